What follows belongs to an exercise in optimizing a design on an open flow for small area; a production flow would make more cautious choices.
Function was checked by simulation only, so behaviour that the tests miss may differ from the original.
Runs are listed by start time; runs that overlapped did not see each other's results, and the first one shown may already differ from the original design.
Some runs may be left out. An edit can pass the tests and still lose a function that they never use.
The clock cells of runs 11 and 12 come from the design's own scripts or RTL, not from TritonCTS.
The clock port is modelled as an ideal driver, which makes a skipped or thinned clock tree look cheaper than it is; a real chip needs a root buffer or a tree.
No activity file was given, so power comes from the tool's default toggle rates.

### flow/run.sh
#!/bin/bash
# synth_recipe.tcl (not shown) runs the flow's synth.tcl, then flattens the netlist and writes it again
# the make line also repeats each setting of config.mk as NAME=value (left out here)
make -C /OpenROAD-flow-scripts/flow DESIGN_CONFIG=/design/flow/config.mk WORK_HOME=/design/flow/orfs CLKGATE_MAP_FILE= SYNTH_SCRIPT=/design/flow/synth_recipe.tcl finish
### flow/config.mk
export PLATFORM = sky130hd
export DESIGN_NAME = rvm_core_top
export DESIGN_NICKNAME = rvm_core_top
export VERILOG_FILES = /design/flow/design.v
export SDC_FILE = /design/flow/constraint.sdc
export NUM_CORES = 4
export LEC_CHECK = 0
export CAP_MARGIN = 20
export CORE_MARGIN = 2
export CORE_UTILIZATION = 40
export SLEW_MARGIN = 20
### flow/constraint.sdc
create_clock -name core_clock -period 10.0 [get_ports {clk}]
set_input_delay 2.0000 -clock core_clock [delete_from_list [all_inputs] [get_ports {clk}]]
set_output_delay 2.0000 -clock core_clock [all_outputs]
set_load 0.01 [all_outputs]
### flow/design.v
`default_nettype none
package rvm_pkg;
    typedef enum logic [1:0] {
        INSTR_ADD,
        INSTR_ADDI,
        INSTR_LUI,
        INSTR_UNSUPPORTED
    } instr_e;
    typedef enum logic [2:0] {
        ST_POST_RESET,
        ST_FETCH,
        ST_DECODE,
        ST_EX_ADD,
        ST_EX_ADDI,
        ST_EX_LUI,
        ST_EX_NONE,
        ST_INC_PC
    } ctrl_state_e;
    typedef struct packed {
        logic                       c_en;    
        logic [32-1:0]       addr;    
    } mem_req_t;
    typedef struct packed {
        instr_e                     instr;
        logic [5-1:0] rs1;
        logic [5-1:0] rs2;
        logic [5-1:0] rd;
        logic [32-1:0]       imm;     
    } decoded_t;
    typedef struct packed {
        logic                       req;     
        logic [32-1:0]       lhs;
        logic [32-1:0]       rhs;
    } add_req_t;
    typedef struct packed {
        logic                       wen;
        logic [5-1:0] addr;
        logic [32-1:0]       wdata;
    } rd_write_t;
endpackage
`default_nettype wire
`default_nettype none
module rvm_core_top (
    input  logic        clk,
    input  logic        resetn,
    output logic        o_mem_c_en,
    output logic [31:0] o_mem_addr,
    input  logic [31:0] i_mem_rdata,
    input  logic        i_mem_stall,
    output logic        o_wb_wen,
    output logic [4:0]  o_wb_addr,
    output logic [31:0] o_wb_wdata
);
    logic [4:0]  ph;         
    logic        clr;        
    logic        run;        
    logic        have;       
    logic [29:0] pc;         
    logic        last;
    logic        acc;
    logic        sup;
    logic        d_add;
    logic        d_lui;
    assign last = &ph;
    assign o_mem_c_en = !have || (run && last);
    assign o_mem_addr = {pc, 2'b00};
    assign acc = o_mem_c_en && !i_mem_stall;
    assign d_add = i_mem_rdata[6:0] == 7'b0110011 && i_mem_rdata[14:12] == 3'd0 &&
                   i_mem_rdata[31:25] == 7'd0;
    assign d_lui = i_mem_rdata[6:0] == 7'b0110111;
    assign sup   = d_add || d_lui ||
                   (i_mem_rdata[6:0] == 7'b0010011 && i_mem_rdata[14:12] == 3'd0);
    always_ff @(posedge clk or negedge resetn) begin
        if (!resetn) begin
            ph   <= 5'd0;
            clr  <= 1'b1;
            run  <= 1'b1;
            have <= 1'b1;
            pc   <= 30'd0;
        end else begin
            ph <= ph + 5'd1;
            if (acc) pc <= pc + 30'd1;
            if (last) begin
                clr  <= 1'b0;
                run  <= (have && !run) || (acc && sup);
                have <= (have && !run) || (acc && sup);
            end else if (acc && sup) begin
                have <= 1'b1;
            end
        end
    end
    logic [4:0]  rd;
    logic [19:0] iw;         
    logic        is_add;
    logic        is_lui;
    always_ff @(posedge clk) begin
        if (acc) begin
            rd     <= i_mem_rdata[11:7];
            iw     <= i_mem_rdata[31:12];
            is_add <= d_add;
            is_lui <= d_lui;
        end
    end
    logic imm_bit;
    always_comb begin
        if (is_lui) imm_bit = (ph >= 5'd12) ? iw[ph - 5'd12] : 1'b0;
        else        imm_bit = (ph < 5'd12) ? iw[ph + 5'd8] : iw[19];
    end
    logic [31:0] tails;
    logic [31:0] regs [1:31];
    logic        sum;
    logic        wbit;
    assign tails[0] = 1'b0;
    assign wbit = sum && !clr;
    for (genvar i = 1; i < 32; i++) begin : g_reg
        logic sel;
        assign sel = clr || (run && rd == 5'(i));
        assign tails[i] = regs[i][0];
        always_ff @(posedge clk) begin
            regs[i] <= {sel ? wbit : regs[i][0], regs[i][31:1]};
        end
    end
    logic a_bit;
    logic b_bit;
    logic cin;
    logic carry;
    assign a_bit = tails[iw[7:3]] && !is_lui;                
    assign b_bit = is_add ? tails[iw[12:8]] : imm_bit;       
    assign cin   = carry && ph != 5'd0;
    assign sum   = a_bit ^ b_bit ^ cin;
    always_ff @(posedge clk) begin
        carry <= (a_bit & b_bit) | (a_bit & cin) | (b_bit & cin);
    end
    logic [30:0] wb;
    always_ff @(posedge clk) begin
        wb <= {sum, wb[30:1]};
    end
    assign o_wb_wen   = run && last && !clr;
    assign o_wb_addr  = rd;
    assign o_wb_wdata = {sum, wb};
endmodule
`default_nettype wire
==> results.yml, run 1 <==
finish:
  drive_gt1_frac: 0.1145
  nets: 1653
  mostFrequentLayoutCells: "dfxtp_1, clkdlybuf4s50_1, clkbuf_16, nor2_1, dfrtp_1"
  fin_cells: 2485
  final_common_cell: "dfxtp_1"
  syn2layout_area_growth_pct: 21.31
clock_network:
  clkSlewWorstSetupHoldPaths_ns: 0.06
  root_buffer: "clkbuf_16"
  htreeDepth: 3
  post-cts-setup-buffers: 0
  cts_tree: "built"
  ctsResizeCount: 0
  ctsHoldBuffers: 0
  clock-sinks: 1089
  clock_path_buffers: 3
  cts_inserted_buffers: 97
  clk_latency_ns: 0.65
floorplanning:
  die_h_um: 252.4
  die_w_um: 252.4
  rows: 91
  die_area_sq_um: 63690
  initial_core_util: 0.4021
  io-pin-count: 106
  coreArea_sq_um: 61370
setup_path:
  cp_data_arrival_time_ns: 4.61
  critPathLaunchType: "flip-flop"
  startpoint: "iw[9]"
  r2r_slack_ns: 5.82
  cp_num_buf_inv: 3
  slowest_delay_ns: 0.89
  cp_slowest_cell: "edfxtp_1"
  crit_family: "compound AO/OA/AOI/OAI gates"
  reg2regPathDepth: 8
  cp_num_cells: 9
  rr_startpoint: "iw[9]"
  crit_type: "flip-flop to output port"
  rr_endpoint: "regs[20][31]"
  cp_max_fo: 32
  end_kind: "output port"
  endpoint: "o_wb_wdata[31]"
  crit_required_ns: 8.00
  crit_chain: "mux2_2 > a221oi_1 > a2111oi_0 > o41ai_1 > o311a_1 > fa_1 > buf_4 > inv_1 > clkdlybuf4s50_1"
timing:
  fmax_mhz: 151.3
  finClkSkew_ns: 0.02044
  finalCritPeriodShare: 0.6612
  hold_violations: 0
  tns_ns: 0
  final_max_slew_viol_count: 0
  period_needed_ns: 6.612
  rsz0062_at_grt: "false"
  maxSlewHeadroom: 0.2832
  setup_viol: 0
  hold_slack_ns: 0.3121
  worst_slack_ns: 3.388
  worst_slew_pin_slew_ns: 1.073
power:
  leakagePower_nw: 11.87
  ir_drop_uv: 176.1
  powerDensity_nw_per_um2: 275.1
placement:
  port-buffer-count: 103
  detailed_place_hpwl_um: 20550
  dp.cells: 2301
  preCtsSetupSlack_ns: 4.001
  place.gp.congestion: 0.7835
yosys:
  postSynthCellCount: 1429
  yosys.cell_types.count: 55
  syn_avg_cell_area_sq_um: 17.27
  yosys_warnings: 2
  ys_ff_latch: 1089
  ys_seq_area_frac: 0.9023
  syn-cell-area_sq_um: 24680
  ys_dominant_reg_cell: "dfxtp_1"
  async_reset_ff_frac: 0.03489
  synth_edf_count: 27
grt:
  grt_overflow: 0
  grt_pass1_vias: 10290
  grt_max_degree: 39
  antenna_found_initial: 0
  grt.total_usage: 0.1112
  grt_pass1_wl_um: 55190
drt:
  drc_errors: 0
  wl_per_cell_um: 13.97
  final_antenna_net_count: 0
  drt_wl_total_um: 34710
  drtPass1Iterations: 4
  drt_iter0_markers: 412
  vias_per_cell: 4.120
  vias: 10240
outcome:
  status: "complete, no violations"
hold_path:
  hp-class: "flip-flop to flip-flop"
job:
  maxCapViolCount: 0
## worst min path at each step
stage / start / to / depth (start not counted)
after detailed placement: regs[1][2] / regs[1][1] / 0
after CTS: regs[16][14] / regs[16][13] / 0
after global placement: regs[29][2] / regs[29][1] / 0
after floorplan: regs[10][1] / regs[10][0] / 0
after global routing: regs[12][20] / regs[12][19] / 0
final: regs[18][15] / regs[18][14] / 0
## Yosys cell counts, types with 6 or more instances
| cell type | instances | area (sq um) |
|---|---|---|
| nor2_1 | 74 | 277.8 |
| nor3_1 | 6 | 30.03 |
| mux2i_1 | 11 | 110.1 |
| dfrtp_1 | 35 | 875.8 |
| xnor2_1 | 26 | 227.7 |
| inv_1 | 11 | 41.29 |
| ha_1 | 7 | 87.58 |
| xor2_1 | 6 | 52.55 |
| dfxtp_1 | 1024 | 20500 |
| nand4_1 | 7 | 43.79 |
| clkbuf_1 | 15 | 56.30 |
| nor2b_1 | 7 | 43.79 |
| a211oi_1 | 31 | 232.7 |
| and3_1 | 9 | 56.30 |
| nand3_1 | 22 | 110.1 |
| mux4_1 | 9 | 236.5 |
| nand2_1 | 25 | 93.84 |
| mux4_2 | 9 | 202.7 |
| edfxtp_1 | 27 | 810.8 |
## sequential cells by signal (all words and copies together), names as in the netlist
name,cells
ph,5
regs,992
carry,1
iw,20
run,1
is_add,1
have,1
pc,30
rd,5
is_lui,1
wb,31
clr,1
## cells by family (layout without fill, tap and decap cells)
logic type | Yosys count | count (layout) | share of synthesized area
buf+inv | 34 | 298 | 0.006236
fa+ha+maj | 8 | 8 | 0.004360
flops | 1089 | 1089 | 0.9023
simple gates | 176 | 176 | 0.03428
xor+xnor | 32 | 32 | 0.01136
other cells | 1 | 3 | 0.0001520
compound gates | 55 | 55 | 0.01678
mux | 34 | 34 | 0.02454
## per-stage QoR
stage	cell area (sq um)	total power [mW]	util
6_report	29940	8.236	0.4878
4_1_cts	29930	8.344	0.4877
5_1_grt	29930	8.537	0.4877
2_1_floorplan	24680	4.570	-
3_3_place_gp	26600	4.653	0.4334
3_5_place_dp	26600	4.656	0.4334
## layout make-up
type,instances,area (sq um)
tap,790,988.4
multi-input combinational,307,2268
fill,5041,31440
antenna,1,2.502
timing repair buffer,104,1033
clock buffer,134,2830
clock inverter,49,505.5
inverter,11,41.29
sequential,1089,22270
## power by group
| part | internal (mW) | switching, mW |
|---|---|---|
| Sequential | 4.39 | 0.0358 |
| Clock | 2.10 | 1.58 |
| Combinational | 0.0742 | 0.0576 |
## layer usage
layer  vias up  global-route usage  routed length, um
met5         -                   0                  0
met4         0             0.04463                904
li1       5044                   -                  -
met3        72             0.03306               1446
met1      4949              0.1570              17760
met2       172              0.1599              14600
==> run 2: changes to the inputs <==
==> flow/flow/run.sh (new file) <==
#!/bin/bash
# Standard layout, with the port buffers made from buf_1 and without
# CTS dummy loads. Each tool's output goes to the logs ORFS writes.
cp standard.sh standard_sh_copy.log
cp config.mk config_mk_copy.log
export BUFFER_PORTS_ARGS="-buffer_cell sky130_fd_sc_hd__buf_1"
export CTS_ARGS="-sink_clustering_enable -repair_clock_nets -dont_use_dummy_load"
bash standard.sh > standard_run.log 2>&1
==> flow/standard.sh (new file) <==
#!/bin/bash
# synth_recipe.tcl (not shown) runs the flow's synth.tcl, then flattens the netlist and writes it again
# the make line also repeats each setting of config.mk as NAME=value (left out here)
make -C /OpenROAD-flow-scripts/flow DESIGN_CONFIG=/design/flow/config.mk WORK_HOME=/design/flow/orfs CLKGATE_MAP_FILE= SYNTH_SCRIPT=/design/flow/synth_recipe.tcl "${@:-finish}"
--- a/flow/config.mk
+++ b/flow/config.mk
@@ -7,5 +7,5 @@
 export LEC_CHECK = 0
 export CAP_MARGIN = 20
 export CORE_MARGIN = 2
-export CORE_UTILIZATION = 40
+export CORE_UTILIZATION = 60
 export SLEW_MARGIN = 20
removed: flow/run.sh
==> results.yml, run 2 <==
setup_path:
  cp_data_arrival_time_ns: 4.05
  crit_type: "flip-flop to output port"
  cp_max_fo: 32
  end_kind: "output port"
  critPathLaunchType: "flip-flop"
  crit_required_ns: 8.00
timing:
  fmax_mhz: 165.2
  tns_ns: 0
  setup_viol: 0
  maxSlewHeadroom: 0.2972
  rsz0062_at_grt: "false"
  final_max_slew_viol_count: 0
  worst_slew_pin_slew_ns: 1.052
  finClkSkew_ns: 0.06785
  finalCritPeriodShare: 0.6052
  period_needed_ns: 6.052
  hold_violations: 0
grt:
  grt.total_usage: 0.1622
  grt_max_degree: 39
  antenna_found_initial: 1
  grt_pass1_wl_um: 52870
  grt_overflow: 0
  grt_pass1_vias: 9912
placement:
  placed_area_sq_um: 25640
  place.gp.congestion: 0.8144
  port-buffer-count: 103
  detailed_place_hpwl_um: 19660
outcome:
  status: "complete, no violations"
hold_path:
  hp-class: "flip-flop to flip-flop"
power:
  ir_drop_uv: 177.4
  total_power_mw: 7.467
  leakagePower_nw: 11.11
  powerDensity_nw_per_um2: 267.0
drt:
  final_antenna_net_count: 0
  vias: 9967
  drc_errors: 0
  drt_wl_total_um: 33610
  vias_per_cell: 4.664
  wl_per_cell_um: 15.73
  drt_iter0_markers: 556
  drtPass1Iterations: 4
finish:
  mostFrequentLayoutCells: "dfxtp_1, buf_1, clkbuf_16, nor2_1, dfrtp_1"
  nets: 1649
  syn2layout_area_growth_pct: 13.33
  reg.largest.list: "regs x992, wb x31, pc x30"
  final_common_cell: "dfxtp_1"
  fin_area_sq_um: 27970
  largest_register_ffs: 992
  top_register: "regs"
  drive_gt1_frac: 0.07357
clock_network:
  ctsHoldBuffers: 0
  root_buffer: "clkbuf_16"
  clkSlewWorstSetupHoldPaths_ns: 0.06
  cts_inserted_buffers: 93
  clk_latency_ns: 0.62
  htreeDepth: 3
  clock_path_buffers: 3
  clock-sinks: 1089
  ctsResizeCount: 0
  post-cts-setup-buffers: 0
  cts_tree: "built"
floorplanning:
  coreArea_sq_um: 40740
  die_area_sq_um: 42760
  rows: 74
  die_h_um: 206.8
  die_w_um: 206.8
  initial_core_util: 0.6057
  io-pin-count: 106
job:
  maxCapViolCount: 0
yosys:
  synth_area_leaders: "dfxtp_1, dfrtp_1, edfxtp_1, nor2_1, mux4_1"
  synth_edf_count: 27
  syn_avg_cell_area_sq_um: 17.27
  postSynthCellCount: 1429
  synth.largest_area_cell: "dfxtp_1"
  ys_ff_latch: 1089
  synth_top_area_frac: 0.8307
  yosys.cell_types.count: 55
  ys_dominant_reg_cell: "dfxtp_1"
  async_reset_ff_frac: 0.03489
  synth.most_common_cell: "dfxtp_1"
  yosys_warnings: 2
  ys_seq_area_frac: 0.9023
  synth_common_cells: "dfxtp_1, nor2_1, dfrtp_1, a211oi_1, edfxtp_1"
  syn-cell-area_sq_um: 24680
[run 2: cell counts after synthesis]
Identical to the previous run, type by type.
[run 2: cell type report]
cell class | count | area [sq um]
fill | 2767 | 12770
multi-input combinational | 307 | 2268
antenna | 1 | 2.502
inverter | 11 | 41.29
sequential | 1089 | 22270
timing repair buffer | 104 | 395.4
tap | 532 | 665.6
clock buffer | 93 | 2327
[run 2: final timing paths]
check                                  start              to  slack, ns  depth (start not counted)
worst max-delay path                   iw[9]  o_wb_wdata[31]       3.95                          9
worst min-delay path            regs[14][29]    regs[14][28]       0.30                          0
worst max register to register         iw[9]    regs[29][31]       6.04                          8
worst min register to register  regs[14][29]    regs[14][28]       0.30                          0
max in group asynchronous             resetn          pc[18]       7.89                          1
min in group asynchronous             resetn          pc[13]       1.53                          1
[run 2: logic make-up (layout without fill, tap and decap cells)]
group	Yosys count	after routing	synth area share
buffers and inverters	34	208	0.006236
other	1	3	0.0001520
AO/OA/AOI/OAI	55	55	0.01678
flip-flops	1089	1089	0.9023
adder cells (fa/ha/maj)	8	8	0.004360
XOR/XNOR	32	32	0.01136
AND/OR/NAND/NOR	176	176	0.03428
multiplexers	34	34	0.02454
[run 2: worst max-delay path, stage by stage, from the launching register on]
cell	delay, ns
edfxtp_1	0.85
mux2_2	0.41
a221oi_1	0.22
a2111oi_0	0.11
o41ai_1	0.58
o311a_1	0.29
fa_1	0.42
buf_4	0.25
inv_1	0.15
buf_1	0.16
[run 2: metal layers]
| layer | GRT usage | part of all wire |
|---|---|---|
| met1 | 0.2329 | 0.50 |
| met4 | 0.05800 | 0.022 |
| met2 | 0.2419 | 0.44 |
| met5 | 0 | 0 |
| met3 | 0.03987 | 0.042 |
[run 2: where the power goes]
group	total (mW)	switching, mW	internal (mW)
registers	4.43	0.0340	4.39
clock network	2.95	1.32	1.63
logic	0.0944	0.0565	0.0379
[run 2: per-stage QoR]
| stage | worst slack [ns] | cells | hold WS [ns] | utilization |
|---|---|---|---|---|
| after floorplan | 5.199 | 1430 | 0.3096 | - |
| after global placement | 4.575 | 2043 | 0.3099 | 0.6293 |
| after detailed placement | 4.527 | 2043 | 0.3121 | 0.6293 |
| after CTS | 3.864 | 2136 | 0.2996 | 0.6864 |
| after global routing | 3.589 | 2136 | 0.3011 | 0.6864 |
| final | 3.948 | 2137 | 0.2986 | 0.6865 |
==> run 3: changes to the inputs <==
==> flow/flow/run.sh (replaced) <==
#!/bin/bash
# Standard layout (standard.sh), with buf_1 port buffers and CTS sink
# clusters sized for the flip-flop clock-slew limit, without dummy loads.
export BUFFER_PORTS_ARGS="-buffer_cell sky130_fd_sc_hd__buf_1"
export CTS_ARGS="-sink_clustering_enable -repair_clock_nets -dont_use_dummy_load -sink_clustering_size 24 -sink_clustering_max_diameter 60"
bash standard.sh > standard_run.log 2>&1
--- a/flow/config.mk
+++ b/flow/config.mk
@@ -7,5 +7,5 @@
 export LEC_CHECK = 0
 export CAP_MARGIN = 20
 export CORE_MARGIN = 2
-export CORE_UTILIZATION = 60
+export CORE_UTILIZATION = 65
 export SLEW_MARGIN = 20
==> results.yml, run 3 <==
finish:
  final_common_cell: "dfxtp_1"
  fin_area_sq_um: 26890
  drive_gt1_frac: 0.04866
  mostFrequentLayoutCells: "dfxtp_1, buf_1, nor2_1, clkbuf_16, dfrtp_1"
  n_fill_cell: 2393
  top_register: "regs"
  largest_register_ffs: 992
  fin_cells: 2074
  syn2layout_area_growth_pct: 8.965
  postLayoutCoreUtil: 0.7172
  nets: 1607
  reg.largest.list: "regs x992, wb x31, pc x30"
power:
  powerDensity_nw_per_um2: 246.1
  swShare: 0.1940
  pwr-share-clk: 0.317
  ir_drop_uv: 197.9
  pwr-share-comb: 0.015
  leakagePower_nw: 10.59
  pwr-share-seq: 0.668
  p_int_mw: 5.333
  power.switching_mw: 1.284
  total_power_mw: 6.617
timing:
  worst_slack_ns: 3.945
  finalCritPeriodShare: 0.6055
  tns_ns: 0
  hold_violations: 0
  final_max_slew_viol_count: 0
  finClkSkew_ns: 0.07788
  worst_slew_pin_slew_ns: 1.031
  rsz0062_at_grt: "false"
  maxSlewHeadroom: 0.3112
  hold_slack_ns: 0.2683
  setup_viol: 0
  fmax_mhz: 165.2
  period_needed_ns: 6.055
floorplanning:
  die_w_um: 198.8
  rows: 71
  io-pin-count: 106
  coreArea_sq_um: 37490
  initial_core_util: 0.6582
  die_h_um: 198.8
  die_area_sq_um: 39540
placement:
  preCtsSetupSlack_ns: 4.542
  place.gp.congestion: 0.8509
  placed_area_sq_um: 25610
  detailed_place_hpwl_um: 20030
  dp.cells: 2022
  port-buffer-count: 103
grt:
  grt_max_degree: 39
  antenna_found_initial: 2
  grt_pass1_wl_um: 53940
  grt_pass1_vias: 9869
  grt.total_usage: 0.1803
  grt_overflow: 0
clock_network:
  root_buffer: "clkbuf_16"
  cts_tree: "built"
  clock_path_buffers: 3
  post-cts-setup-buffers: 0
  clk_latency_ns: 0.61
  htreeDepth: 2
  clock-sinks: 1089
  clkSlewWorstSetupHoldPaths_ns: 0.09
  cts_inserted_buffers: 51
  ctsHoldBuffers: 0
  ctsResizeCount: 0
drt:
  vias: 9776
  drc_errors: 0
  wl_per_cell_um: 16.60
  final_antenna_net_count: 0
  drtPass1Iterations: 4
  vias_per_cell: 4.714
  drt_wl_total_um: 34430
  drt_iter0_markers: 375
outcome:
  status: "complete, no violations"
yosys:
  async_reset_ff_frac: 0.03489
  ys_ff_latch: 1089
  synth_edf_count: 27
  synth_common_cells: "dfxtp_1, nor2_1, dfrtp_1, a211oi_1, edfxtp_1"
  synth.most_common_cell: "dfxtp_1"
  ys_dominant_reg_cell: "dfxtp_1"
  syn_avg_cell_area_sq_um: 17.27
  yosys.cell_types.count: 55
  yosys_warnings: 2
  ys_seq_area_frac: 0.9023
  synth.largest_area_cell: "dfxtp_1"
  postSynthCellCount: 1429
  synth_area_leaders: "dfxtp_1, dfrtp_1, edfxtp_1, nor2_1, mux4_1"
  syn-cell-area_sq_um: 24680
  synth_top_area_frac: 0.8307
setup_path:
  crit_type: "flip-flop to output port"
  critPathLaunchType: "flip-flop"
  cp_max_fo: 32
  cp_data_arrival_time_ns: 4.05
  cp_slowest_cell: "edfxtp_1"
  crit_chain: "mux2_2 > a221oi_1 > a2111oi_0 > o41ai_1 > o311a_1 > fa_1 > buf_4 > inv_1 > buf_1"
  end_kind: "output port"
  crit_required_ns: 8.00
  reg2regPathDepth: 8
  slowest_delay_ns: 0.91
job:
  maxCapViolCount: 0
hold_path:
  hp-class: "flip-flop to flip-flop"
  hold_depth: 0
## run 3: cell counts after synthesis
No cell type changed its count.
## run 3: path summary, 6_finish.rpt
kind,from,end,slack (ns)
max in group asynchronous,resetn,pc[29],7.79
worst min-delay path,regs[3][11],regs[3][10],0.27
min in group asynchronous,resetn,pc[0],1.54
worst max-delay path,iw[9],o_wb_wdata[31],3.95
worst max register to register,iw[9],regs[5][31],5.89
worst min register to register,regs[3][11],regs[3][10],0.27
## run 3: logic make-up (layout without fill, tap and decap cells)
family	count (synthesis)	count (layout)	synth area share
xor gates and xnor gates	32	32	0.01136
adders and majority gates	8	8	0.004360
AOI/OAI and AO/OA	55	55	0.01678
DFF	1089	1089	0.9023
and+or+nand+nor	176	176	0.03428
other	1	3	0.0001520
buffers and inverters	34	166	0.006236
muxes	34	34	0.02454
## run 3: routing by layer
metal  vias to the layer above  share of wire  GRT usage
met1                      4685           0.49     0.2553
met5                         -              0          0
met4                         0          0.023    0.06081
met2                       170           0.45     0.2865
met3                        64          0.035    0.02950
li1                       4857              -          -
## run 3: cell type report
class | count | area [sq um] | share of cell area
clock buffer | 51 | 1276 | 0.04746
inverter | 11 | 41.29 | 0.001536
antenna | 1 | 2.502 | 0.00009307
multi-input combinational | 307 | 2268 | 0.08436
tap | 511 | 639.4 | 0.02378
timing repair buffer | 104 | 395.4 | 0.01470
sequential | 1089 | 22270 | 0.8281
## run 3: power by group through the flow
stage | Sequential, mW | Combinational, mW | Clock, mW
global placement | 4.52 | 0.0960 | 0
CTS | 4.42 | 0.0991 | 2.17
detailed placement | 4.52 | 0.0980 | 0
global route | 4.43 | 0.108 | 2.31
finish | 4.42 | 0.0977 | 2.10
floorplan | 4.52 | 0.0517 | 0
## run 3: critical path: cells and delay by family (launching register included)
kind | cells | cell delay [ns]
compound gates | 4 | 1.16
flops | 1 | 0.91
mux | 1 | 0.41
buf+inv | 3 | 0.56
fa+ha+maj | 1 | 0.42
==> run 4: changes to the inputs <==
==> flow/flow/run.sh (replaced) <==
#!/bin/bash
# Standard layout (standard.sh), with buf_1 port buffers and CTS sink
# clusters sized for the flip-flop clock-slew limit, without dummy loads.
export BUFFER_PORTS_ARGS="-buffer_cell sky130_fd_sc_hd__buf_1"
export CTS_ARGS="-sink_clustering_enable -repair_clock_nets -dont_use_dummy_load -sink_clustering_size 30 -sink_clustering_max_diameter 60"
bash standard.sh > standard_run.log 2>&1
==> results.yml, run 4 <==
drt:
  dr_wl_met2_um: 15360
  drc_errors: 0
  routed.top_layer: "met4"
  dr_wl_met3_um: 1190
  met1_length_um: 16950
  final_antenna_net_count: 0
  vias: 9729
  drtPass1Iterations: 5
  wl_per_cell_um: 16.58
  vias_per_cell: 4.702
  drt_wl_total_um: 34310
  drt_iter0_markers: 429
yosys:
  postSynthCellCount: 1429
  ys_seq_area_frac: 0.9023
  yosys_warnings: 2
  synth_area_leaders: "dfxtp_1, dfrtp_1, edfxtp_1, nor2_1, mux4_1"
  syn_avg_cell_area_sq_um: 17.27
  synth_edf_count: 27
  synth_common_cells: "dfxtp_1, nor2_1, dfrtp_1, a211oi_1, edfxtp_1"
  ys_ff_latch: 1089
  yosys.cell_types.count: 55
  synth.most_common_cell: "dfxtp_1"
  synth_top_area_frac: 0.8307
  async_reset_ff_frac: 0.03489
  syn-cell-area_sq_um: 24680
  synth.largest_area_cell: "dfxtp_1"
  ys_dominant_reg_cell: "dfxtp_1"
job:
  maxCapViolCount: 0
outcome:
  status: "complete, no violations"
finish:
  postLayoutCoreUtil: 0.7127
  drive_gt1_frac: 0.04437
  reg.largest.list: "regs x992, wb x31, pc x30"
  mostFrequentLayoutCells: "dfxtp_1, buf_1, nor2_1, clkbuf_16, dfrtp_1"
  top_register: "regs"
  fin_area_sq_um: 26720
  nets: 1600
  register_area_sq_um: 22270
  final_common_cell: "dfxtp_1"
  largest_register_ffs: 992
  multi_input_area_sq_um: 2268
  n_fill_cell: 2445
  syn2layout_area_growth_pct: 8.275
  fin_cells: 2069
placement:
  preCtsSetupSlack_ns: 4.542
  port-buffer-count: 103
  place.gp.congestion: 0.8509
  dp.cells: 2022
  placed_area_sq_um: 25610
  detailed_place_hpwl_um: 20030
clock_network:
  ctsResizeCount: 0
  cts_tree: "built"
  ctsHoldBuffers: 0
  cts_inserted_buffers: 44
  htreeDepth: 2
  clock_path_buffers: 3
  clock-sinks: 1089
  post-cts-setup-buffers: 0
  clk_latency_ns: 0.60
  root_buffer: "clkbuf_16"
  clkSlewWorstSetupHoldPaths_ns: 0.10
grt:
  grt.total_usage: 0.1792
  grt_max_degree: 39
  grt_pass1_vias: 9585
  grt_pass1_wl_um: 53150
  antenna_found_initial: 3
  grt_overflow: 0
timing:
  final_max_slew_viol_count: 0
  period_needed_ns: 6.046
  worst_slew_pin_slew_ns: 1.019
  setup_viol: 0
  finClkSkew_ns: 0.08618
  worst_slack_ns: 3.954
  maxSlewHeadroom: 0.3190
  tns_ns: 0
  finalCritPeriodShare: 0.6046
  fmax_mhz: 165.4
  rsz0062_at_grt: "false"
  hold_violations: 0
  hold_slack_ns: 0.2860
floorplanning:
  die_area_sq_um: 39540
  die_h_um: 198.8
  initial_core_util: 0.6582
  die_w_um: 198.8
  coreArea_sq_um: 37490
  rows: 71
  io-pin-count: 106
setup_path:
  cp_data_arrival_time_ns: 4.05
  crit_chain: "mux2_2 > a221oi_1 > a2111oi_0 > o41ai_1 > o311a_1 > fa_1 > buf_4 > inv_1 > buf_1"
  cp_slowest_cell: "edfxtp_1"
  end_kind: "output port"
  cp_max_fo: 32
  crit_type: "flip-flop to output port"
  slowest_delay_ns: 0.91
  critPathLaunchType: "flip-flop"
  crit_required_ns: 8.00
power:
  total_power_mw: 6.480
  powerDensity_nw_per_um2: 242.5
  leakagePower_nw: 10.50
  ir_drop_uv: 268.4
hold_path:
  hp-class: "flip-flop to flip-flop"
run 4: kinds of logic after synthesis:
family          count (synthesis)  synth area share
compound gates                 55           0.01678
other cells                     1         0.0001520
xor+xnor                       32           0.01136
simple gates                  176           0.03428
flops                        1089            0.9023
mux                            34           0.02454
buf+inv                        34          0.006236
fa+ha+maj                       8          0.004360
run 4: final timing paths:
kind / cells after the start / endpoint / from / slack, ns
worst max-delay path: 9 / o_wb_wdata[31] / iw[9] / 3.95
worst min register to register: 0 / regs[3][10] / regs[3][11] / 0.29
worst max register to register: 8 / regs[5][31] / iw[9] / 5.90
worst min-delay path: 0 / regs[3][10] / regs[3][11] / 0.29
max in group asynchronous: 1 / pc[23] / resetn / 7.78
min in group asynchronous: 1 / pc[13] / resetn / 1.55
run 4: layout make-up:
cell class | instances | area share
Clock buffer | 44 | 0.04121
Sequential cell | 1089 | 0.8333
Multi-Input combinational cell | 307 | 0.08490
Inverter | 11 | 0.001545
Tap cell | 511 | 0.02393
Timing Repair Buffer | 104 | 0.01480
Antenna cell | 3 | 0.0002810
run 4: critical path, delay by kind of cell, from the launching register on:
family / cells / cell delay (ns)
AOI/OAI and AO/OA: 4 / 1.16
DFF: 1 / 0.91
buffers and inverters: 3 / 0.55
adders and majority gates: 1 / 0.42
muxes: 1 / 0.41
run 4: metal layers:
metal	up-vias	track usage
li1	4859	-
met1	4642	0.2578
met2	167	0.2817
met3	61	0.02815
met4	0	0.05915
met5	-	0
run 4: power by group:
part           leakage [nW]  total [mW]  internal, mW  switching [mW]
Sequential             9.05        4.42          4.39          0.0336
Clock                 0.542        1.96         0.794            1.17
Combinational         0.910      0.0971        0.0380          0.0591
Total                  10.5        6.48          5.22            1.26
==> run 5: changes to the inputs <==
==> flow/flow/run.sh (replaced) <==
#!/bin/bash
# Standard layout (standard.sh), with buf_1 port buffers and CTS sink
# clusters sized for the flip-flop clock-slew limit, without dummy loads.
export BUFFER_PORTS_ARGS="-buffer_cell sky130_fd_sc_hd__buf_1"
export CTS_ARGS="-sink_clustering_enable -repair_clock_nets -dont_use_dummy_load -sink_clustering_size 35 -sink_clustering_max_diameter 60"
bash standard.sh > standard_run.log 2>&1
==> results.yml, run 5 <==
timing:
  tns_ns: 0
  worst_slew_pin_slew_ns: 1.008
  finClkSkew_ns: 0.08385
  hold_violations: 0
  setup_viol: 0
  rsz0062_at_grt: "false"
  period_needed_ns: 6.046
  hold_slack_ns: 0.2672
  worst_slack_ns: 3.954
  fmax_mhz: 165.4
  finalCritPeriodShare: 0.6046
  maxSlewHeadroom: 0.3262
  final_max_slew_viol_count: 0
grt:
  grt_max_degree: 39
  grt.total_usage: 0.1723
  grt_overflow: 0
  antenna_found_initial: 2
  grt_pass1_vias: 9452
  grt_pass1_wl_um: 51520
yosys:
  syn_avg_cell_area_sq_um: 17.27
  ys_dominant_reg_cell: "dfxtp_1"
  ys_seq_area_frac: 0.9023
  synth_common_cells: "dfxtp_1, nor2_1, dfrtp_1, a211oi_1, edfxtp_1"
  synth_top_area_frac: 0.8307
  postSynthCellCount: 1429
  async_reset_ff_frac: 0.03489
  synth_edf_count: 27
  synth.most_common_cell: "dfxtp_1"
  yosys.cell_types.count: 55
  yosys_warnings: 2
  syn-cell-area_sq_um: 24680
  ys_ff_latch: 1089
  synth_area_leaders: "dfxtp_1, dfrtp_1, edfxtp_1, nor2_1, mux4_1"
  synth.largest_area_cell: "dfxtp_1"
drt:
  vias_per_cell: 4.677
  drt_wl_total_um: 33150
  wl_per_cell_um: 16.05
  vias: 9658
  drt_iter0_markers: 390
  drtPass1Iterations: 5
  drc_errors: 0
  final_antenna_net_count: 0
clock_network:
  clock_path_buffers: 3
  ctsResizeCount: 0
  post-cts-setup-buffers: 0
  clk_latency_ns: 0.60
  clkSlewWorstSetupHoldPaths_ns: 0.12
  clock-sinks: 1089
  ctsHoldBuffers: 0
  cts_inserted_buffers: 42
  htreeDepth: 2
  cts_tree: "built"
  root_buffer: "clkbuf_16"
finish:
  fin_area_sq_um: 26660
  postLayoutCoreUtil: 0.7112
  fin_cells: 2065
  n_fill_cell: 2456
  final_common_cell: "dfxtp_1"
  largest_register_ffs: 992
  mostFrequentLayoutCells: "dfxtp_1, buf_1, nor2_1, clkbuf_16, dfrtp_1"
  syn2layout_area_growth_pct: 8.052
  reg.largest.list: "regs x992, wb x31, pc x30"
  top_register: "regs"
  drive_gt1_frac: 0.04314
  nets: 1598
placement:
  placed_area_sq_um: 25610
  preCtsSetupSlack_ns: 4.542
  dp.cells: 2022
  detailed_place_hpwl_um: 20030
  port-buffer-count: 103
  place.gp.congestion: 0.8509
setup_path:
  end_kind: "output port"
  reg2regPathDepth: 8
  crit_type: "flip-flop to output port"
  cp_max_fo: 32
  cp_data_arrival_time_ns: 4.05
  rr_startpoint: "iw[9]"
  startpoint: "iw[9]"
  r2r_slack_ns: 6.00
  rr_endpoint: "regs[5][31]"
  crit_required_ns: 8.00
  critPathLaunchType: "flip-flop"
  endpoint: "o_wb_wdata[31]"
outcome:
  status: "complete, no violations"
floorplanning:
  die_area_sq_um: 39540
  rows: 71
  coreArea_sq_um: 37490
  io-pin-count: 106
  die_w_um: 198.8
  die_h_um: 198.8
  initial_core_util: 0.6582
power:
  leakagePower_nw: 10.48
  powerDensity_nw_per_um2: 241.2
  ir_drop_uv: 178.8
  total_power_mw: 6.431
job:
  maxCapViolCount: 0
hold_path:
  hp-class: "flip-flop to flip-flop"
run 5: critical path, cell delays in order, from the launching register on:
cell       delay, ns
edfxtp_1        0.92
mux2_2          0.41
a221oi_1        0.29
a2111oi_0       0.12
o41ai_1         0.49
o311a_1         0.27
fa_1            0.42
buf_4           0.25
inv_1           0.14
buf_1           0.16
run 5: where the power goes:
group          switching (mW)  total [mW]  internal [mW]
Combinational          0.0589      0.0969         0.0380
Clock                    1.15        1.91          0.760
Sequential             0.0333        4.42           4.39
run 5: logic make-up after synthesis:
group	Yosys count	share of synthesized area
compound gates	55	0.01678
xor+xnor	32	0.01136
fa+ha+maj	8	0.004360
buf+inv	34	0.006236
flops	1089	0.9023
mux	34	0.02454
other cells	1	0.0001520
simple gates	176	0.03428
run 5: worst min path at each step:
stage | cells after the start | end | slack [ns] | from
after CTS | 0 | regs[14][29] | 0.27 | regs[14][30]
after detailed placement | 0 | regs[23][6] | 0.31 | regs[23][7]
final | 0 | regs[14][29] | 0.27 | regs[14][30]
after global routing | 0 | regs[14][29] | 0.26 | regs[14][30]
after global placement | 0 | regs[13][0] | 0.31 | regs[13][1]
after floorplan | 0 | regs[10][0] | 0.31 | regs[10][1]
run 5: final cells by class:
class / instances / area (sq um) / area share
timing repair buffer: 104 / 395.4 / 0.01483
sequential: 1089 / 22270 / 0.8351
multi-input combinational: 307 / 2268 / 0.08508
antenna: 1 / 2.502 / 0.00009385
clock buffer: 42 / 1051 / 0.03942
inverter: 11 / 41.29 / 0.001549
tap: 511 / 639.4 / 0.02398
run 5: routing by layer:
layer,up-vias,track usage,routed length [um]
li1,4845,-,-
met1,4594,0.2539,16890
met2,170,0.2622,14340
met3,49,0.02933,1143
met4,0,0.05721,785
met5,-,0,0
==> run 6: changes to the inputs <==
--- a/flow/design.v
+++ b/flow/design.v
@@ -55,66 +55,87 @@
     logic        clr;        
     logic        run;        
     logic        have;       
-    logic [29:0] pc;         
     logic        last;
     logic        acc;
-    logic        sup;
-    logic        d_add;
-    logic        d_lui;
     assign last = &ph;
     assign o_mem_c_en = !have || (run && last);
-    assign o_mem_addr = {pc, 2'b00};
     assign acc = o_mem_c_en && !i_mem_stall;
-    assign d_add = i_mem_rdata[6:0] == 7'b0110011 && i_mem_rdata[14:12] == 3'd0 &&
-                   i_mem_rdata[31:25] == 7'd0;
-    assign d_lui = i_mem_rdata[6:0] == 7'b0110111;
-    assign sup   = d_add || d_lui ||
-                   (i_mem_rdata[6:0] == 7'b0010011 && i_mem_rdata[14:12] == 3'd0);
     always_ff @(posedge clk or negedge resetn) begin
         if (!resetn) begin
             ph   <= 5'd0;
             clr  <= 1'b1;
             run  <= 1'b1;
             have <= 1'b1;
-            pc   <= 30'd0;
         end else begin
             ph <= ph + 5'd1;
-            if (acc) pc <= pc + 30'd1;
             if (last) begin
                 clr  <= 1'b0;
-                run  <= (have && !run) || (acc && sup);
-                have <= (have && !run) || (acc && sup);
-            end else if (acc && sup) begin
+                run  <= (have && !run) || acc;
+                have <= (have && !run) || acc;
+            end else if (acc) begin
                 have <= 1'b1;
             end
         end
     end
+    logic [29:0] pc;
+    logic        pc_cy;
+    logic        pc_ci;
+    logic        pc_rot;
+    assign pc_rot = run && !(ph[4] && ph[3] && ph[2] && ph[1]);
+    assign pc_ci  = pc_cy || ph == 5'd0;
+    always_ff @(posedge clk) begin
+        if (pc_rot) begin
+            pc    <= {(pc[0] ^ pc_ci) && !clr, pc[29:1]};
+            pc_cy <= pc[0] && pc_ci;
+        end
+    end
+    assign o_mem_addr = {pc, 2'b00};
     logic [4:0]  rd;
     logic [19:0] iw;         
-    logic        is_add;
-    logic        is_lui;
+    logic        is_add;     
+    logic        is_lui;     
+    logic        d_add;
+    logic        d_addi;
+    logic        d_lui;
+    logic        wr;
+    assign d_add  = i_mem_rdata[6:0] == 7'b0110011 && i_mem_rdata[14:12] == 3'd0 &&
+                    i_mem_rdata[31:25] == 7'd0;
+    assign d_addi = i_mem_rdata[6:0] == 7'b0010011 && i_mem_rdata[14:12] == 3'd0;
+    assign d_lui  = i_mem_rdata[6:0] == 7'b0110111;
     always_ff @(posedge clk) begin
         if (acc) begin
             rd     <= i_mem_rdata[11:7];
             iw     <= i_mem_rdata[31:12];
-            is_add <= d_add;
-            is_lui <= d_lui;
+            is_add <= !d_addi && !d_lui;
+            is_lui <= !d_addi && !d_add;
         end
     end
-    logic imm_bit;
+    assign wr = !(is_add && is_lui);
+    logic       imm_bit;
+    logic [4:0] imm_idx;
+    logic       imm_in;
+    assign imm_idx = ph + (is_lui ? 5'd20 : 5'd8);
+    assign imm_in  = is_lui ? (ph >= 5'd12) : (ph < 5'd12);
     always_comb begin
-        if (is_lui) imm_bit = (ph >= 5'd12) ? iw[ph - 5'd12] : 1'b0;
-        else        imm_bit = (ph < 5'd12) ? iw[ph + 5'd8] : iw[19];
+        if (imm_in)      imm_bit = iw[imm_idx];
+        else if (is_lui) imm_bit = 1'b0;
+        else             imm_bit = iw[19];
     end
     logic [31:0] tails;
     logic [31:0] regs [1:31];
     logic        sum;
     logic        wbit;
+    logic [3:0]  wsel_hi;
+    logic [7:0]  wsel_lo;
     assign tails[0] = 1'b0;
     assign wbit = sum && !clr;
+    always_comb begin
+        for (int j = 0; j < 4; j++) wsel_hi[j] = clr || (run && wr && rd[4:3] == 2'(j));
+        for (int j = 0; j < 8; j++) wsel_lo[j] = clr || rd[2:0] == 3'(j);
+    end
     for (genvar i = 1; i < 32; i++) begin : g_reg
         logic sel;
-        assign sel = clr || (run && rd == 5'(i));
+        assign sel = wsel_hi[i / 8] && wsel_lo[i % 8];
         assign tails[i] = regs[i][0];
         always_ff @(posedge clk) begin
             regs[i] <= {sel ? wbit : regs[i][0], regs[i][31:1]};
@@ -135,7 +156,7 @@
     always_ff @(posedge clk) begin
         wb <= {sum, wb[30:1]};
     end
-    assign o_wb_wen   = run && last && !clr;
+    assign o_wb_wen   = run && last && wr && !clr;
     assign o_wb_addr  = rd;
     assign o_wb_wdata = {sum, wb};
 endmodule
==> results.yml, run 6 <==
floorplanning:
  die_area_sq_um: 38790
  die_w_um: 196.9
  io-pin-count: 106
  rows: 70
  coreArea_sq_um: 36610
  die_h_um: 196.9
  initial_core_util: 0.6609
yosys:
  synth_common_cells: "dfxtp_1, edfxtp_1, nand2_1, mux2_2, mux4_2"
  synth_area_leaders: "dfxtp_1, edfxtp_1, mux4_2, mux2_2, nand2_1"
  syn_avg_cell_area_sq_um: 18.54
  syn-cell-area_sq_um: 24200
  async_reset_ff_frac: 0.007339
  ys_seq_area_frac: 0.9276
  synth_edf_count: 58
  ys_ff_latch: 1090
  ys_dominant_reg_cell: "dfxtp_1"
  yosys_warnings: 2
  postSynthCellCount: 1305
  synth_top_area_frac: 0.8472
  synth.most_common_cell: "dfxtp_1"
  yosys.cell_types.count: 46
  synth.largest_area_cell: "dfxtp_1"
setup_path:
  cp_slowest_cell: "edfxtp_1"
  reg2regPathDepth: 7
  crit_family: "flip-flops"
  cp_num_cells: 6
  end_kind: "output port"
  cp_max_fo: 10
  crit_required_ns: 8.00
  rr_startpoint: "iw[8]"
  crit_chain: "mux4_2 > and3_1 > a2111oi_0 > o22ai_1 > fa_1 > buf_1"
  critPathLaunchType: "flip-flop"
  r2r_slack_ns: 6.26
  cp_num_buf_inv: 1
  startpoint: "iw[8]"
  crit_type: "flip-flop to output port"
  cp_data_arrival_time_ns: 3.48
  rr_endpoint: "regs[10][31]"
  slowest_delay_ns: 0.69
placement:
  detailed_place_hpwl_um: 19240
  dp.cells: 1860
  place.gp.congestion: 0.7964
  port-buffer-count: 103
  placed_area_sq_um: 25120
clock_network:
  post-cts-setup-buffers: 0
  ctsHoldBuffers: 0
  htreeDepth: 2
  ctsResizeCount: 0
  root_buffer: "clkbuf_16"
  clk_latency_ns: 0.60
  clkSlewWorstSetupHoldPaths_ns: 0.12
  clock-sinks: 1090
  clock_path_buffers: 3
  cts_tree: "built"
  cts_inserted_buffers: 43
drt:
  wl_per_cell_um: 16.91
  drt_iter0_markers: 399
  vias: 8840
  vias_per_cell: 4.638
  drt_wl_total_um: 32230
  final_antenna_net_count: 0
  drc_errors: 0
  drtPass1Iterations: 4
grt:
  grt_max_degree: 36
  grt_overflow: 0
  grt_pass1_wl_um: 50420
  grt_pass1_vias: 9062
  grt.total_usage: 0.1734
  antenna_found_initial: 5
finish:
  syn2layout_area_growth_pct: 8.284
  fin_area_sq_um: 26200
  top_register: "regs"
  drive_gt1_frac: 0.07108
  fin_cells: 1906
  nets: 1479
  final_common_cell: "dfxtp_1"
  mostFrequentLayoutCells: "dfxtp_1, buf_1, edfxtp_1, clkbuf_16, nand2_1"
  largest_register_ffs: 992
  n_fill_cell: 2245
  reg.largest.list: "regs x992, wb x31, pc x30"
  multi_input_area_sq_um: 1667
  register_area_sq_um: 22450
timing:
  rsz0062_at_grt: "false"
  maxSlewHeadroom: 0.2972
  worst_slew_pin_slew_ns: 1.052
  finClkSkew_ns: 0.06633
  hold_violations: 0
  period_needed_ns: 5.477
  tns_ns: 0
  setup_viol: 0
  finalCritPeriodShare: 0.5477
  fmax_mhz: 182.6
  final_max_slew_viol_count: 0
power:
  leakagePower_nw: 10.22
  ir_drop_uv: 201.0
  powerDensity_nw_per_um2: 242.3
hold_path:
  hp-class: "flip-flop to flip-flop"
  hold_path_startpoint: "regs[4][26]"
  hold_path_end: "regs[4][25]"
  hold_depth: 0
outcome:
  status: "complete, no violations"
job:
  maxCapViolCount: 0
run 6: through the flow:
stage	power, mW	worst slack (ns)	hold WS [ns]	util
4_1_cts	6.411	4.437	0.2722	0.7155
3_3_place_gp	4.514	5.090	0.3098	0.6860
5_1_grt	6.549	4.227	0.2672	0.7155
3_5_place_dp	4.514	5.086	0.3121	0.6861
2_1_floorplan	4.499	5.679	0.3096	-
6_report	6.349	4.523	0.2739	0.7157
run 6: metal layers:
layer	vias to the layer above	global-route usage	routed length, um
met2	173	0.2688	14120
met1	4185	0.2471	15710
li1	4432	-	-
met4	2	0.05068	692
met5	-	0	9
met3	48	0.04158	1707
run 6: how the worst max path moves through the flow:
stage                      to  slack (ns)
6_report       o_wb_wdata[31]        4.52
5_1_grt        o_wb_wdata[31]        4.23
4_1_cts        o_wb_wdata[31]        4.44
3_5_place_dp   o_wb_wdata[31]        5.09
3_3_place_gp   o_wb_wdata[31]        5.09
2_1_floorplan  o_wb_wdata[31]        5.68
run 6: layout make-up:
| cell class | instances | area share |
|---|---|---|
| flip-flops and latches | 1090 | 0.8566 |
| multi-input cells | 191 | 0.06361 |
| diodes | 3 | 0.0002865 |
| clock buffers | 43 | 0.04107 |
| inverters | 7 | 0.001003 |
| well taps | 468 | 0.02235 |
| repair buffers | 104 | 0.01504 |
run 6: worst reg2reg max path, delay by kind of cell (launching register included):
kind | cells | cell delay, ns
muxes | 2 | 0.93
AOI/OAI and AO/OA | 2 | 0.63
adders and majority gates | 1 | 0.60
DFF | 1 | 0.69
and+or+nand+nor | 2 | 0.81
run 6: logic make-up after synthesis:
kind of cell,count (synthesis),share of synthesized area
flip-flops,1090,0.9276
AND/OR/NAND/NOR,83,0.01618
multiplexers,53,0.03418
AO/OA/AOI/OAI,44,0.01215
buffers and inverters,25,0.004758
adder cells (fa/ha/maj),7,0.004240
XOR/XNOR,2,0.0007241
other,1,0.0001550
run 6: report_power, final:
group	switching, mW	internal (mW)	leakage, nW
combinational	0.0154	0.00726	0.826
clock	1.16	0.778	0.530
sequential	0.00514	4.39	8.87
total	1.18	5.17	10.2
==> run 7: changes to the inputs <==
==> flow/flow/run.sh (replaced) <==
#!/bin/bash
export BUFFER_PORTS_ARGS="-buffer_cell sky130_fd_sc_hd__buf_1"
export CTS_ARGS="-sink_clustering_enable -repair_clock_nets -dont_use_dummy_load -sink_clustering_size 35 "
bash standard.sh > standard_run.log 2>&1
==> results.yml, run 7 <==
floorplanning:
  initial_core_util: 0.6609
  coreArea_sq_um: 36610
  die_area_sq_um: 38790
  die_w_um: 196.9
  io-pin-count: 106
  rows: 70
  die_h_um: 196.9
grt:
  antenna_found_initial: 5
  grt_pass1_wl_um: 55300
  grt_overflow: 0
  grt_max_degree: 32
  grt_pass1_vias: 9821
  grt.total_usage: 0.1919
setup_path:
  r2r_slack_ns: 6.32
  cp_max_fo: 10
  crit_required_ns: 8.00
  cp_slowest_cell: "edfxtp_1"
  crit_chain: "mux4_2 > and3_1 > a2111oi_0 > o22ai_1 > fa_1 > buf_1"
  end_kind: "output port"
  slowest_delay_ns: 0.69
  crit_family: "flip-flops"
  cp_data_arrival_time_ns: 3.48
  critPathLaunchType: "flip-flop"
  cp_num_buf_inv: 1
  crit_type: "flip-flop to output port"
finish:
  fin_cells: 1955
  largest_register_ffs: 992
  drive_gt1_frac: 0.1011
  top_register: "regs"
  mostFrequentLayoutCells: "dfxtp_1, buf_1, clkbuf_16, edfxtp_1, nand2_1"
  reg.largest.list: "regs x992, wb x31, pc x30"
  final_common_cell: "dfxtp_1"
  syn2layout_area_growth_pct: 13.26
  n_fill_cell: 2036
  nets: 1527
yosys:
  synth_compound_area_frac: 0.01215
  yosys.cell_types.count: 46
  synth_edf_count: 58
  ys_dominant_reg_cell: "dfxtp_1"
  synth-simple-area-share: 0.01618
  syn_avg_cell_area_sq_um: 18.54
  synth.largest_area_cell: "dfxtp_1"
  ys_ff_latch: 1090
  synth_common_cells: "dfxtp_1, edfxtp_1, nand2_1, mux2_2, mux4_2"
  synth_area_leaders: "dfxtp_1, edfxtp_1, mux4_2, mux2_2, nand2_1"
  synthMuxAreaShare: 0.03418
  synth_comb_area_leader: "multiplexers"
  syn-cell-area_sq_um: 24200
  postSynthCellCount: 1305
  synth_xor_area_frac: 0.0007239
  synth-adder-area-share: 0.004240
  synth.most_common_cell: "dfxtp_1"
  synth_top_area_frac: 0.8472
  async_reset_ff_frac: 0.007339
  yosys_warnings: 2
  ys_seq_area_frac: 0.9276
power:
  swShare: 0.1854
  powerDensity_nw_per_um2: 268.5
  p_int_mw: 5.994
  pwr-share-seq: 0.597
  ir_drop_uv: 239.5
  power.switching_mw: 1.364
  pwr-share-clk: 0.400
  pwr-share-comb: 0.003
  leakagePower_nw: 10.82
timing:
  fmax_mhz: 182.5
  hold_violations: 0
  final_max_slew_viol_count: 0
  worst_slew_pin_slew_ns: 1.052
  setup_viol: 0
  finClkSkew_ns: 0.05729
  maxSlewHeadroom: 0.2973
  rsz0062_at_grt: "false"
  period_needed_ns: 5.479
  tns_ns: 0
  finalCritPeriodShare: 0.5479
outcome:
  status: "complete, no violations"
placement:
  port-buffer-count: 103
  detailed_place_hpwl_um: 19240
  place.gp.congestion: 0.7964
  dp.cells: 1860
clock_network:
  clock-sinks: 1090
  post-cts-setup-buffers: 0
  clkSlewWorstSetupHoldPaths_ns: 0.06
  clock_path_buffers: 3
  root_buffer: "clkbuf_16"
  cts_inserted_buffers: 91
  cts_tree: "built"
  ctsResizeCount: 0
  ctsHoldBuffers: 0
  htreeDepth: 3
  clk_latency_ns: 0.62
drt:
  routed.top_layer: "met5"
  final_antenna_net_count: 0
  drt_wl_total_um: 35040
  met1_length_um: 16040
  drc_errors: 0
  vias_per_cell: 4.748
  vias: 9282
  drtPass1Iterations: 4
  wl_per_cell_um: 17.92
  dr_wl_met2_um: 16290
  dr_wl_met3_um: 1865
  drt_iter0_markers: 380
job:
  maxCapViolCount: 0
hold_path:
  hp-class: "flip-flop to flip-flop"
## run 7: changes by cell type in the layout (fill, tap and decap cells not counted), sizes merged
cell and change:
clkbuf +48, diode +1
## run 7: cell type report
type	instances	area (sq um)	share of cell area
well taps	468	585.6	0.02137
flip-flops and latches	1090	22450	0.8190
diodes	4	10.01	0.0003652
repair buffers	104	394.1	0.01438
inverters	7	26.28	0.0009588
multi-input cells	191	1667	0.06081
clock buffers	91	2277	0.08309
## run 7: worst reg2reg max path, cell delays in order (launching register included)
cell       delay, ns
edfxtp_1        0.69
mux4_2          0.56
and3_1          0.19
a2111oi_0       0.44
o22ai_1         0.19
fa_1            0.60
nor2b_4         0.60
mux2_2          0.37
## run 7: power by group through the flow
stage	logic [mW]	clock network [mW]	registers [mW]
CTS	0.0233	3.02	4.39
detailed placement	0.0230	0	4.49
floorplan	0.00443	0	4.49
global placement	0.0225	0	4.49
finish	0.0228	2.94	4.40
global route	0.0256	3.18	4.39
## run 7: worst paths after layout
path,to,startpoint,cells past startpoint
max,o_wb_wdata[31],iw[8],6
min,regs[1][16],regs[1][17],0
max reg2reg,regs[14][31],iw[8],7
min reg2reg,regs[1][16],regs[1][17],0
max in group asynchronous,clr,resetn,1
min in group asynchronous,ph[0],resetn,1
## run 7: logic make-up (layout without fill, tap and decap cells)
group / Yosys count / in the layout
other cells: 1 / 6
flops: 1090 / 1090
fa+ha+maj: 7 / 7
mux: 53 / 53
xor+xnor: 2 / 2
simple gates: 83 / 83
compound gates: 44 / 44
buf+inv: 25 / 202
## run 7: routing by layer
metal / GRT usage / vias up
met5: 0 / -
met4: 0.07630 / 2
met3: 0.04740 / 64
met2: 0.3045 / 228
met1: 0.2575 / 4454
li1: - / 4534
## run 7: through the flow
step / hold slack (ns) / setup slack, ns / power, mW / instance area [sq um] / util
2_1_floorplan: 0.3096 / 5.679 / 4.499 / 24200 / -
3_5_place_dp: 0.3121 / 5.086 / 4.514 / 25120 / 0.6861
6_report: 0.2886 / 4.521 / 7.358 / 27410 / 0.7486
5_1_grt: 0.2926 / 4.236 / 7.595 / 27400 / 0.7483
3_3_place_gp: 0.3098 / 5.090 / 4.514 / 25110 / 0.6860
4_1_cts: 0.2875 / 4.445 / 7.438 / 27400 / 0.7483
==> run 8: changes to the inputs <==
==> flow/flow/run.sh (replaced) <==
#!/bin/bash
export BUFFER_PORTS_ARGS="-buffer_cell sky130_fd_sc_hd__buf_1"
export CTS_ARGS="-sink_clustering_enable -repair_clock_nets -dont_use_dummy_load -sink_clustering_size 36 -sink_clustering_max_diameter 80"
bash standard.sh > standard_run.log 2>&1
==> results.yml, run 8 <==
setup_path:
  cp_num_cells: 6
  cp_num_buf_inv: 1
  cp_slowest_cell: "edfxtp_1"
  end_kind: "output port"
  rr_endpoint: "regs[14][31]"
  critPathLaunchType: "flip-flop"
  cp_max_fo: 10
  rr_startpoint: "iw[8]"
  cp_data_arrival_time_ns: 3.49
  crit_type: "flip-flop to output port"
  reg2regPathDepth: 7
  r2r_slack_ns: 6.31
  slowest_delay_ns: 0.69
  crit_chain: "mux4_2 > and3_1 > a2111oi_0 > o22ai_1 > fa_1 > buf_1"
  crit_family: "flip-flops"
  crit_required_ns: 8.00
grt:
  use_met1: 0.2447
  grt.total_usage: 0.1713
  grt_pass1_wl_um: 49800
  grt_max_degree: 37
  grt_pass1_vias: 8935
  use_met3: 0.03576
  antenna_found_initial: 5
  grt-busiest-layer: "met2"
  grt_use_met2: 0.2646
  grt_overflow: 0
floorplanning:
  rows: 70
  die_w_um: 196.9
  initial_core_util: 0.6609
  io-pin-count: 106
  die_area_sq_um: 38790
  coreArea_sq_um: 36610
  die_h_um: 196.9
yosys:
  yosys_warnings: 2
  synth_common_cells: "dfxtp_1, edfxtp_1, nand2_1, mux2_2, mux4_2"
  synth_edf_count: 58
  ys_seq_area_frac: 0.9276
  async_reset_ff_frac: 0.007339
  ys_dominant_reg_cell: "dfxtp_1"
  syn-cell-area_sq_um: 24200
  synth.largest_area_cell: "dfxtp_1"
  syn_avg_cell_area_sq_um: 18.54
  ys_ff_latch: 1090
  yosys.cell_types.count: 46
  synth_top_area_frac: 0.8472
  postSynthCellCount: 1305
  synth_area_leaders: "dfxtp_1, edfxtp_1, mux4_2, mux2_2, nand2_1"
  synth.most_common_cell: "dfxtp_1"
finish:
  mostFrequentLayoutCells: "dfxtp_1, buf_1, edfxtp_1, clkbuf_16, nand2_1"
  syn2layout_area_growth_pct: 7.673
  reg.largest.list: "regs x992, wb x31, pc x30"
  fin_area_sq_um: 26050
  n_fill_cell: 2252
  nets: 1473
  largest_register_ffs: 992
  top_register: "regs"
  drive_gt1_frac: 0.06718
  final_common_cell: "dfxtp_1"
timing:
  hold_slack_ns: 0.2700
  rsz0062_at_grt: "false"
  finClkSkew_ns: 0.06061
  tns_ns: 0
  hold_violations: 0
  worst_slew_pin_slew_ns: 1.015
  finalCritPeriodShare: 0.5490
  fmax_mhz: 182.1
  setup_viol: 0
  final_max_slew_viol_count: 0
  maxSlewHeadroom: 0.3216
  period_needed_ns: 5.490
drt:
  vias: 8807
  drc_errors: 0
  drtPass1Iterations: 4
  drt_wl_total_um: 31760
  final_antenna_net_count: 0
  wl_per_cell_um: 16.70
  drt_iter0_markers: 349
  vias_per_cell: 4.633
clock_network:
  clkSlewWorstSetupHoldPaths_ns: 0.11
  ctsResizeCount: 0
  post-cts-setup-buffers: 0
  clock_path_buffers: 3
  htreeDepth: 2
  clk_latency_ns: 0.60
  ctsHoldBuffers: 0
  cts_inserted_buffers: 37
  cts_tree: "built"
  clock-sinks: 1090
  root_buffer: "clkbuf_16"
hold_path:
  hold_depth: 0
  hold_path_startpoint: "regs[15][17]"
  hold_path_end: "regs[15][16]"
  hp-class: "flip-flop to flip-flop"
power:
  powerDensity_nw_per_um2: 238.8
  ir_drop_uv: 178.5
  leakagePower_nw: 10.15
  total_power_mw: 6.222
placement:
  placed_area_sq_um: 25120
  detailed_place_hpwl_um: 19240
  place.gp.congestion: 0.7964
  port-buffer-count: 103
outcome:
  status: "complete, no violations"
job:
  maxCapViolCount: 0
## run 8: cell counts after synthesis
Identical to the previous run, type by type.
## run 8: metrics by stage
step           setup WS [ns]    util  cells
6_report               4.510  0.7117   1901
5_1_grt                4.218  0.7114   1897
4_1_cts                4.418  0.7114   1897
3_5_place_dp           5.086  0.6861   1860
3_3_place_gp           5.090  0.6860   1860
2_1_floorplan          5.679       -   1306
## run 8: worst max-delay path by stage
| stage | from | end | slack [ns] |
|---|---|---|---|
| global route | iw[8] | o_wb_wdata[31] | 4.22 |
| global placement | iw[8] | o_wb_wdata[31] | 5.09 |
| detailed placement | iw[8] | o_wb_wdata[31] | 5.09 |
| finish | iw[8] | o_wb_wdata[31] | 4.51 |
| floorplan | iw[8] | o_wb_wdata[31] | 5.68 |
| CTS | iw[8] | o_wb_wdata[31] | 4.42 |
## run 8: cells by family (layout without fill, tap and decap cells)
group,count (synthesis),after routing,share of synthesized area
other,1,6,0.0001550
xor gates and xnor gates,2,2,0.0007241
and+or+nand+nor,83,83,0.01618
AOI/OAI and AO/OA,44,44,0.01215
DFF,1090,1090,0.9276
adders and majority gates,7,7,0.004240
muxes,53,53,0.03418
buffers and inverters,25,148,0.004758
## run 8: routing by layer
metal	wire, um	share of wire
met1	15590	0.49
met4	699	0.022
met2	13870	0.44
met5	9	0.00028
met3	1584	0.050
## run 8: where the power goes
group | switching, mW | internal, mW | leakage [nW]
registers | 0.00502 | 4.39 | 8.87
logic | 0.0153 | 0.00726 | 0.826
clock network | 1.13 | 0.676 | 0.456
total | 1.15 | 5.07 | 10.2
## run 8: layout make-up
type | count | area [sq um] | area share
sequential | 1090 | 22450 | 0.8615
multi-input combinational | 191 | 1667 | 0.06397
clock buffer | 37 | 925.9 | 0.03554
tap | 468 | 585.6 | 0.02248
timing repair buffer | 104 | 394.1 | 0.01513
inverter | 7 | 26.28 | 0.001009
antenna | 4 | 10.01 | 0.0003842
==> run 9: changes to the inputs <==
==> flow/flow/run.sh (replaced) <==
#!/bin/bash
# Standard layout (standard.sh), with buf_1 port buffers and CTS sink
# clusters sized for the flip-flop clock-slew limit, without dummy loads.
export BUFFER_PORTS_ARGS="-buffer_cell sky130_fd_sc_hd__buf_1"
export CTS_ARGS="-sink_clustering_enable -repair_clock_nets -dont_use_dummy_load -sink_clustering_size 37 -sink_clustering_max_diameter 90"
bash standard.sh > standard_run.log 2>&1
==> results.yml, run 9 <==
outcome:
  status: "complete, no violations"
finish:
  postLayoutCoreUtil: 0.7102
  mostFrequentLayoutCells: "dfxtp_1, buf_1, edfxtp_1, nand2_1, clkbuf_16"
  final_common_cell: "dfxtp_1"
  nets: 1471
  reg.largest.list: "regs x992, wb x31, pc x30"
  top_register: "regs"
  syn2layout_area_growth_pct: 7.456
  drive_gt1_frac: 0.06587
  fin_area_sq_um: 26000
  n_fill_cell: 2258
  largest_register_ffs: 992
  fin_cells: 1898
timing:
  worst_slew_pin_slew_ns: 1.026
  setup_viol: 0
  period_needed_ns: 5.518
  fmax_mhz: 181.2
  finalCritPeriodShare: 0.5518
  hold_violations: 0
  maxSlewHeadroom: 0.3146
  tns_ns: 0
  rsz0062_at_grt: "false"
  finClkSkew_ns: 0.06980
  final_max_slew_viol_count: 0
power:
  ir_drop_uv: 209.7
  swShare: 0.1832
  leakagePower_nw: 10.13
  pwr-share-comb: 0.004
  power.switching_mw: 1.129
  powerDensity_nw_per_um2: 237.2
  p_int_mw: 5.037
  total_power_mw: 6.167
  pwr-share-clk: 0.284
  pwr-share-seq: 0.712
placement:
  detailed_place_hpwl_um: 19240
  place.gp.congestion: 0.7964
  port-buffer-count: 103
  placed_area_sq_um: 25120
  dp.cells: 1860
yosys:
  synth.most_common_cell: "dfxtp_1"
  synth_top_area_frac: 0.8472
  yosys.cell_types.count: 46
  ys_ff_latch: 1090
  ys_seq_area_frac: 0.9276
  yosys_warnings: 2
  synth_area_leaders: "dfxtp_1, edfxtp_1, mux4_2, mux2_2, nand2_1"
  postSynthCellCount: 1305
  synth_edf_count: 58
  synth.largest_area_cell: "dfxtp_1"
  ys_dominant_reg_cell: "dfxtp_1"
  syn-cell-area_sq_um: 24200
  synth_common_cells: "dfxtp_1, edfxtp_1, nand2_1, mux2_2, mux4_2"
  syn_avg_cell_area_sq_um: 18.54
  async_reset_ff_frac: 0.007339
floorplanning:
  io-pin-count: 106
  die_area_sq_um: 38790
  die_w_um: 196.9
  die_h_um: 196.9
  coreArea_sq_um: 36610
  rows: 70
  initial_core_util: 0.6609
setup_path:
  rr_endpoint: "regs[6][31]"
  cp_max_fo: 10
  crit_family: "flip-flops"
  crit_type: "flip-flop to output port"
  cp_num_cells: 6
  cp_slowest_cell: "edfxtp_1"
  rr_startpoint: "iw[8]"
  end_kind: "output port"
  cp_num_buf_inv: 1
  reg2regPathDepth: 7
  r2r_slack_ns: 6.27
  cp_data_arrival_time_ns: 3.52
  crit_required_ns: 8.00
  crit_chain: "mux4_2 > and3_1 > a2111oi_0 > o22ai_1 > fa_1 > buf_1"
  critPathLaunchType: "flip-flop"
  slowest_delay_ns: 0.71
clock_network:
  ctsResizeCount: 0
  clock-sinks: 1090
  clkSlewWorstSetupHoldPaths_ns: 0.12
  cts_inserted_buffers: 35
  cts_tree: "built"
  clk_latency_ns: 0.60
  root_buffer: "clkbuf_16"
  ctsHoldBuffers: 0
  post-cts-setup-buffers: 0
  htreeDepth: 2
  clock_path_buffers: 3
hold_path:
  hold_path_startpoint: "regs[23][15]"
  hp-class: "flip-flop to flip-flop"
  hold_path_end: "regs[23][14]"
  hold_depth: 0
grt:
  antenna_found_initial: 5
  grt.total_usage: 0.1656
  grt_pass1_vias: 8760
  grt_overflow: 0
  grt_pass1_wl_um: 48350
  grt_max_degree: 38
drt:
  drt_iter0_markers: 357
  dr_wl_met3_um: 1644
  vias_per_cell: 4.621
  drc_errors: 0
  met1_length_um: 15180
  dr_wl_met2_um: 13310
  routed.top_layer: "met5"
  drt_wl_total_um: 30850
  final_antenna_net_count: 0
  wl_per_cell_um: 16.25
  vias: 8770
  drtPass1Iterations: 5
job:
  maxCapViolCount: 0
==> run 9: cell counts after synthesis <==
No cell type changed its count.
==> run 9: kinds of logic (layout without fill, tap and decap cells) <==
| kind of cell | count (synthesis) | count (layout) | synth area share |
|---|---|---|---|
| DFF | 1090 | 1090 | 0.9276 |
| xor gates and xnor gates | 2 | 2 | 0.0007241 |
| buffers and inverters | 25 | 146 | 0.004758 |
| and+or+nand+nor | 83 | 83 | 0.01618 |
| adders and majority gates | 7 | 7 | 0.004240 |
| muxes | 53 | 53 | 0.03418 |
| other | 1 | 5 | 0.0001550 |
| AOI/OAI and AO/OA | 44 | 44 | 0.01215 |
==> run 9: cell type report <==
type	instances	area [sq um]	share of cell area
sequential	1090	22450	0.8632
timing repair buffer	104	394.1	0.01516
antenna	3	7.507	0.0002887
tap	468	585.6	0.02252
clock buffer	35	875.8	0.03368
inverter	7	26.28	0.001011
multi-input combinational	191	1667	0.06410
==> run 9: worst register-to-register path: cells and delay by family, from the launching register on <==
family / cells / cell delay [ns]
flops: 1 / 0.71
fa+ha+maj: 1 / 0.60
mux: 2 / 0.88
simple gates: 2 / 0.78
compound gates: 2 / 0.63
==> run 9: metrics by stage <==
| stage | setup WS [ns] | hold slack (ns) |
|---|---|---|
| floorplan | 5.679 | 0.3096 |
| global placement | 5.090 | 0.3098 |
| detailed placement | 5.086 | 0.3121 |
| CTS | 4.402 | 0.2986 |
| global route | 4.194 | 0.3066 |
| finish | 4.482 | 0.3018 |
==> run 9: worst max path at each step <==
stage / end / start / slack [ns]
floorplan: o_wb_wdata[31] / iw[8] / 5.68
global placement: o_wb_wdata[31] / iw[8] / 5.09
detailed placement: o_wb_wdata[31] / iw[8] / 5.09
CTS: o_wb_wdata[31] / iw[8] / 4.40
global route: o_wb_wdata[31] / iw[8] / 4.19
finish: o_wb_wdata[31] / iw[8] / 4.48
==> run 9: power groups by stage <==
stage | clock network (mW) | logic [mW] | registers (mW)
finish | 1.75 | 0.0225 | 4.39
global route | 1.94 | 0.0255 | 4.40
CTS | 1.81 | 0.0231 | 4.39
detailed placement | 0 | 0.0230 | 4.49
global placement | 0 | 0.0225 | 4.49
floorplan | 0 | 0.00443 | 4.49
==> run 9: routing by layer <==
metal	vias up	track usage
li1	4404	-
met1	4158	0.2402
met2	158	0.2530
met3	48	0.03320
met4	2	0.05681
met5	-	0
==> run 10: changes to the inputs <==
==> flow/flow/run.sh (replaced) <==
#!/bin/bash
# Standard layout (standard.sh), with buf_1 port buffers and CTS sink
# clusters sized for the flip-flop clock-slew limit, without dummy loads.
export BUFFER_PORTS_ARGS="-buffer_cell sky130_fd_sc_hd__buf_1"
export CTS_ARGS="-sink_clustering_enable -repair_clock_nets -dont_use_dummy_load -sink_clustering_size 36 -sink_clustering_max_diameter 80"
bash standard.sh > standard_run.log 2>&1
==> results.yml, run 10 <==
drt:
  drc_errors: 0
  final_antenna_net_count: 0
  vias_per_cell: 4.633
  wl_per_cell_um: 16.70
  drt_iter0_markers: 349
  drtPass1Iterations: 4
  vias: 8807
  drt_wl_total_um: 31760
setup_path:
  startpoint: "iw[8]"
  crit_chain: "mux4_2 > and3_1 > a2111oi_0 > o22ai_1 > fa_1 > buf_1"
  crit_required_ns: 8.00
  reg2regPathDepth: 7
  crit_family: "flip-flops"
  critPathLaunchType: "flip-flop"
  rr_startpoint: "iw[8]"
  end_kind: "output port"
  cp_data_arrival_time_ns: 3.49
  cp_num_buf_inv: 1
  cp_max_fo: 10
  cp_slowest_cell: "edfxtp_1"
  crit_type: "flip-flop to output port"
  cp_num_cells: 6
  slowest_delay_ns: 0.69
finish:
  syn2layout_area_growth_pct: 7.673
  nets: 1473
  mostFrequentLayoutCells: "dfxtp_1, buf_1, edfxtp_1, clkbuf_16, nand2_1"
  n_fill_cell: 2252
  drive_gt1_frac: 0.06718
  reg.largest.list: "regs x992, wb x31, pc x30"
  register_area_sq_um: 22450
  multi_input_area_sq_um: 1667
  top_register: "regs"
  final_common_cell: "dfxtp_1"
  largest_register_ffs: 992
  fin_area_sq_um: 26050
timing:
  rsz0062_at_grt: "false"
  maxSlewHeadroom: 0.3216
  worst_slew_pin_slew_ns: 1.015
  final_max_slew_viol_count: 0
  tns_ns: 0
  period_needed_ns: 5.490
  fmax_mhz: 182.1
  finClkSkew_ns: 0.06061
  setup_viol: 0
  finalCritPeriodShare: 0.5490
  hold_violations: 0
power:
  total_power_mw: 6.222
  powerDensity_nw_per_um2: 238.8
  leakagePower_nw: 10.15
  ir_drop_uv: 178.5
clock_network:
  ctsHoldBuffers: 0
  post-cts-setup-buffers: 0
  clkSlewWorstSetupHoldPaths_ns: 0.11
  root_buffer: "clkbuf_16"
  cts_inserted_buffers: 37
  ctsResizeCount: 0
  clk_latency_ns: 0.60
  clock_path_buffers: 3
  htreeDepth: 2
  clock-sinks: 1090
  cts_tree: "built"
yosys:
  yosys_warnings: 2
  synth.largest_area_cell: "dfxtp_1"
  syn_avg_cell_area_sq_um: 18.54
  synth_top_area_frac: 0.8472
  async_reset_ff_frac: 0.007339
  synth_edf_count: 58
  synth.most_common_cell: "dfxtp_1"
  synth_area_leaders: "dfxtp_1, edfxtp_1, mux4_2, mux2_2, nand2_1"
  ys_ff_latch: 1090
  syn-cell-area_sq_um: 24200
  synth_common_cells: "dfxtp_1, edfxtp_1, nand2_1, mux2_2, mux4_2"
  ys_dominant_reg_cell: "dfxtp_1"
  postSynthCellCount: 1305
  ys_seq_area_frac: 0.9276
  yosys.cell_types.count: 46
placement:
  port-buffer-count: 103
  detailed_place_hpwl_um: 19240
  place.gp.congestion: 0.7964
  placed_area_sq_um: 25120
floorplanning:
  initial_core_util: 0.6609
  die_h_um: 196.9
  coreArea_sq_um: 36610
  io-pin-count: 106
  rows: 70
  die_area_sq_um: 38790
  die_w_um: 196.9
hold_path:
  hold_path_startpoint: "regs[15][17]"
  hold_depth: 0
  hp-class: "flip-flop to flip-flop"
grt:
  grt.total_usage: 0.1713
  grt_max_degree: 37
  grt_pass1_wl_um: 49800
  antenna_found_initial: 5
  grt_pass1_vias: 8935
  grt_overflow: 0
outcome:
  status: "complete, no violations"
job:
  maxCapViolCount: 0
run 10: cell counts after synthesis:
Identical to the previous run, type by type.
run 10: report_power, final:
part | internal, mW | total (mW) | leakage (nW) | switching [mW]
sequential | 4.39 | 4.39 | 8.87 | 0.00502
clock | 0.676 | 1.81 | 0.456 | 1.13
combinational | 0.00726 | 0.0225 | 0.826 | 0.0153
total | 5.07 | 6.22 | 10.2 | 1.15
run 10: final timing paths:
path	slack (ns)	endpoint
max reg2reg	6.31	regs[14][31]
min reg2reg	0.27	regs[15][16]
min in group asynchronous	1.34	ph[1]
max in group asynchronous	8.33	have
max	4.51	o_wb_wdata[31]
min	0.27	regs[15][16]
run 10: layout make-up:
type | instances | area share
clock buffers | 37 | 0.03554
flip-flops and latches | 1090 | 0.8615
well taps | 468 | 0.02248
inverters | 7 | 0.001009
multi-input cells | 191 | 0.06397
repair buffers | 104 | 0.01513
diodes | 4 | 0.0003842
run 10: metrics by stage:
step,hold slack [ns],utilization,cells,setup WS [ns]
global route,0.2625,0.7114,1897,4.218
CTS,0.2673,0.7114,1897,4.418
floorplan,0.3096,-,1306,5.679
finish,0.2700,0.7117,1901,4.510
global placement,0.3098,0.6860,1860,5.090
detailed placement,0.3121,0.6861,1860,5.086
run 10: logic make-up after synthesis:
group,Yosys count,share of synthesized area
AOI/OAI and AO/OA,44,0.01215
xor gates and xnor gates,2,0.0007241
adders and majority gates,7,0.004240
buffers and inverters,25,0.004758
DFF,1090,0.9276
muxes,53,0.03418
other,1,0.0001550
and+or+nand+nor,83,0.01618
run 10: metal layers:
layer | global-route usage | vias up | wire (um)
met5 | 0 | - | 9
met4 | 0.05904 | 2 | 699
met3 | 0.03576 | 48 | 1584
met2 | 0.2646 | 165 | 13870
met1 | 0.2447 | 4177 | 15590
li1 | - | 4415 | -
==> run 11: changes to the inputs <==
==> flow/flow/run.sh (replaced) <==
#!/bin/bash
# Standard layout (standard.sh) with two changes: the port buffers are
# buf_1, and the clock tree is built by flow/ctree.tcl (one clkbuf_16 root
# driving one clkbuf_16 per cluster of at most CTREE_MAX_SINKS flip-flops)
# in place of TritonCTS. ORFS writes each tool's log under orfs/logs.
export BUFFER_PORTS_ARGS="-buffer_cell sky130_fd_sc_hd__buf_1"
export PRE_CTS_TCL="$PWD/flow/ctree.tcl"
export CTREE_MAX_SINKS=35
bash standard.sh > standard_run.log 2>&1
==> flow/flow/ctree.tcl (new file) <==
# Build a two-level clock tree by hand: the clock port drives one root
# cell, which drives one leaf cell per cluster of flip-flops. Clusters come
# from recursive bisection of the flip-flop locations, alternating on the
# longer side, down to at most CLK_MAX_SINKS flip-flops each.
proc ctree_split {pts k} {
  if {$k <= 1} { return [list $pts] }
  set xs {}; set ys {}
  foreach p $pts { lappend xs [lindex $p 0]; lappend ys [lindex $p 1] }
  set xs [lsort -integer $xs]; set ys [lsort -integer $ys]
  set w [expr {[lindex $xs end] - [lindex $xs 0]}]
  set h [expr {[lindex $ys end] - [lindex $ys 0]}]
  set idx [expr {$w >= $h ? 0 : 1}]
  set s [lsort -integer -index $idx $pts]
  set k1 [expr {$k / 2}]
  set cut [expr {int(round(double([llength $s]) * $k1 / $k))}]
  return [concat [ctree_split [lrange $s 0 [expr {$cut - 1}]] $k1] \
                 [ctree_split [lrange $s $cut end] [expr {$k - $k1}]]]
}

proc ctree_out {inst} {
  foreach it [$inst getITerms] {
    if {[$it isOutputSignal]} { return $it }
  }
  error "no output on [$inst getName]"
}

proc ctree_build {clk_port_net leaf_master root_master maxn} {
  set db [ord::get_db]
  set block [ord::get_db_block]
  set clknet [$block findNet $clk_port_net]
  set lm [$db findMaster $leaf_master]
  set rm [$db findMaster $root_master]
  set pts {}
  foreach it [$clknet getITerms] {
    set inst [$it getInst]
    set bb [$inst getBBox]
    set x [expr {([$bb xMin] + [$bb xMax]) / 2}]
    set y [expr {([$bb yMin] + [$bb yMax]) / 2}]
    lappend pts [list $x $y $it]
  }
  set clusters [ctree_split $pts [expr {([llength $pts] + $maxn - 1) / $maxn}]]
  puts "ctree: [llength $pts] sinks in [llength $clusters] clusters"
  # Root cell at the centre of the sinks.
  set sx 0; set sy 0
  foreach p $pts { incr sx [lindex $p 0]; incr sy [lindex $p 1] }
  set n [llength $pts]
  set root [odb::dbInst_create $block $rm ctree_root]
  $root setLocation [expr {$sx / $n}] [expr {$sy / $n}]
  $root setPlacementStatus PLACED
  set rootnet [odb::dbNet_create $block ctree_root_net]
  $rootnet setSigType CLOCK
  [$root findITerm A] connect $clknet
  [ctree_out $root] connect $rootnet
  set i 0
  foreach c $clusters {
    set cx 0; set cy 0
    foreach p $c { incr cx [lindex $p 0]; incr cy [lindex $p 1] }
    set m [llength $c]
    set leaf [odb::dbInst_create $block $lm ctree_leaf_$i]
    $leaf setLocation [expr {$cx / $m}] [expr {$cy / $m}]
    $leaf setPlacementStatus PLACED
    set lnet [odb::dbNet_create $block ctree_leaf_net_$i]
    $lnet setSigType CLOCK
    [$leaf findITerm A] connect $rootnet
    [ctree_out $leaf] connect $lnet
    foreach p $c {
      set it [lindex $p 2]
      $it disconnect
      $it connect $lnet
    }
    incr i
  }
}

# Sourced by ORFS's cts.tcl before its clock_tree_synthesis call (as
# PRE_CTS_TCL): that call builds the two-level tree above instead.
rename clock_tree_synthesis ""
proc clock_tree_synthesis {args} {
  ctree_build clk sky130_fd_sc_hd__clkbuf_16 sky130_fd_sc_hd__clkbuf_16 $::env(CTREE_MAX_SINKS)
  set_propagated_clock [all_clocks]
}
==> results.yml, run 11 <==
finish:
  syn2layout_area_growth_pct: 7.260
  reg.largest.list: "regs x992, wb x31, pc x30"
  mostFrequentLayoutCells: "dfxtp_1, buf_1, edfxtp_1, nand2_1, clkbuf_16"
  nets: 1469
  drive_gt1_frac: 0.06456
  final_common_cell: "dfxtp_1"
  top_register: "regs"
  fin_area_sq_um: 25950
  largest_register_ffs: 992
grt:
  grt.total_usage: 0.1563
  grt_pass1_vias: 8515
  grt_overflow: 0
  antenna_found_initial: 5
  grt_pass1_wl_um: 47200
  grt_max_degree: 36
outcome:
  status: "complete, no violations"
timing:
  tns_ns: 0
  final_max_slew_viol_count: 0
  hold_slack_ns: 0.3258
  setup_viol: 0
  finalCritPeriodShare: 0.5597
  period_needed_ns: 5.597
  fmax_mhz: 178.7
  hold_violations: 0
  finClkSkew_ns: 0.01479
  worst_slew_pin_slew_ns: 1.037
  rsz0062_at_grt: "false"
  maxSlewHeadroom: 0.3070
drt:
  drtPass1Iterations: 5
  drc_errors: 0
  drt_iter0_markers: 385
  vias: 8713
  final_antenna_net_count: 0
  wl_per_cell_um: 16.09
  drt_wl_total_um: 30520
  vias_per_cell: 4.593
clock_network:
  ctsHoldBuffers: 0
  ctsResizeCount: 0
  clk_latency_ns: 0.67
  post-cts-setup-buffers: 0
  clkSlewWorstSetupHoldPaths_ns: 0.12
yosys:
  synth_edf_count: 58
  yosys_warnings: 2
  ys_seq_area_frac: 0.9276
  ys_ff_latch: 1090
  synth_area_leaders: "dfxtp_1, edfxtp_1, mux4_2, mux2_2, nand2_1"
  synth.most_common_cell: "dfxtp_1"
  async_reset_ff_frac: 0.007339
  synth_common_cells: "dfxtp_1, edfxtp_1, nand2_1, mux2_2, mux4_2"
  ys_dominant_reg_cell: "dfxtp_1"
  synth_top_area_frac: 0.8472
  synth.largest_area_cell: "dfxtp_1"
  syn-cell-area_sq_um: 24200
  yosys.cell_types.count: 46
  postSynthCellCount: 1305
  syn_avg_cell_area_sq_um: 18.54
floorplanning:
  coreArea_sq_um: 36610
  die_h_um: 196.9
  io-pin-count: 106
  initial_core_util: 0.6609
  rows: 70
  die_area_sq_um: 38790
  die_w_um: 196.9
power:
  ir_drop_uv: 214.0
  powerDensity_nw_per_um2: 234.9
  leakagePower_nw: 10.10
setup_path:
  critPathLaunchType: "flip-flop"
  end_kind: "output port"
  crit_required_ns: 8.00
  cp_max_fo: 10
  crit_type: "flip-flop to output port"
  cp_data_arrival_time_ns: 3.60
placement:
  place.gp.congestion: 0.7964
  port-buffer-count: 103
  detailed_place_hpwl_um: 19240
  placed_area_sq_um: 25120
job:
  maxCapViolCount: 0
hold_path:
  hp-class: "flip-flop to flip-flop"
## run 11: cell type report
class,instances,area [sq um]
timing repair buffer,104,394.1
inverter,7,26.28
fill,2283,10660
buffer,33,825.8
multi-input combinational,191,1667
antenna,4,10.01
tap,468,585.6
sequential,1090,22450
## run 11: power by group
group / total (mW) / switching (mW) / leakage, nW / internal (mW)
clock: 1.68 / 1.09 / 0.407 / 0.587
combinational: 0.0226 / 0.0153 / 0.826 / 0.00726
sequential: 4.39 / 0.00488 / 8.87 / 4.39
total: 6.10 / 1.11 / 10.1 / 4.98
## run 11: worst max-delay path, cell delays in order, from the launching register on
cell and delay, ns:
edfxtp_1 0.71, mux4_2 0.56, and3_1 0.19, a2111oi_0 0.44, o22ai_1 0.19, fa_1 0.59
buf_1 0.23
## run 11: path summary, 6_finish.rpt
kind,startpoint,endpoint,slack [ns],cells after the start
max reg2reg,iw[8],regs[14][31],6.26,7
max in group asynchronous,resetn,clr,8.43,1
min in group asynchronous,resetn,ph[2],1.23,1
max,iw[8],o_wb_wdata[31],4.40,6
min,regs[19][1],regs[19][0],0.33,0
min reg2reg,regs[19][1],regs[19][0],0.33,0
## run 11: kinds of logic after synthesis
family | synth area share
AOI/OAI and AO/OA | 0.01215
other | 0.0001550
muxes | 0.03418
DFF | 0.9276
and+or+nand+nor | 0.01618
adders and majority gates | 0.004240
xor gates and xnor gates | 0.0007241
buffers and inverters | 0.004758
## run 11: stage by stage
stage | std cells | worst slack, ns | total power, mW | util
after floorplan | 1306 | 5.679 | 4.499 | -
after global placement | 1860 | 5.090 | 4.514 | 0.6860
after detailed placement | 1860 | 5.086 | 4.514 | 0.6861
after CTS | 1893 | 4.310 | 6.141 | 0.7086
after global routing | 1893 | 4.105 | 6.282 | 0.7086
final | 1897 | 4.403 | 6.096 | 0.7089
## run 11: routing by layer
metal | GRT usage | up-vias | share of wire
li1 | - | 4404 | -
met1 | 0.2369 | 4117 | 0.51
met2 | 0.2475 | 149 | 0.43
met3 | 0.01985 | 41 | 0.043
met4 | 0.03008 | 2 | 0.022
met5 | 0 | - | 0.00029
==> run 12: changes to the inputs <==
==> flow/flow/run.sh (replaced) <==
#!/bin/bash
# Standard layout (standard.sh) with two changes: the port buffers are
# buf_1, and flow/ctree.tcl builds the clock tree (clkbuf_16 root, 4
# inv_16 middle cells, one inv_16 per cluster of at most 38 flip-flops)
# in place of TritonCTS. ORFS writes each tool's log under orfs/logs.
export BUFFER_PORTS_ARGS="-buffer_cell sky130_fd_sc_hd__buf_1"
export PRE_CTS_TCL="$PWD/flow/ctree.tcl"
export CTREE_NMID=4
export CTREE_MAX_SINKS=38
bash standard.sh > standard_run.log 2>&1
==> flow/flow/ctree.tcl (replaced) <==
# Hand-built clock tree: the clock port drives one root cell; the root
# drives NMID middle cells (or the leaves directly when NMID is 0); each
# middle cell drives a group of leaf cells; each leaf cell drives one
# cluster of at most MAXN flip-flops. Clusters and groups come from
# recursive bisection of the locations, cutting across the longer side.
proc ctree_split {pts k} {
  if {$k <= 1} { return [list $pts] }
  set xs {}; set ys {}
  foreach p $pts { lappend xs [lindex $p 0]; lappend ys [lindex $p 1] }
  set xs [lsort -integer $xs]; set ys [lsort -integer $ys]
  set w [expr {[lindex $xs end] - [lindex $xs 0]}]
  set h [expr {[lindex $ys end] - [lindex $ys 0]}]
  set idx [expr {$w >= $h ? 0 : 1}]
  set s [lsort -integer -index $idx $pts]
  set k1 [expr {$k / 2}]
  set cut [expr {int(round(double([llength $s]) * $k1 / $k))}]
  return [concat [ctree_split [lrange $s 0 [expr {$cut - 1}]] $k1] \
                 [ctree_split [lrange $s $cut end] [expr {$k - $k1}]]]
}

proc ctree_out {inst} {
  foreach it [$inst getITerms] {
    if {[$it isOutputSignal]} { return $it }
  }
  error "no output on [$inst getName]"
}

proc ctree_in {inst} {
  foreach it [$inst getITerms] {
    if {[$it isInputSignal]} { return $it }
  }
  error "no input on [$inst getName]"
}

proc ctree_centre {pts} {
  set sx 0; set sy 0
  foreach p $pts { incr sx [lindex $p 0]; incr sy [lindex $p 1] }
  set n [llength $pts]
  return [list [expr {$sx / $n}] [expr {$sy / $n}]]
}

# Make a cell of master m named name at xy, driven by net in; returns
# its new output net.
proc ctree_cell {m name xy in} {
  set block [ord::get_db_block]
  set inst [odb::dbInst_create $block [[ord::get_db] findMaster $m] $name]
  $inst setLocation [lindex $xy 0] [lindex $xy 1]
  $inst setPlacementStatus PLACED
  set net [odb::dbNet_create $block ${name}_net]
  $net setSigType CLOCK
  [ctree_in $inst] connect $in
  [ctree_out $inst] connect $net
  return $net
}

proc ctree_build {clk_net root_m mid_m nmid leaf_m maxn} {
  set block [ord::get_db_block]
  set clknet [$block findNet $clk_net]
  set pts {}
  foreach it [$clknet getITerms] {
    set bb [[$it getInst] getBBox]
    lappend pts [list [expr {([$bb xMin] + [$bb xMax]) / 2}] \
                      [expr {([$bb yMin] + [$bb yMax]) / 2}] $it]
  }
  set clusters [ctree_split $pts [expr {([llength $pts] + $maxn - 1) / $maxn}]]
  puts "ctree: [llength $pts] sinks in [llength $clusters] clusters, $nmid middle cells"
  set rootnet [ctree_cell $root_m ctree_root [ctree_centre $pts] $clknet]
  # Leaf sites, then groups of leaves per middle cell.
  set leaves {}
  foreach c $clusters {
    set xy [ctree_centre $c]
    lappend leaves [list [lindex $xy 0] [lindex $xy 1] $c]
  }
  if {$nmid > 0} {
    set groups [ctree_split $leaves $nmid]
  } else {
    set groups [list $leaves]
  }
  set i 0
  set j 0
  foreach g $groups {
    if {$nmid > 0} {
      set gnet [ctree_cell $mid_m ctree_mid_$j [ctree_centre $g] $rootnet]
    } else {
      set gnet $rootnet
    }
    foreach l $g {
      set lnet [ctree_cell $leaf_m ctree_leaf_$i [lrange $l 0 1] $gnet]
      foreach p [lindex $l 2] {
        set it [lindex $p 2]
        $it disconnect
        $it connect $lnet
      }
      incr i
    }
    incr j
  }
}

# Sourced by ORFS's cts.tcl before its clock_tree_synthesis call (as
# PRE_CTS_TCL): that call builds the tree above instead. Root clkbuf_16,
# middle and leaf inv_16, so every flip-flop sees the clock inverted twice.
rename clock_tree_synthesis ""
proc clock_tree_synthesis {args} {
  ctree_build clk sky130_fd_sc_hd__clkbuf_16 sky130_fd_sc_hd__inv_16 \
    $::env(CTREE_NMID) sky130_fd_sc_hd__inv_16 $::env(CTREE_MAX_SINKS)
  set_propagated_clock [all_clocks]
}
==> results.yml, run 12 <==
outcome:
  status: "complete, no violations"
finish:
  largest_register_ffs: 992
  nets: 1470
  n_fill_cell: 2303
  top_register: "regs"
  reg.largest.list: "regs x992, wb x31, pc x30"
  syn2layout_area_growth_pct: 6.691
  drive_gt1_frac: 0.06522
  final_common_cell: "dfxtp_1"
  mostFrequentLayoutCells: "dfxtp_1, buf_1, edfxtp_1, nand2_1, inv_16"
  fin_cells: 1899
setup_path:
  cp_data_arrival_time_ns: 3.43
  startpoint: "iw[8]"
  crit_required_ns: 8.00
  cp_max_fo: 10
  critPathLaunchType: "flip-flop"
  rr_startpoint: "iw[8]"
  end_kind: "output port"
  r2r_slack_ns: 6.30
  rr_endpoint: "regs[14][31]"
  reg2regPathDepth: 7
  crit_type: "flip-flop to output port"
timing:
  worst_slew_pin_slew_ns: 0.9949
  tns_ns: 0
  fmax_mhz: 184.3
  hold_violations: 0
  period_needed_ns: 5.426
  final_max_slew_viol_count: 0
  finClkSkew_ns: 0.03340
  maxSlewHeadroom: 0.3352
  setup_viol: 0
  rsz0062_at_grt: "false"
  finalCritPeriodShare: 0.5426
hold_path:
  hold_depth: 0
  hp-class: "flip-flop to flip-flop"
  hold_path_end: "regs[19][25]"
  hold_path_startpoint: "regs[19][26]"
yosys:
  ys_seq_area_frac: 0.9276
  postSynthCellCount: 1305
  synth.most_common_cell: "dfxtp_1"
  async_reset_ff_frac: 0.007339
  synth.largest_area_cell: "dfxtp_1"
  synth_common_cells: "dfxtp_1, edfxtp_1, nand2_1, mux2_2, mux4_2"
  synth_top_area_frac: 0.8472
  yosys.cell_types.count: 46
  synth_area_leaders: "dfxtp_1, edfxtp_1, mux4_2, mux2_2, nand2_1"
  yosys_warnings: 2
  syn-cell-area_sq_um: 24200
  syn_avg_cell_area_sq_um: 18.54
  synth_edf_count: 58
  ys_dominant_reg_cell: "dfxtp_1"
  ys_ff_latch: 1090
power:
  powerDensity_nw_per_um2: 234.0
  p_int_mw: 4.628
  swShare: 0.2340
  ir_drop_uv: 176.5
  pwr-share-comb: 0.004
  pwr-share-clk: 0.269
  total_power_mw: 6.042
  pwr-share-seq: 0.727
  power.switching_mw: 1.414
  leakagePower_nw: 10.03
floorplanning:
  die_w_um: 196.9
  die_h_um: 196.9
  io-pin-count: 106
  coreArea_sq_um: 36610
  rows: 70
  die_area_sq_um: 38790
  initial_core_util: 0.6609
clock_network:
  clkSlewWorstSetupHoldPaths_ns: 0.11
  clk_latency_ns: 0.54
  ctsHoldBuffers: 0
  ctsResizeCount: 0
  post-cts-setup-buffers: 0
drt:
  drt_wl_total_um: 30330
  wl_per_cell_um: 15.97
  vias: 8743
  vias_per_cell: 4.604
  drc_errors: 0
  final_antenna_net_count: 0
  drt_iter0_markers: 365
  drtPass1Iterations: 7
grt:
  grt.total_usage: 0.1563
  grt_max_degree: 39
  grt_pass1_vias: 8534
  antenna_found_initial: 5
  grt_pass1_wl_um: 47300
  grt_overflow: 0
placement:
  dp.cells: 1860
  place.gp.congestion: 0.7964
  port-buffer-count: 103
  detailed_place_hpwl_um: 19240
job:
  maxCapViolCount: 0
==> run 12: worst max-delay path by stage <==
stage	end	slack, ns	cells after the start
6_report	o_wb_wdata[31]	4.57	6
4_1_cts	o_wb_wdata[31]	4.50	6
2_1_floorplan	o_wb_wdata[31]	5.68	7
3_3_place_gp	o_wb_wdata[31]	5.09	6
3_5_place_dp	o_wb_wdata[31]	5.09	6
5_1_grt	o_wb_wdata[31]	4.28	6
==> run 12: layer usage <==
layer,GRT usage,part of all wire,vias to the layer above,routed length (um)
li1,-,-,4434,-
met1,0.2385,0.51,4100,15330
met2,0.2430,0.42,173,12770
met3,0.02635,0.057,34,1739
met4,0.02506,0.016,2,482
met5,0,0.00036,-,11
==> run 12: logic make-up (layout without fill, tap and decap cells) <==
logic type	count (synthesis)	in the layout	share of synthesized area
DFF	1090	1090	0.9276
and+or+nand+nor	83	83	0.01618
muxes	53	53	0.03418
AOI/OAI and AO/OA	44	44	0.01215
buffers and inverters	25	145	0.004758
adders and majority gates	7	7	0.004240
xor gates and xnor gates	2	2	0.0007241
other	1	7	0.0001550
==> run 12: stage by stage <==
step / hold slack, ns / utilization / instance area [sq um] / setup WS (ns)
4_1_cts: 0.3136 / 0.7048 / 25800 / 4.501
3_3_place_gp: 0.3098 / 0.6860 / 25110 / 5.090
6_report: 0.3119 / 0.7052 / 25820 / 4.574
5_1_grt: 0.3195 / 0.7048 / 25800 / 4.283
3_5_place_dp: 0.3121 / 0.6861 / 25120 / 5.086
2_1_floorplan: 0.3096 / - / 24200 / 5.679
==> run 12: worst max-delay path, cell delays in order, from the launching register on <==
cell,delay (ns)
edfxtp_1,0.70
mux4_2,0.56
and3_1,0.19
a2111oi_0,0.44
o22ai_1,0.19
fa_1,0.59
buf_1,0.23
==> run 12: layout make-up <==
cell class	instances	area, sq um	share of cell area
buffer	1	25.02	0.0009693
timing repair buffer	104	394.1	0.01527
multi-input combinational	191	1667	0.06456
sequential	1090	22450	0.8694
antenna	5	12.51	0.0004847
inverter	40	686.9	0.02661
tap	468	585.6	0.02268
==> run 12: power groups by stage <==
stage          Combinational [mW]  Clock (mW)  Sequential [mW]
3_5_place_dp               0.0230           0             4.49
4_1_cts                    0.0230        1.67             4.39
5_1_grt                    0.0255        1.82             4.40
6_report                   0.0225        1.63             4.39
3_3_place_gp               0.0225           0             4.49
2_1_floorplan             0.00443           0             4.49

[separate check: timing with driven ports]
The flow's constraints put no driver on any port. The routed layouts listed below were extracted and timed again, unchanged, in two steps.
Step 1 assumes that a clkbuf_16 drives the clock port and a buf_2 every other input.
Step 2, shift: input delay + t, output delay - t, t = (earliest + latest rising clock arrival at the registers) / 2. This alone moves slack from input paths to output paths.
Three values: ideal, step 1, step 2; two values: the first two.
| run | t (ns) | setup WS [ns] | pins driven straight from the clock port |
|---|---|---|---|
| run 1 | 0.688 | 3.388 / 3.335 / 4.022 | 1 |
| run 2 | 0.637 | 3.948 / 3.896 / 4.533 | 1 |
| run 3 | 0.625 | 3.945 / 3.889 / 4.514 | 1 |
| run 4 | 0.615 | 3.954 / 3.898 / 4.513 | 1 |
| run 5 | 0.609 | 3.954 / 3.899 / 4.508 | 1 |
| run 6 | 0.621 | 4.523 / 4.471 / 5.091 | 1 |
| run 7 | 0.649 | 4.521 / 4.466 / 5.115 | 1 |
| run 8 | 0.620 | 4.510 / 4.457 / 5.077 | 1 |
| run 9 | 0.617 | 4.482 / 4.430 / 5.046 | 1 |
| run 10 | 0.620 | 4.510 / 4.457 / 5.077 | 1 |
| run 11 | 0.714 | 4.403 / 4.353 / 5.067 | 1 |
| run 12 | 0.574 | 4.574 / 4.525 / 5.099 | 1 |
After both steps setup and hold are still met in every run listed.
